From an optimization exercise on the open Yosys and OpenROAD flow, aimed at small area, a short achievable clock period and few clock cycles per item; shortcuts taken in it are not production practice.
In this exercise RTL edits were held to simulation tests only and were not proved equivalent to the original.
Runs are listed by start time; runs that overlapped did not see each other's results, and the first one shown may already differ from the original design.
Some runs may be left out. An edit can pass the tests and still lose a function that they never use.
Power and IR drop assume default switching activity.

===== design/flow/config.mk =====
export PLATFORM = sky130hd
export DESIGN_NAME = col2im_2d_stream
export DESIGN_NICKNAME = col2im_2d_stream
export VERILOG_FILES = /design/flow/design.v
export SDC_FILE = /design/flow/constraint.sdc
export NUM_CORES = 4
export LEC_CHECK = 0
export CAP_MARGIN = 20
export CORE_MARGIN = 2
export CORE_UTILIZATION = 30
export SLEW_MARGIN = 20

===== design/flow/constraint.sdc =====
create_clock -name core_clock -period 10.0 [get_ports {clk}]
set_input_delay 2.0000 -clock core_clock [delete_from_list [all_inputs] [get_ports {clk}]]
set_output_delay 2.0000 -clock core_clock [all_outputs]
set_load 0.01 [all_outputs]

===== design/flow/design.v =====
package col2im_pkg;
   typedef enum logic [1:0] {
      ST_IDLE  = 2'd0,
      ST_ACCUM = 2'd1,
      ST_DRAIN = 2'd2
   } col2im_state_t;
   function automatic int calc_hp(input int w, input int k, input int s);
      calc_hp = (w - k) / s + 1;
   endfunction
   function automatic int calc_vp(input int h, input int k, input int s);
      calc_vp = (h - k) / s + 1;
   endfunction
   function automatic int calc_npos(input int w, input int h, input int k, input int s);
      calc_npos = calc_hp(w, k, s) * calc_vp(h, k, s);
   endfunction
   function automatic int calc_nelem(input int w, input int h, input int k, input int s);
      calc_nelem = calc_npos(w, h, k, s) * k * k;
   endfunction
   function automatic int cnt_w(input int n);
      cnt_w = (n > 1) ? $clog2(n) : 1;
   endfunction
endpackage
module col2im_addr_gen
#(
   parameter int IMAGE_WIDTH  = 8,
   parameter int IMAGE_HEIGHT = 8,
   parameter int KERNEL_SIZE  = 3,
   parameter int STRIDE       = 1,
   parameter int ROW_W        = col2im_pkg::cnt_w(IMAGE_HEIGHT),
   parameter int COL_W        = col2im_pkg::cnt_w(IMAGE_WIDTH)
) (
   input  logic             clk,
   input  logic             rst_n,
   input  logic             clr,
   input  logic             adv,
   output logic [ROW_W-1:0] row,
   output logic [COL_W-1:0] col,
   output logic             last
);
   localparam int HP  = col2im_pkg::calc_hp(IMAGE_WIDTH, KERNEL_SIZE, STRIDE);
   localparam int VP  = col2im_pkg::calc_vp(IMAGE_HEIGHT, KERNEL_SIZE, STRIDE);
   localparam int KW  = col2im_pkg::cnt_w(KERNEL_SIZE);
   localparam int PXW = col2im_pkg::cnt_w(HP);
   localparam int PYW = col2im_pkg::cnt_w(VP);
   localparam logic [KW-1:0]  KMAX  = KW'(KERNEL_SIZE - 1);
   localparam logic [PXW-1:0] PXMAX = PXW'(HP - 1);
   localparam logic [PYW-1:0] PYMAX = PYW'(VP - 1);
   logic [KW-1:0]  kc;
   logic [KW-1:0]  kr;
   logic [PXW-1:0] px;
   logic [PYW-1:0] py;
   logic           kc_end;
   logic           kr_end;
   logic           px_end;
   logic           py_end;
   assign kc_end = (kc == KMAX);
   assign kr_end = (kr == KMAX);
   assign px_end = (px == PXMAX);
   assign py_end = (py == PYMAX);
   assign last   = kc_end && kr_end && px_end && py_end;
   assign row = ROW_W'(32'(py) * 32'(STRIDE) + 32'(kr));
   assign col = COL_W'(32'(px) * 32'(STRIDE) + 32'(kc));
   always_ff @(posedge clk or negedge rst_n) begin
      if (!rst_n) begin
         kc <= '0;
         kr <= '0;
         px <= '0;
         py <= '0;
      end else if (clr) begin
         kc <= '0;
         kr <= '0;
         px <= '0;
         py <= '0;
      end else if (adv) begin
         if (!kc_end) begin
            kc <= kc + 1'b1;
         end else begin
            kc <= '0;
            if (!kr_end) begin
               kr <= kr + 1'b1;
            end else begin
               kr <= '0;
               if (!px_end) begin
                  px <= px + 1'b1;
               end else begin
                  px <= '0;
                  py <= py_end ? '0 : py + 1'b1;
               end
            end
         end
      end
   end
endmodule
module col2im_2d_stream
#(
   parameter int IMAGE_WIDTH  = 8,
   parameter int IMAGE_HEIGHT = 8,
   parameter int KERNEL_SIZE  = 3,
   parameter int STRIDE       = 1,
   parameter int DATA_WIDTH   = 8,
   parameter int ACC_WIDTH    = DATA_WIDTH + $clog2(KERNEL_SIZE * KERNEL_SIZE)
) (
   input  logic                  clk,
   input  logic                  rst_n,
   input  logic                  start,
   input  logic                  in_valid,
   input  logic [DATA_WIDTH-1:0] in_data,
   output logic                  in_ready,
   output logic                  out_valid,
   output logic [ACC_WIDTH-1:0]  out_data,
   output logic                  out_last,
   input  logic                  out_ready,
   output logic                  busy,
   output logic                  done
);
   localparam int NPIX = IMAGE_WIDTH * IMAGE_HEIGHT;
   localparam int IW   = col2im_pkg::cnt_w(NPIX);
   localparam int RW   = col2im_pkg::cnt_w(IMAGE_HEIGHT);
   localparam int CW   = col2im_pkg::cnt_w(IMAGE_WIDTH);
   localparam logic [IW-1:0] IDX_LAST = IW'(NPIX - 1);
   function automatic logic [ACC_WIDTH-1:0] acc_wrap(input logic [ACC_WIDTH-1:0] a,
                                                     input logic [DATA_WIDTH-1:0] d);
      acc_wrap = a + ACC_WIDTH'(d);
   endfunction
   col2im_pkg::col2im_state_t        state;
   logic [IW-1:0]        rd_idx;
   logic [ACC_WIDTH-1:0] acc [NPIX];
   logic [RW-1:0]        tgt_row;
   logic [CW-1:0]        tgt_col;
   logic                 tgt_last;
   logic                 frame_start;
   logic                 in_hs;
   logic                 out_hs;
   logic [IW-1:0]        wr_idx;
   logic [ACC_WIDTH-1:0] wr_sum;
   logic [IW-1:0]        nxt_idx;
   logic [ACC_WIDTH-1:0] nxt_pix;
   assign frame_start = (state == col2im_pkg::ST_IDLE) && start;
   assign in_hs       = in_valid && in_ready;
   assign out_hs      = out_valid && out_ready;
   col2im_addr_gen #(
      .IMAGE_WIDTH  (IMAGE_WIDTH),
      .IMAGE_HEIGHT (IMAGE_HEIGHT),
      .KERNEL_SIZE  (KERNEL_SIZE),
      .STRIDE       (STRIDE),
      .ROW_W        (RW),
      .COL_W        (CW)
   ) u_addr_gen (
      .clk   (clk),
      .rst_n (rst_n),
      .clr   (frame_start),
      .adv   (in_hs),
      .row   (tgt_row),
      .col   (tgt_col),
      .last  (tgt_last)
   );
   assign wr_idx = IW'(32'(tgt_row) * 32'(IMAGE_WIDTH) + 32'(tgt_col));
   assign wr_sum = acc_wrap(acc[wr_idx], in_data);
   always_comb begin
      nxt_idx = '0;
      if (state == col2im_pkg::ST_DRAIN) begin
         nxt_idx = rd_idx + 1'b1;
      end
      nxt_pix = acc[nxt_idx];
      if (in_hs && (wr_idx == nxt_idx)) begin
         nxt_pix = wr_sum;
      end
   end
   always_ff @(posedge clk) begin
      if (frame_start) begin
         for (int n = 0; n < NPIX; n++) begin
            acc[n] <= '0;
         end
      end else if (in_hs) begin
         acc[wr_idx] <= wr_sum;
      end
   end
   always_ff @(posedge clk or negedge rst_n) begin
      if (!rst_n) begin
         state     <= col2im_pkg::ST_IDLE;
         rd_idx    <= '0;
         in_ready  <= 1'b0;
         out_valid <= 1'b0;
         out_last  <= 1'b0;
         out_data  <= '0;
         busy      <= 1'b0;
         done      <= 1'b0;
      end else begin
         done <= 1'b0;
         case (state)
            col2im_pkg::ST_IDLE: begin
               if (start) begin
                  state    <= col2im_pkg::ST_ACCUM;
                  in_ready <= 1'b1;
                  busy     <= 1'b1;
               end
            end
            col2im_pkg::ST_ACCUM: begin
               if (in_hs && tgt_last) begin
                  state     <= col2im_pkg::ST_DRAIN;
                  in_ready  <= 1'b0;
                  out_valid <= 1'b1;
                  rd_idx    <= '0;
                  out_data  <= nxt_pix;
                  out_last  <= (NPIX == 1);
               end
            end
            col2im_pkg::ST_DRAIN: begin
               if (out_hs) begin
                  if (out_last) begin
                     state     <= col2im_pkg::ST_IDLE;
                     out_valid <= 1'b0;
                     out_last  <= 1'b0;
                     busy      <= 1'b0;
                     done      <= 1'b1;
                  end else begin
                     rd_idx   <= nxt_idx;
                     out_data <= nxt_pix;
                     out_last <= (nxt_idx == IDX_LAST);
                  end
               end
            end
            default: begin
               state     <= col2im_pkg::ST_IDLE;
               in_ready  <= 1'b0;
               out_valid <= 1'b0;
               out_last  <= 1'b0;
               busy      <= 1'b0;
            end
         endcase
      end
   end
endmodule

===== design/flow/run.sh =====
#!/bin/bash
# synth_recipe.tcl (not shown) runs the flow's synth.tcl, then flattens the netlist and writes it again
# the make line also repeats each setting of config.mk as NAME=value (left out here)
make -C /OpenROAD-flow-scripts/flow DESIGN_CONFIG=/design/flow/config.mk WORK_HOME=/design/flow/orfs CLKGATE_MAP_FILE= SYNTH_SCRIPT=/design/flow/synth_recipe.tcl finish

==> run notes, run 1 <==
Route
The via count is between 30,000 and 40,000. The via-per-instance ratio is 6.16. For this run, design rule violations remaining after detail routing come to 0.

Dividing the detail-routed wire length by the instance count gives 30.0 um. The final routed wirelength across all metal layers is 171 mm. The first-pass detailed-route iteration total is 6.

The number of violations reported at the end of detailed-routing iteration 0 is 6,370. The detail route stage leaves a number of antenna-violating nets equal to 0.

Place
The number of buffer cells added on primary ports is 29. Prior to clock tree synthesis, the placed netlist has a worst setup slack of 2230 ps. The final estimated routing congestion in global placement is 0.995. Summed over all nets, the half-perimeter wirelength after detailed placement is 107 mm.

Yosys
After synthesis, the share of flip-flops with an asynchronous set or reset is 4.36%. After synthesis, the mean cell area works out to roughly 11 sq um. The mapped cell area is 42,000 sq um. After synthesis the netlist holds a flip-flop and latch count of 803. After synthesis, the netlist uses 74 different library cells.

The sequential fraction of the synthesis area is 57.1%. In the synthesized netlist the dominant register cell turns out to be edfxtp_1. The instance count of the mapped netlist is 3,933. The number of nets handed over by synthesis was 3,961. The synthesized design contains approximately 770 enable-type register cells. The Yosys step of the flow raised 2 warnings.

Setup path
The start-to-end type of the worst setup path is flop to flop. In this design, the stage delay of the slowest critical-path cell is 1160 ps. STA classifies the critical path startpoint as a flop. Among the stages of the critical path, the cell type that occurs most often is nor2_1.

The critical path's top delay family is simple AND/OR/NAND/NOR gates. The signal on the critical path passes through ha_4, inv_1, fa_4, nor2b_2, buf_4, nand2_2, o22ai_1, nor4_1, nor2_1, nor4_1, nand3_1, nor2_1, ha_1, a21oi_1, nor2b_1, o21a_1, o21ai_0, a21oi_1, nand2_1, xor2_4, buf_4, nor2_1. The maximum fanout along the worst path is 35. The number of buffer and inverter instances along the worst setup path is 3. The critical path required time is 10,400 ps.

The slowest stage of the critical path belongs to the cell fa_4. The data arrival time of the critical path is 8440 ps. The worst setup path is captured at a flop. The minimum setup slack among reg-to-reg paths is 1960 ps.

Status
The run finished with no timing, DRC or antenna violations.

Clock network
TritonCTS built the clock tree. The number of CTS-inserted buffers is 89. The number of gates resized after CTS was 0. The clock passes through at most 3 buffers.

The clock latency at the later pin of the worst-skew pair is 680 ps. The H-tree depth is 3. The number of clock sinks is 803. The clock transition at the register clock pins on the worst setup and hold paths after CTS is 60 ps. Once the clock tree was built, the setup fixing pass inserted 0 buffers. Hold repair after CTS inserted 0 buffers. The buffer type at the clock tree root is clkbuf_16.

Floorplanning
The overall die width is roughly 380 um. The initial utilization of the core area, before any placement, comes to 30.1%. From bottom edge to top edge, the die measures between 300 and 400 um. The area of the core region is 139,000 sq um. The top-level port count is 30. The die area is 143,000 sq um. After floorplanning, the core was divided into 137 placement rows.

Global route
The first global-routing pass estimated 241 mm of wire. For this run the aggregate overflow at the end of global routing stands at 0. The maximum number of pins on one net before global-route repair is 133. The via count of the first global-routing pass is 32,801. The overall track demand over capacity in global routing is between 20 and 25%. The number of antenna violations at the first check in global routing was 5.

STA
Dividing the final minimum period by the clock period gives 80.4%. For the pin with the worst max-slew slack, the measured transition is 1220 ps. The number of hold violations in the final report was 0.

The number of pins exceeding their max-slew limit in the final report was 0. The final setup skew is 29.4 ps. The setup TNS is 0 ps. The worst path in the final design needs a cycle of 8040 ps, including I/O delays and setup. On the final layout, the worst hold slack is approximately 480 ps. The setup violation total in the final timing report is 0. The maximum clock frequency is between 0.1 and 0.15 GHz. The worst slew margin relative to its limit is between 10% and 20%. The smallest setup slack after layout is 1960 ps. Setup repair after global routing left no endpoint under its margin.

Worst hold path
The worst min-delay path class is flop to flop.

Finish
For this run, the post-layout net count is 3,768. From synthesis to final layout, the design area changed by 11.8%. After filler insertion, the fill cell instance count of the layout stands at 13,896.

For this run, the share of the core covered by cells in the final layout is between 30% and 40%. The ratio of cells with drive above 1 in the final layout is 10.5%.

Job
The max-cap violation count is 0.
## final timing paths
check,from,end,cells past startpoint
max,u_addr_gen.px[0]$_DFFE_PN0P_,acc[63][9]$_SDFFCE_PN0P_,22
min,out_data[0]$_DFFE_PN0P_,out_data[0]$_DFFE_PN0P_,2
max reg2reg,u_addr_gen.px[0]$_DFFE_PN0P_,acc[63][9]$_SDFFCE_PN0P_,22
min reg2reg,out_data[0]$_DFFE_PN0P_,out_data[0]$_DFFE_PN0P_,2
max in group asynchronous,rst_n,rd_idx[0]$_DFFE_PN0P_,1
min in group asynchronous,rst_n,rd_idx[5]$_DFFE_PN0P_,1
## cells in the mapped netlist (6+ instances only)
master    count  area share, %
a221oi_1     16           0.33
mux2i_1     128            3.1
mux4_2       87            4.7
nor2_1      736            6.6
nor3b_1      12           0.21
a211oi_1     63            1.1
nor4_1       15           0.22
buf_4        17           0.30
dfrtp_1      35            2.1
nand3_1      79           0.94
nor3_1       83           0.99
a22oi_1       8           0.14
nor2b_1      16           0.24
ha_1         12           0.36
nand3b_1     10           0.18
a21o_1        6           0.11
o22ai_1     282            4.2
and3_1      143            2.1
o211ai_1     21           0.38
edfxtp_1    768             55
a32oi_1       8           0.17
xnor2_1      11           0.23
buf_2        80           0.95
mux2_2       16           0.43
o221ai_1     73            1.5
o31ai_1      17           0.30
o21ai_0     101            1.2
a21oi_1     173            2.1
or3_1         6          0.089
inv_1        16           0.14
buf_1        31           0.28
clkbuf_1    302            2.7
and2_1       10           0.15
nand2b_1      8           0.12
a31oi_1      42           0.63
xor2_1        9           0.19
nand2_1     404            3.6
## layer usage
metal | up-vias | share of wire (%) | global-route usage (%)
met4 | 4 | 6.1 | 12.6
met3 | 506 | 15 | 6.42
li1 | 14344 | - | -
met2 | 2916 | 42 | 34.1
met1 | 17294 | 37 | 30.9
met5 | - | 0.013 | 0
## layout make-up
class / count / area, sq um / share of cell area, %
diodes: 2 / 5.00 / 0.0107
flip-flops and latches: 803 / 23900 / 51.0
well taps: 1876 / 2350 / 5.00
multi-input cells: 2683 / 16500 / 35.1
inverters: 16 / 60.1 / 0.128
clock inverters: 49 / 370 / 0.789
repair buffers: 147 / 1320 / 2.80
clock buffers: 112 / 2420 / 5.16
## registers in the layout (all words and copies together), names as in the netlist
signal	count
u_addr_gen.kr	2
out_data	12
acc	768
in_ready	1
out_last	1
u_addr_gen.kc	2
rd_idx	6
busy	1
done	1
out_valid	1
u_addr_gen.py	3
u_addr_gen.px	3
state	2
## stage by stage
| stage | cells | instance area, sq um |
|---|---|---|
| 2_1_floorplan | 3933 | 42000 |
| 3_3_place_gp | 5524 | 44100 |
| 3_5_place_dp | 5524 | 44100 |
| 4_1_cts | 5685 | 46900 |
| 5_1_grt | 5686 | 46900 |
| 6_report | 5688 | 46900 |
## tightest hold or removal path, stage by stage, from the launching register on
cell     delay [ps]
dfrtp_1         340
nand2_1          50
o21ai_0          60
## cells in the final DEF (no fill, tap or decap), drive strengths merged, types with 13 or more instances in the layout
cell type,synthesis,layout
mux2i,128,128
mux2,16,16
inv,16,16
edfxtp,768,768
o211ai,21,21
o21ai,101,101
nor3,83,83
nor4,15,15
and3,143,143
buf,129,119
clkdlybuf4s50,0,28
a211oi,63,63
a21oi,173,173
nand3,79,79
mux4,87,87
dfrtp,35,35
nor2,737,737
nor3b,13,13
clkbuf,302,112
o221ai,73,73
clkinv,0,40
nand2,404,404
a221oi,16,16
a31oi,42,42
o31ai,17,17
o22ai,282,282
nor2b,16,16
## logic make-up (layout without fill, tap and decap cells)
group	after synthesis	after routing	share of synthesized area [%]
other	0	2	0
adders and majority gates	15	15	0.501
DFF	803	803	57.1
muxes	231	231	8.15
and+or+nand+nor	1549	1549	16.0
buffers and inverters	447	324	4.41
xor gates and xnor gates	21	21	0.456
AOI/OAI and AO/OA	867	867	13.4
Testbench counts, summed over its fixed seeds: cycles 9,336, frames 24.
Power of run 1 is not shown: the default activity estimate is doubtful for this run.
==> run 2: changes to the inputs <==
==> design/flow/design.v (replaced) <==
package col2im_pkg;
   typedef enum logic [1:0] {
      ST_IDLE  = 2'd0,
      ST_ACCUM = 2'd1,
      ST_DRAIN = 2'd2
   } col2im_state_t;
   function automatic int calc_hp(input int w, input int k, input int s);
      calc_hp = (w - k) / s + 1;
   endfunction
   function automatic int calc_vp(input int h, input int k, input int s);
      calc_vp = (h - k) / s + 1;
   endfunction
   function automatic int calc_npos(input int w, input int h, input int k, input int s);
      calc_npos = calc_hp(w, k, s) * calc_vp(h, k, s);
   endfunction
   function automatic int calc_nelem(input int w, input int h, input int k, input int s);
      calc_nelem = calc_npos(w, h, k, s) * k * k;
   endfunction
   function automatic int cnt_w(input int n);
      cnt_w = (n > 1) ? $clog2(n) : 1;
   endfunction
endpackage
module col2im_addr_gen
#(
   parameter int IMAGE_WIDTH  = 8,
   parameter int IMAGE_HEIGHT = 8,
   parameter int KERNEL_SIZE  = 3,
   parameter int STRIDE       = 1,
   parameter int KW           = col2im_pkg::cnt_w(KERNEL_SIZE),
   parameter int PXW          = col2im_pkg::cnt_w(col2im_pkg::calc_hp(IMAGE_WIDTH, KERNEL_SIZE, STRIDE)),
   parameter int PYW          = col2im_pkg::cnt_w(col2im_pkg::calc_vp(IMAGE_HEIGHT, KERNEL_SIZE, STRIDE))
) (
   input  logic            clk,
   input  logic            clr,
   input  logic            adv,
   output logic [KW-1:0]   kc,
   output logic [KW-1:0]   kr,
   output logic [PXW-1:0]  px,
   output logic [PYW-1:0]  py
);
   localparam int HP  = col2im_pkg::calc_hp(IMAGE_WIDTH, KERNEL_SIZE, STRIDE);
   localparam int VP  = col2im_pkg::calc_vp(IMAGE_HEIGHT, KERNEL_SIZE, STRIDE);
   localparam logic [KW-1:0]  KMAX  = KW'(KERNEL_SIZE - 1);
   localparam logic [PXW-1:0] PXMAX = PXW'(HP - 1);
   localparam logic [PYW-1:0] PYMAX = PYW'(VP - 1);
   logic kc_end, kr_end, px_end, py_end;
   assign kc_end = (kc == KMAX);
   assign kr_end = (kr == KMAX);
   assign px_end = (px == PXMAX);
   assign py_end = (py == PYMAX);
   always_ff @(posedge clk) begin
      if (clr) begin
         kc <= '0;
         kr <= '0;
         px <= '0;
         py <= '0;
      end else if (adv) begin
         if (!kc_end) begin
            kc <= kc + 1'b1;
         end else begin
            kc <= '0;
            if (!kr_end) begin
               kr <= kr + 1'b1;
            end else begin
               kr <= '0;
               if (!px_end) begin
                  px <= px + 1'b1;
               end else begin
                  px <= '0;
                  py <= py_end ? '0 : py + 1'b1;
               end
            end
         end
      end
   end
endmodule
module col2im_2d_stream
#(
   parameter int IMAGE_WIDTH  = 8,
   parameter int IMAGE_HEIGHT = 8,
   parameter int KERNEL_SIZE  = 3,
   parameter int STRIDE       = 1,
   parameter int DATA_WIDTH   = 8,
   parameter int ACC_WIDTH    = DATA_WIDTH + $clog2(KERNEL_SIZE * KERNEL_SIZE)
) (
   input  logic                  clk,
   input  logic                  rst_n,
   input  logic                  start,
   input  logic                  in_valid,
   input  logic [DATA_WIDTH-1:0] in_data,
   output logic                  in_ready,
   output logic                  out_valid,
   output logic [ACC_WIDTH-1:0]  out_data,
   output logic                  out_last,
   input  logic                  out_ready,
   output logic                  busy,
   output logic                  done
);
   localparam int WA = 11;
   localparam int WB = 11;
   localparam int WF = 10;
   localparam int WC = 9;
   logic                  v_q;        
   logic [DATA_WIDTH-1:0] x_q;
   logic                  acc_on;     
   logic                  drain;      
   logic [3:0]            dcnt;       
   logic [1:0] kc, kr;
   logic [2:0] px, py;
   logic [WA-1:0] l0a, l1a;
   logic [WB-1:0] l0b, l1b;
   logic [WC-1:0] l0c, l1c;
   logic [WB-1:0] fba [8];
   logic [WF-1:0] fcb [8];
   logic                 skid_valid;
   logic                 skid_last;
   logic [ACC_WIDTH-1:0] skid_data;
   logic frame_start;
   logic lane_a, lane_b, lane_c;
   logic px0, px5, py0;
   logic is_exit, stall, step, dstep;
   logic push, push_last, pop, r0_free;
   logic skid_valid_nx;
   logic in_hs, last_acc, last_elem;
   logic [ACC_WIDTH-1:0] opnd;
   logic [ACC_WIDTH-1:0] sum;
   assign frame_start = start && !busy;
   assign in_hs       = in_valid && in_ready;
   col2im_addr_gen #(
      .IMAGE_WIDTH  (IMAGE_WIDTH),
      .IMAGE_HEIGHT (IMAGE_HEIGHT),
      .KERNEL_SIZE  (KERNEL_SIZE),
      .STRIDE       (STRIDE)
   ) u_addr_gen (
      .clk (clk),
      .clr (frame_start),
      .adv (step),
      .kc  (kc),
      .kr  (kr),
      .px  (px),
      .py  (py)
   );
   assign lane_a = (kr == 2'd0);
   assign lane_b = (kr == 2'd1);
   assign lane_c = (kr == 2'd2);
   assign px0    = (px == 3'd0);
   assign px5    = (px == 3'd5);
   assign py0    = (py == 3'd0);
   assign is_exit   = (kc == 2'd0) || px5;
   assign stall     = lane_a && is_exit && skid_valid;
   assign step      = v_q && !stall;
   assign dstep     = drain && !skid_valid;
   assign last_elem = (py == 3'd5) && px5 && (kr == 2'd2) && (kc == 2'd2);
   always_comb begin
      opnd = '0;
      if (drain) begin
         opnd = dcnt[3] ? ACC_WIDTH'(fcb[7]) : ACC_WIDTH'(fba[7]);
      end else begin
         case (kr)
            2'd0: begin
               if (px0) begin
                  if (!py0) opnd = (kc == 2'd0) ? ACC_WIDTH'(fba[7]) :
                                   (kc == 2'd1) ? ACC_WIDTH'(fba[6]) : ACC_WIDTH'(fba[5]);
               end else if (kc == 2'd0) begin
                  opnd = ACC_WIDTH'(l0a);
               end else if (kc == 2'd1) begin
                  opnd = ACC_WIDTH'(l1a);
               end else if (!py0) begin
                  opnd = ACC_WIDTH'(fba[5]);
               end
            end
            2'd1: begin
               if (px0) begin
                  if (!py0) opnd = (kc == 2'd0) ? ACC_WIDTH'(fcb[7]) :
                                   (kc == 2'd1) ? ACC_WIDTH'(fcb[6]) : ACC_WIDTH'(fcb[5]);
               end else if (kc == 2'd0) begin
                  opnd = ACC_WIDTH'(l0b);
               end else if (kc == 2'd1) begin
                  opnd = ACC_WIDTH'(l1b);
               end else if (!py0) begin
                  opnd = ACC_WIDTH'(fcb[5]);
               end
            end
            default: begin
               if (!px0) begin
                  if (kc == 2'd0)      opnd = ACC_WIDTH'(l0c);
                  else if (kc == 2'd1) opnd = ACC_WIDTH'(l1c);
               end
            end
         endcase
      end
   end
   assign sum = opnd + (drain ? ACC_WIDTH'(0) : ACC_WIDTH'(x_q));
   always_ff @(posedge clk) begin
      if (step && !px5 && kc == 2'd1) begin
         if (lane_a) l0a <= WA'(sum);
         if (lane_b) l0b <= WB'(sum);
         if (lane_c) l0c <= WC'(sum);
      end
      if (step && !px5 && kc == 2'd2) begin
         if (lane_a) l1a <= WA'(sum);
         if (lane_b) l1b <= WB'(sum);
         if (lane_c) l1c <= WC'(sum);
      end
      if ((step && is_exit && lane_b) || (dstep && !dcnt[3])) begin
         fba[0] <= WB'(sum);
         for (int n = 1; n < 8; n++) fba[n] <= fba[n-1];
      end
      if ((step && is_exit && lane_c) || (dstep && dcnt[3])) begin
         fcb[0] <= WF'(sum);
         for (int n = 1; n < 8; n++) fcb[n] <= fcb[n-1];
      end
   end
   assign push      = (step && is_exit && lane_a) || dstep;
   assign push_last = dstep && (dcnt == 4'd15);
   assign pop       = out_valid && out_ready;
   assign r0_free   = !out_valid || out_ready;
   assign skid_valid_nx = skid_valid ? !r0_free : (push && !r0_free);
   always_ff @(posedge clk) begin
      if (r0_free) begin
         if (skid_valid) begin
            out_data <= skid_data;
         end else if (push) begin
            out_data <= sum;
         end
      end else if (push) begin
         skid_data <= sum;
         skid_last <= push_last;
      end
   end
   assign last_acc = in_hs && (v_q ? (py == 3'd5 && px5 && kr == 2'd2 && kc == 2'd1)
                                   : last_elem);
   always_ff @(posedge clk) begin
      if (in_ready) x_q <= in_data;
   end
   always_ff @(posedge clk or negedge rst_n) begin
      if (!rst_n) begin
         v_q        <= 1'b0;
         acc_on     <= 1'b0;
         in_ready   <= 1'b0;
         drain      <= 1'b0;
         dcnt       <= '0;
         out_valid  <= 1'b0;
         out_last   <= 1'b0;
         skid_valid <= 1'b0;
         busy       <= 1'b0;
         done       <= 1'b0;
      end else begin
         done       <= 1'b0;
         v_q        <= in_ready ? in_valid : (v_q && stall);
         skid_valid <= skid_valid_nx;
         if (r0_free) begin
            if (skid_valid) begin
               out_valid <= 1'b1;
               out_last  <= skid_last;
            end else begin
               out_valid <= push;
               out_last  <= push_last;
            end
         end
         if (frame_start) begin
            busy     <= 1'b1;
            acc_on   <= 1'b1;
            in_ready <= 1'b1;
            drain    <= 1'b0;
         end else begin
            if (last_acc) acc_on <= 1'b0;
            in_ready <= acc_on && !last_acc && !skid_valid_nx;
            if (step && last_elem) begin
               drain <= 1'b1;
               dcnt  <= '0;
            end else if (dstep) begin
               dcnt <= dcnt + 1'b1;
               if (dcnt == 4'd15) drain <= 1'b0;
            end
            if (pop && out_last) begin
               busy <= 1'b0;
               done <= 1'b1;
            end
         end
      end
   end
endmodule
==> run 2 against run 1 <==
  * Sequential share of layout area rose by 15 points
  * Sequential cell count fell by 517
  * Non-clock buffer count is 101 lower
  * Synthesized area fell by 74%
  * Critical path type unchanged
  * Fmax is 81% higher
  * First-iteration DRC count is 92% lower
  * Die area decreased by 73%
  * Cell count shrank 79%
  * Still clean
==> run notes, run 2 <==
Clock network
The quantity of gates resized following cts is 0 (unchanged). The post-CTS setup buffer count is 0 (unchanged). The deepest clock path buffer count is 3 (unchanged). The clock tree from TritonCTS is built (unchanged). The buffer type at the clock tree root was clkbuf_16 (unchanged). The clock latency at the later pin of the worst-skew pair is 540 ps (was 680 ps). The clock transition at the register clock pins on the worst setup and hold paths after CTS is 70 ps (was 60 ps). The number of CTS-inserted buffers is 28 (was 89). The number of clock sinks was 286 (was 803).

The hold-fix buffer count after cts was 0 (unchanged). The H-tree depth is 1 (was 3).

Route
The residual DRC count was 0 (unchanged). The via count came to 5,778 (was 35,064). The number of violations reported at the end of detailed-routing iteration 0 is 518 (was 6,370). The number of nets with antenna violations after routing was 0 (unchanged). The via-per-instance ratio was 4.88 (was 6.16). The wire length per cell after detailed routing is 18.6 um (was 30.0 um).

The final routed wirelength across all metal layers was 22.1 mm (was 171 mm). The first-pass detailed-route iteration total is 5 (was 6).

Place
The final estimated routing congestion in global placement is 0.811 (was 0.995). The half-perimeter wire length after detailed placement was 13.5 mm (was 107 mm). The total instance count after detailed placement was 1,133 (was 5,524). The number of buffer cells added on primary ports is 29 (unchanged).

STA
The post-route clock period utilization came to 44.5% (was 80.4%). Setup repair after global routing missed its margin: false (unchanged). The pin slew with the least headroom to its limit was 1050 ps (was 1220 ps). The final critical delay including setup and external delays is 4450 ps (was 8040 ps). The setup violation total in the final timing report came to 0 (unchanged). The setup TNS is 0 ps (unchanged). The final setup skew is 13.7 ps (was 29.4 ps). The maximum clock frequency was 0.225 GHz (was 0.124 GHz). The number of hold violations in the final report is 0 (unchanged). The number of pins exceeding their max-slew limit in the final report is 0 (unchanged). The worst hold margin is 411 ps (was 479 ps).

The worst slew margin relative to its limit was 29.4% (was 18.6%).

Global route
The met3 usage was 2.08% (was 6.42%). The fraction of met1 tracks used by global routing is 16.8% (was 30.9%). The leftover overflow at the end of global routing is 0 (unchanged). The number of antenna violations at the first check in global routing is 0 (was 5). The via count of the first global-routing pass is 5,779 (was 32,801). The wire length of the first global-routing pass is 34.4 mm (was 241 mm).

The routing usage on met2 is 18.0% (was 34.1%). The layer with the highest usage after global routing is met2 (unchanged). The overall track demand over capacity in global routing is 11.8% (was 23.2%). The maximum number of pins on one net before global-route repair was 57 (was 133).

Finish
The fill cell instance count of the final layout came to 3,418 (was 13,896). The register with the highest flop count is fba (was acc). The flip-flop count of the largest register after layout is 88 (was 768). Highest-count cells in the layout ignoring fill and taps: edfxtp_1, mux2_2, nand2_1 (was edfxtp_1, nor2_1, nand2_1).

The number of non-filler instances in the completed layout is 1,183 (was 5,688). The total number of nets in the final design is 726 (was 3,768). The most frequent standard cell in the layout excluding fill and tap cells is edfxtp_1 (unchanged). The number of inserted diodes is 0 (was 2). The flip-flop and latch area is 8420 sq um (was 23,900 sq um). The area taken by multi-input logic gates is 2400 sq um (was 16,500 sq um). The area added between synthesis and finish is 16.3% (was 11.8%).

The ratio of cells with drive above 1 in the final layout was 15.2% (was 10.5%). Biggest regs: fba: 88 flops, fcb: 80 flops (was acc: 768 flops, out_data: 12 flops, rd_idx: 6 flops).

Yosys
The mapped cell area is 10,900 sq um (was 42,000 sq um). The Yosys warning count is 4 (was 2). The area share of the largest cell type after synthesis is 72.3% (was 55.0%). The fraction of synthesis flops using an asynchronous set or reset pin was 4.55% (was 4.36%). Top cells by area in the synthesized netlist: edfxtp_1, mux2_2, dfrtp_1 (was edfxtp_1, nor2_1, mux4_2).

Most numerous cell types in the synthesized netlist: edfxtp_1, mux2_2, nand2_1, nor2_1, o21ai_0 (was edfxtp_1, nor2_1, nand2_1, clkbuf_1, o22ai_1). The distinct cell type count of the synthesized netlist is 54 (was 74). The number of synthesized flops with an enable pin is 263 (was 768). The primary flip-flop cell chosen by synthesis mapping is edfxtp_1 (unchanged). The flop and latch count out of synthesis is 286 (was 803).

The cell accounting for the most synthesized area is edfxtp_1 (unchanged). The post-synthesis net count is 675 (was 3,961). The dominant cell by count in the synthesized netlist is edfxtp_1 (unchanged). The sequential fraction of the synthesis area is 77.1% (was 57.1%).

The mean instance size in the synthesized netlist is 16.7 sq um (was 10.7 sq um). The instance count of the mapped netlist is 652 (was 3,933).

Job
The max-cap violation count is 0 (unchanged).

Power
Across the VDD grid, the largest voltage drop is around 0.00016 V. The completed layout was analyzed and its total power is 3800 uW. In this run the static leakage power is 0.00410 uW. The power density over the cells is 299 nW/um^2.

Setup path
The count of cells along the worst register-to-register path came to 13 (was 22). The minimum setup slack among reg-to-reg paths is 5550 ps (was 1960 ps). The library cell appearing most often on the critical path is or3_1 (was nor2_1). The capture point of the worst reg-to-reg path is out_data[9]$_DFFE_PP_ (was acc[63][9]$_SDFFCE_PN0P_). Critical path, cell by cell: or3_1, or3_1, nor2_1, a2111oi_0, o31ai_1, ha_1, a21o_1, a21oi_1, o21ai_0, a31oi_1, and2b_4, xor2_2, mux2_2 (was ha_4, inv_1, fa_4, nor2b_2, buf_4, nand2_2, o22ai_1, nor4_1, nor2_1, nor4_1, nand3_1, nor2_1, ha_1, a21oi_1, nor2b_1, o21a_1, o21ai_0, a21oi_1, nand2_1, xor2_4, buf_4, nor2_1). The sort of element at the start of the critical path is a flop (unchanged).

The critical path capture point type was a flop (unchanged). The critical path required time is 10,300 ps (was 10,400 ps). The start-to-end type of the worst setup path is flop to flop (unchanged). The worst stage delay on the critical path was 730 ps (was 1160 ps). The critical path's slowest cell is or3_1 (was fa_4). The data arrival time of the critical path was 4750 ps (was 8440 ps).

The startpoint of the worst register-to-register path is u_addr_gen.px[2]$_SDFFE_PP0P_ (was u_addr_gen.px[0]$_DFFE_PN0P_). The maximum fanout along the worst path is 16 (was 35).

Worst hold path
The worst hold path startpoint is fcb[4][6]$_DFFE_PP_ (was out_data[0]$_DFFE_PN0P_). The worst hold endpoint was fcb[5][6]$_DFFE_PP_ (was out_data[0]$_DFFE_PN0P_). The worst min-delay path class is flop to flop (unchanged).

The instance count along the most critical hold path is 0 (was 2).

Status
Run status: complete, no violations (unchanged).

Floorplanning
The overall die width is 195 um (was 378 um). The top-level port count is 30 (unchanged). The area of the core region was 35,700 sq um (was 139,000 sq um). The die area is 37,900 sq um (was 143,000 sq um). The die height is 195 um (was 378 um). The starting utilization of the core area is 30.5% (was 30.1%).

The row count is 69 (was 137).
[run 2: changes by cell type after synthesis, moves of 74 or more]
cell / before / now
clkbuf_1: 302 / 14
nor2_1: 736 / 35
and3_1: 143 / 1
o22ai_1: 282 / 4
mux2i_1: 128 / 28
edfxtp_1: 768 / 263
nand2_1: 404 / 37
a21oi_1: 173 / 23
nor3_1: 83 / 9
mux4_2: 87 / 0
[run 2: worst max path at each step]
stage	startpoint	endpoint	slack, ps	cells after the start
final	u_addr_gen.px[2]$_SDFFE_PP0P_	out_data[9]$_DFFE_PP_	5550	13
after global routing	u_addr_gen.px[2]$_SDFFE_PP0P_	out_data[6]$_DFFE_PP_	5170	13
after CTS	u_addr_gen.kc[0]$_SDFFE_PP0P_	out_data[8]$_DFFE_PP_	5520	14
after detailed placement	u_addr_gen.kc[0]$_SDFFE_PP0P_	out_data[8]$_DFFE_PP_	5540	14
after global placement	u_addr_gen.kc[0]$_SDFFE_PP0P_	out_data[8]$_DFFE_PP_	5650	14
after floorplan	drain$_DFFE_PN0P_	fba[0][0]$_DFFE_PP_	4110	4
[run 2: final cells by class]
class	count	share of cell area, %
clock inverter	17	1.02
multi-input combinational	331	18.9
sequential	286	66.3
timing repair buffer	46	3.29
clock buffer	32	5.64
tap	461	4.54
inverter	10	0.296
[run 2: report_power, final]
group	switching (uW)	internal (uW)	leakage (uW)
logic	647	392	0.00106
registers	85.7	1700	0.00263
clock network	435	541	0.000408
total	1170	2630	0.00410
[run 2: stage by stage]
stage / utilization [%] / area (sq um) / worst slack [ps]
after floorplan: - / 10900 / 4110
after global placement: 33.1 / 11800 / 5650
after detailed placement: 33.1 / 11800 / 5540
after CTS: 35.5 / 12700 / 5520
after global routing: 35.5 / 12700 / 5170
final: 35.5 / 12700 / 5550
[run 2: cell families (layout without fill, tap and decap cells)]
family / Yosys count / count (layout) / share of synthesized area (%)
simple gates: 129 / 129 / 5.72
mux: 71 / 71 / 7.00
flops: 286 / 286 / 77.1
xor+xnor: 10 / 10 / 0.871
fa+ha+maj: 10 / 10 / 1.21
compound gates: 111 / 111 / 6.76
buf+inv: 35 / 105 / 1.28
[run 2: routing by layer]
layer  share of wire [%]  vias to the layer above
li1                    -                     2644
met1                  46                     2903
met2                  46                      192
met3                 5.7                       39
met4                 2.8                        0
met5                   0                        -
[run 2: critical path: cells and delay by family, from the launching register on]
kind,cells,cell delay (ps)
compound gates,6,1350
flops,1,360
mux,1,300
fa+ha+maj,1,290
simple gates,4,1680
xor+xnor,1,210
Testbench counts for the RTL of run 2, summed over its fixed seeds: cycles 8,232, frames 24.
==> run 3: changes to the inputs <==
==> design/flow/design.v (replaced) <==
package col2im_pkg;
   typedef enum logic [1:0] {
      ST_IDLE  = 2'd0,
      ST_ACCUM = 2'd1,
      ST_DRAIN = 2'd2
   } col2im_state_t;
   function automatic int calc_hp(input int w, input int k, input int s);
      calc_hp = (w - k) / s + 1;
   endfunction
   function automatic int calc_vp(input int h, input int k, input int s);
      calc_vp = (h - k) / s + 1;
   endfunction
   function automatic int calc_npos(input int w, input int h, input int k, input int s);
      calc_npos = calc_hp(w, k, s) * calc_vp(h, k, s);
   endfunction
   function automatic int calc_nelem(input int w, input int h, input int k, input int s);
      calc_nelem = calc_npos(w, h, k, s) * k * k;
   endfunction
   function automatic int cnt_w(input int n);
      cnt_w = (n > 1) ? $clog2(n) : 1;
   endfunction
endpackage
module col2im_addr_gen
#(
   parameter int IMAGE_WIDTH  = 8,
   parameter int IMAGE_HEIGHT = 8,
   parameter int KERNEL_SIZE  = 3,
   parameter int STRIDE       = 1,
   parameter int KW           = col2im_pkg::cnt_w(KERNEL_SIZE),
   parameter int PXW          = col2im_pkg::cnt_w(IMAGE_WIDTH),
   parameter int PYW          = col2im_pkg::cnt_w(col2im_pkg::calc_vp(IMAGE_HEIGHT, KERNEL_SIZE, STRIDE) + 1)
) (
   input  logic            clk,
   input  logic            clr,
   input  logic            adv,
   input  logic            dadv,
   output logic [KW-1:0]   kc,
   output logic [KW-1:0]   kr,
   output logic [PXW-1:0]  px,
   output logic [PYW-1:0]  py
);
   localparam int HP  = col2im_pkg::calc_hp(IMAGE_WIDTH, KERNEL_SIZE, STRIDE);
   localparam logic [KW-1:0]  KMAX  = KW'(KERNEL_SIZE - 1);
   localparam logic [PXW-1:0] PXMAX = PXW'(HP - 1);
   localparam logic [PXW-1:0] CMAX  = PXW'(IMAGE_WIDTH - 1);
   logic kc_end, kr_end, px_end;
   assign kc_end = (kc == KMAX);
   assign kr_end = (kr == KMAX);
   assign px_end = (px == PXMAX);
   always_ff @(posedge clk) begin
      if (clr) begin
         kc <= '0;
         kr <= '0;
         px <= '0;
         py <= '0;
      end else if (adv) begin
         if (!kc_end) begin
            kc <= kc + 1'b1;
         end else begin
            kc <= '0;
            if (!kr_end) begin
               kr <= kr + 1'b1;
            end else begin
               kr <= '0;
               if (!px_end) begin
                  px <= px + 1'b1;
               end else begin
                  px <= '0;
                  py <= py + 1'b1;
               end
            end
         end
      end else if (dadv) begin
         if (px == CMAX) begin
            px <= '0;
            kr <= kr + 1'b1;
         end else begin
            px <= px + 1'b1;
         end
      end
   end
endmodule
module col2im_2d_stream
#(
   parameter int IMAGE_WIDTH  = 8,
   parameter int IMAGE_HEIGHT = 8,
   parameter int KERNEL_SIZE  = 3,
   parameter int STRIDE       = 1,
   parameter int DATA_WIDTH   = 8,
   parameter int ACC_WIDTH    = DATA_WIDTH + $clog2(KERNEL_SIZE * KERNEL_SIZE)
) (
   input  logic                  clk,
   input  logic                  rst_n,
   input  logic                  start,
   input  logic                  in_valid,
   input  logic [DATA_WIDTH-1:0] in_data,
   output logic                  in_ready,
   output logic                  out_valid,
   output logic [ACC_WIDTH-1:0]  out_data,
   output logic                  out_last,
   input  logic                  out_ready,
   output logic                  busy,
   output logic                  done
);
   localparam int WBA = 11;
   localparam int WCB = 10;
   localparam int WCH = 11;
   localparam int WC  = 9;
   logic                  v_q;        
   logic [DATA_WIDTH-1:0] x_q;
   logic                  acc_on;     
   logic [1:0] kc, kr;
   logic [2:0] px, py;
   logic [WC-1:0]  l0c, l1c;
   logic [WBA-1:0] fba [8];
   logic [WCB-1:0] fcb [6];
   logic [WCH-1:0] fcb6, fcb7;
   logic frame_start, in_hs, pop;
   logic lane_a, lane_b, lane_c, px0, px5, py0, kc0, kc1, kc2;
   logic is_exit, exit_a, stall, step, drain, dstep, push, push_last;
   logic zero_op, last_elem, last_acc;
   logic exit_a_succ, v_q_nx, out_valid_nx, risk_nx;
   logic [ACC_WIDTH-1:0] opnd, sum;
   logic [DATA_WIDTH-1:0] x_eff;
   assign frame_start = start && !busy;
   assign in_hs       = in_valid && in_ready;
   assign pop         = out_valid && out_ready;
   col2im_addr_gen #(
      .IMAGE_WIDTH  (IMAGE_WIDTH),
      .IMAGE_HEIGHT (IMAGE_HEIGHT),
      .KERNEL_SIZE  (KERNEL_SIZE),
      .STRIDE       (STRIDE)
   ) u_addr_gen (
      .clk  (clk),
      .clr  (frame_start),
      .adv  (step),
      .dadv (dstep),
      .kc   (kc),
      .kr   (kr),
      .px   (px),
      .py   (py)
   );
   assign lane_a = (kr == 2'd0);
   assign lane_b = (kr == 2'd1);
   assign lane_c = (kr == 2'd2);
   assign kc0    = (kc == 2'd0);
   assign kc1    = (kc == 2'd1);
   assign kc2    = (kc == 2'd2);
   assign px0    = (px == 3'd0);
   assign px5    = (px == 3'd5);
   assign py0    = (py == 3'd0);
   assign is_exit   = kc0 || px5;
   assign exit_a    = lane_a && is_exit;
   assign stall     = exit_a && out_valid && !out_ready;
   assign step      = v_q && !stall;
   assign last_elem = (py == 3'd5) && px5 && lane_c && kc2;
   assign drain     = busy && py[2] && py[1] && !kr[1];
   assign dstep     = drain && (!out_valid || out_ready);
   assign push      = (step && exit_a) || dstep;
   assign push_last = drain && kr[0] && (px == 3'd7);
   assign zero_op = (px0 || kc2) && (lane_c || py0);
   always_comb begin
      case (kr)
         2'd0:    opnd = kc0 ? ACC_WIDTH'(fba[7]) : kc1 ? ACC_WIDTH'(fba[6]) : ACC_WIDTH'(fba[5]);
         2'd1:    opnd = kc0 ? ACC_WIDTH'(fcb7)   : kc1 ? ACC_WIDTH'(fcb6)   : ACC_WIDTH'(fcb[5]);
         default: opnd = kc0 ? ACC_WIDTH'(l0c)    : ACC_WIDTH'(l1c);
      endcase
      if (zero_op) opnd = '0;
   end
   assign x_eff = v_q ? x_q : '0;
   assign sum   = opnd + ACC_WIDTH'(x_eff);
   always_ff @(posedge clk) begin
      if (step && !px5 && lane_c && kc1) l0c <= WC'(sum);
      if (step && !px5 && lane_c && kc2) l1c <= WC'(sum);
      if ((step && is_exit && lane_b) || (dstep && !kr[0])) begin
         fba[0] <= WBA'(sum);
         for (int n = 1; n < 8; n++) fba[n] <= fba[n-1];
      end else if (step && !px5 && lane_a) begin
         if (kc1) fba[6] <= WBA'(sum);
         if (kc2) fba[5] <= WBA'(sum);
      end
      if ((step && is_exit && lane_c) || (dstep && kr[0])) begin
         fcb[0] <= WCB'(sum);
         for (int n = 1; n < 6; n++) fcb[n] <= fcb[n-1];
         fcb6 <= WCH'(fcb[5]);
         fcb7 <= fcb6;
      end else if (step && !px5 && lane_b) begin
         if (kc1) fcb6   <= WCH'(sum);
         if (kc2) fcb[5] <= WCB'(sum);
      end
      if (push) out_data <= sum;
   end
   assign exit_a_succ  = (lane_c && kc2) || (lane_a && px5 && !kc2);
   assign v_q_nx       = in_ready ? in_valid : (v_q && stall);
   assign out_valid_nx = push || (out_valid && !out_ready);
   assign risk_nx      = v_q_nx && out_valid_nx && (step ? exit_a_succ : exit_a);
   assign last_acc = in_hs && (v_q ? ((py == 3'd5) && px5 && lane_c && kc1) : last_elem);
   always_ff @(posedge clk) begin
      if (in_ready) x_q <= in_data;
   end
   always_ff @(posedge clk or negedge rst_n) begin
      if (!rst_n) begin
         v_q       <= 1'b0;
         acc_on    <= 1'b0;
         in_ready  <= 1'b0;
         out_valid <= 1'b0;
         out_last  <= 1'b0;
         busy      <= 1'b0;
         done      <= 1'b0;
      end else begin
         done      <= 1'b0;
         v_q       <= v_q_nx;
         out_valid <= out_valid_nx;
         if (push) out_last <= push_last;
         if (frame_start) begin
            busy     <= 1'b1;
            acc_on   <= 1'b1;
            in_ready <= 1'b1;
         end else begin
            if (last_acc) acc_on <= 1'b0;
            in_ready <= acc_on && !last_acc && !risk_nx;
            if (pop && out_last) begin
               busy <= 1'b0;
               done <= 1'b1;
            end
         end
      end
   end
endmodule
==> run 3 against run 2 <==
  * Still clean
  * Cell area decreased by 18%
  * Sequential share of layout area fell by 3.1 points
  * Power shrank 27%
  * Synthesized area decreased by 18%
  * Utilization fell by 0.17 points
  * Global-route usage is 0.49 points lower
  * Sequential power is 28% lower
  * Worst setup slack better by 80 ps
  * Via count fell by 15%
==> run notes, run 3 <==
Finish
The most frequent standard cell in the layout excluding fill and tap cells is edfxtp_1 (unchanged). Biggest regs: fba: 88 flops, fcb: 60 flops, out_data: 12 flops (was fba: 88 flops, fcb: 80 flops). The total number of nets in the final design is 676 (was 726). The register with the highest flop count is fba (unchanged). The ratio of cells with drive above 1 in the final layout came to 10.1% (was 15.2%). The number of non-filler instances in the completed layout came to 1,053 (was 1,183). Highest-count cells in the layout ignoring fill and taps: edfxtp_1, nand2_1, nor2_1 (was edfxtp_1, mux2_2, nand2_1). The fill cell instance count of the final layout is 2,835 (was 3,418). The number of inserted diodes is 0 (unchanged).

The area added between synthesis and finish came to 16.6% (was 16.3%). The flip-flop count of the largest register after layout came to 88 (unchanged).

Setup path
The critical path's slowest cell is clkinv_2 (was or3_1). The sort of element at the start of the critical path is an input port (was flop). Critical path, cell by cell: clkdlybuf4s50_1, nor2b_1, nor2_1, nand2_1, o31a_1, clkinv_2, buf_4, nand2_1, o21ai_0 (was or3_1, or3_1, nor2_1, a2111oi_0, o31ai_1, ha_1, a21o_1, a21oi_1, o21ai_0, a31oi_1, and2b_4, xor2_2, mux2_2).

The library cell appearing most often on the critical path is nand2_1 (was or3_1). The maximum fanout along the worst path was 57 (was 16). The critical path depth is 9 (was 13). The minimum setup slack among reg-to-reg paths is 5940 ps (was 5550 ps). The endpoint of the worst setup timing path is fcb[5][6]$_DFFE_PP_ (was out_data[9]$_DFFE_PP_).

The count of cells along the worst register-to-register path was 14 (was 13). The start-to-end type of the worst setup path is input port to flop (was flop to flop). The data arrival time of the critical path was 4580 ps (was 4750 ps).

The startpoint of the worst register-to-register path is u_addr_gen.kc[0]$_SDFFE_PP0N_ (was u_addr_gen.px[2]$_SDFFE_PP0P_). The critical path required time was 10,220 ps (was 10,300 ps). The critical path's top delay family is buffers and inverters (was simple AND/OR/NAND/NOR gates). The launch point of the critical path was out_ready (was u_addr_gen.px[2]$_SDFFE_PP0P_). The critical path capture point type is a flop (unchanged). The number of buffer and inverter instances along the worst setup path is 3 (was 0). The capture point of the worst reg-to-reg path is fba[5][8]$_DFFE_PP_ (was out_data[9]$_DFFE_PP_). The worst stage delay on the critical path was 530 ps (was 730 ps).

Clock network
The clock latency at the later pin of the worst-skew pair came to 500 ps (was 540 ps). The deepest clock path buffer count is 3 (unchanged). The quantity of gates resized following cts is 0 (unchanged). The clock tree from TritonCTS is built (unchanged). The number of CTS-inserted buffers is 23 (was 28). The hold-fix buffer count after cts is 0 (unchanged).

The buffer type at the clock tree root is clkbuf_16 (unchanged). The number of clock sinks is 225 (was 286). The clock transition at the register clock pins on the worst setup and hold paths after CTS is 60 ps (was 70 ps). The post-CTS setup buffer count is 0 (unchanged). The H-tree depth was 1 (unchanged).

Route
The wire length per cell after detailed routing came to 16.5 um (was 18.6 um). The number of nets with antenna violations after routing is 0 (unchanged). The number of violations reported at the end of detailed-routing iteration 0 was 557 (was 518). The final routed wirelength across all metal layers came to 17.4 mm (was 22.1 mm). The via-per-instance ratio came to 4.67 (was 4.88). The via count is 4,917 (was 5,778).

The residual DRC count was 0 (unchanged). The first-pass detailed-route iteration total came to 7 (was 5).

Yosys
The dominant cell by count in the synthesized netlist is edfxtp_1 (unchanged). The flop and latch count out of synthesis is 225 (was 286). Most numerous cell types in the synthesized netlist: edfxtp_1, nand2_1, nor2_1, a21oi_1, o21ai_0 (was edfxtp_1, mux2_2, nand2_1, nor2_1, o21ai_0). The post-synthesis net count came to 635 (was 675). The cell accounting for the most synthesized area is edfxtp_1 (unchanged). The instance count of the mapped netlist is 606 (was 652).

The number of synthesized flops with an enable pin is 207 (was 263). The mean instance size in the synthesized netlist came to 14.8 sq um (was 16.7 sq um). The distinct cell type count of the synthesized netlist was 63 (was 54).

The area share of the largest cell type after synthesis came to 69.3% (was 72.3%). Top cells by area in the synthesized netlist: edfxtp_1, nand2_1, dfxtp_1 (was edfxtp_1, mux2_2, dfrtp_1). The Yosys warning count is 4 (unchanged). The mapped cell area is 8960 sq um (was 10,900 sq um). The sequential fraction of the synthesis area is 73.7% (was 77.1%). The primary flip-flop cell chosen by synthesis mapping is edfxtp_1 (unchanged).

The fraction of synthesis flops using an asynchronous set or reset pin is 3.11% (was 4.55%).

Floorplanning
The overall die width is 177 um (was 195 um). The starting utilization of the core area was 30.3% (was 30.5%). The top-level port count is 30 (unchanged). The die height was 177 um (was 195 um). The row count is 63 (was 69). The area of the core region is 29,600 sq um (was 35,700 sq um). The die area is 31,300 sq um (was 37,900 sq um).

STA
The number of hold violations in the final report is 0 (unchanged). The worst slew margin relative to its limit is 29.7% (was 29.4%). The setup TNS is 0 ps (unchanged). The setup violation total in the final timing report is 0 (unchanged).

The pin slew with the least headroom to its limit was 1060 ps (was 1050 ps). Setup repair after global routing missed its margin: false (unchanged). The post-route clock period utilization is 43.7% (was 44.5%).

The number of pins exceeding their max-slew limit in the final report is 0 (unchanged). The final setup skew is 11.0 ps (was 13.7 ps). The maximum clock frequency is 0.229 GHz (was 0.225 GHz).

The final critical delay including setup and external delays came to 4370 ps (was 4450 ps).

Power
The total leakage power is 0.00362 uW (was 0.00410 uW). The power density over the cells is 267 nW/um^2 (was 299 nW/um^2). The worst supply voltage drop on vdd is 0.000185 V (was 0.000157 V).

Global route
The via count of the first global-routing pass is 4,800 (was 5,779). The maximum number of pins on one net before global-route repair is 92 (was 57). The number of antenna violations at the first check in global routing is 0 (unchanged). The overall track demand over capacity in global routing is 11.3% (was 11.8%). The leftover overflow at the end of global routing is 0 (unchanged). The wire length of the first global-routing pass is 27.4 mm (was 34.4 mm).

Status
Run status: complete, no violations (unchanged).

Place
The number of buffer cells added on primary ports is 29 (unchanged). The total instance count after detailed placement is 1,012 (was 1,133). The final estimated routing congestion in global placement is 0.805 (was 0.811).

The half-perimeter wire length after detailed placement came to 10.9 mm (was 13.5 mm).

Job
The max-cap violation count is 0 (unchanged).

Worst hold path
The worst min-delay path class is flop to flop (unchanged).
==> run 3: cell types whose count changed in the layout (fill, tap and decap cells not counted), moves of 6 or more <==
cell / change
mux4_2: +8
a311oi_1: +6
edfxtp_1: -56
dfrtp_1: -6
nor2_1: +16
buf_4: -7
mux2i_1: -13
mux2_2: -41
ha_1: +6
a32o_1: -6
nand2_1: +55
o21ai_0: -8
a221oi_1: -14
==> run 3: metrics by stage <==
step	total power (uW)	util [%]	worst slack [ps]	area, sq um	hold WS [ps]
floorplan	1750	-	5100	8960	400
global placement	1960	32.9	5190	9710	401
detailed placement	1970	32.9	5120	9710	405
CTS	2810	35.3	5630	10400	414
global route	2930	35.4	5430	10500	424
finish	2790	35.4	5630	10500	414
==> run 3: how the worst min path moves through the flow <==
| stage | startpoint | endpoint | slack, ps | cells after the start |
|---|---|---|---|---|
| after floorplan | fba[0][0]$_DFFE_PP_ | fba[1][0]$_DFFE_PP_ | 400 | 0 |
| after global placement | fcb[2][8]$_DFFE_PP_ | fcb[3][8]$_DFFE_PP_ | 400 | 0 |
| after detailed placement | fba[0][4]$_DFFE_PP_ | fba[1][4]$_DFFE_PP_ | 400 | 0 |
| after CTS | fba[2][2]$_DFFE_PP_ | fba[3][2]$_DFFE_PP_ | 410 | 0 |
| after global routing | fba[3][4]$_DFFE_PP_ | fba[4][4]$_DFFE_PP_ | 420 | 0 |
| final | fba[2][2]$_DFFE_PP_ | fba[3][2]$_DFFE_PP_ | 410 | 0 |
==> run 3: layout make-up <==
class / instances / area (sq um) / share of cell area, %
inverters: 16 / 62.6 / 0.599
clock buffers: 24 / 579 / 5.54
clock inverters: 17 / 159 / 1.52
multi-input cells: 341 / 2180 / 20.8
repair buffers: 40 / 377 / 3.60
well taps: 390 / 488 / 4.67
flip-flops and latches: 225 / 6610 / 63.3
==> run 3: logic make-up after synthesis <==
logic type	after synthesis	synth area share [%]
fa+ha+maj	16	2.32
compound gates	95	7.19
flops	225	73.7
mux	25	3.94
xor+xnor	10	0.977
simple gates	195	9.81
buf+inv	40	2.02
==> run 3: per-layer routing <==
layer  vias to the layer above  global-route usage, %  share of wire [%]
li1                       2337                      -                  -
met5                         -                      0                  0
met4                         0                   4.06                2.8
met2                       130                   17.1                 45
met3                        31                   2.02                5.3
met1                      2419                   16.2                 47
==> run 3: power by group <==
group | internal (uW) | switching (uW) | total, uW
registers | 1240 | 49.3 | 1290
clock network | 497 | 343 | 840
logic | 219 | 438 | 658
total | 1960 | 830 | 2790
Testbench counts for the RTL of run 3, summed over its fixed seeds: cycles 8,376, frames 24.
==> run 4: changes to the inputs <==
--- a/design/flow/design.v
+++ b/design/flow/design.v
@@ -37,7 +37,11 @@
    output logic [KW-1:0]   kc,
    output logic [KW-1:0]   kr,
    output logic [PXW-1:0]  px,
-   output logic [PYW-1:0]  py
+   output logic [PYW-1:0]  py,
+   output logic [KW-1:0]   kc_n,
+   output logic [KW-1:0]   kr_n,
+   output logic [PXW-1:0]  px_n,
+   output logic [PYW-1:0]  py_n
 );
    localparam int HP  = col2im_pkg::calc_hp(IMAGE_WIDTH, KERNEL_SIZE, STRIDE);
    localparam logic [KW-1:0]  KMAX  = KW'(KERNEL_SIZE - 1);
@@ -47,36 +51,48 @@
    assign kc_end = (kc == KMAX);
    assign kr_end = (kr == KMAX);
    assign px_end = (px == PXMAX);
+   always_comb begin
+      kc_n = kc;
+      kr_n = kr;
+      px_n = px;
+      py_n = py;
+      if (adv) begin
+         if (!kc_end) begin
+            kc_n = kc + 1'b1;
+         end else begin
+            kc_n = '0;
+            if (!kr_end) begin
+               kr_n = kr + 1'b1;
+            end else begin
+               kr_n = '0;
+               if (!px_end) begin
+                  px_n = px + 1'b1;
+               end else begin
+                  px_n = '0;
+                  py_n = py + 1'b1;
+               end
+            end
+         end
+      end else if (dadv) begin
+         if (px == CMAX) begin
+            px_n = '0;
+            kr_n = kr + 1'b1;
+         end else begin
+            px_n = px + 1'b1;
+         end
+      end
+   end
    always_ff @(posedge clk) begin
       if (clr) begin
          kc <= '0;
          kr <= '0;
          px <= '0;
          py <= '0;
-      end else if (adv) begin
-         if (!kc_end) begin
-            kc <= kc + 1'b1;
-         end else begin
-            kc <= '0;
-            if (!kr_end) begin
-               kr <= kr + 1'b1;
-            end else begin
-               kr <= '0;
-               if (!px_end) begin
-                  px <= px + 1'b1;
-               end else begin
-                  px <= '0;
-                  py <= py + 1'b1;
-               end
-            end
-         end
-      end else if (dadv) begin
-         if (px == CMAX) begin
-            px <= '0;
-            kr <= kr + 1'b1;
-         end else begin
-            px <= px + 1'b1;
-         end
+      end else begin
+         kc <= kc_n;
+         kr <= kr_n;
+         px <= px_n;
+         py <= py_n;
       end
    end
 endmodule
@@ -109,18 +125,21 @@
    logic                  v_q;        
    logic [DATA_WIDTH-1:0] x_q;
    logic                  acc_on;     
-   logic [1:0] kc, kr;
-   logic [2:0] px, py;
+   logic [1:0] kc, kr, kc_n, kr_n;
+   logic [2:0] px, py, px_n, py_n;
    logic [WC-1:0]  l0c, l1c;
    logic [WBA-1:0] fba [8];
    logic [WCB-1:0] fcb [6];
    logic [WCH-1:0] fcb6, fcb7;
-   logic frame_start, in_hs, pop;
-   logic lane_a, lane_b, lane_c, px0, px5, py0, kc0, kc1, kc2;
+   logic                 skid_valid;   
+   logic                 skid_last;
+   logic [ACC_WIDTH-1:0] skid_data;
+   logic frame_start, in_hs, pop, r0_free, skid_valid_nx;
+   logic lane_a, lane_b, lane_c, px5, kc0, kc1, kc2;
    logic is_exit, exit_a, stall, step, drain, dstep, push, push_last;
    logic zero_op, last_elem, last_acc;
-   logic exit_a_succ, v_q_nx, out_valid_nx, risk_nx;
-   logic [ACC_WIDTH-1:0] opnd, sum;
+   logic v_q_nx;
+   logic [ACC_WIDTH-1:0] opnd_n, opnd_q, sum;
    logic [DATA_WIDTH-1:0] x_eff;
    assign frame_start = start && !busy;
    assign in_hs       = in_valid && in_ready;
@@ -138,7 +157,11 @@
       .kc   (kc),
       .kr   (kr),
       .px   (px),
-      .py   (py)
+      .py   (py),
+      .kc_n (kc_n),
+      .kr_n (kr_n),
+      .px_n (px_n),
+      .py_n (py_n)
    );
    assign lane_a = (kr == 2'd0);
    assign lane_b = (kr == 2'd1);
@@ -146,29 +169,39 @@
    assign kc0    = (kc == 2'd0);
    assign kc1    = (kc == 2'd1);
    assign kc2    = (kc == 2'd2);
-   assign px0    = (px == 3'd0);
    assign px5    = (px == 3'd5);
-   assign py0    = (py == 3'd0);
    assign is_exit   = kc0 || px5;
    assign exit_a    = lane_a && is_exit;
-   assign stall     = exit_a && out_valid && !out_ready;
+   assign stall     = exit_a && skid_valid;
    assign step      = v_q && !stall;
    assign last_elem = (py == 3'd5) && px5 && lane_c && kc2;
    assign drain     = busy && py[2] && py[1] && !kr[1];
-   assign dstep     = drain && (!out_valid || out_ready);
+   assign dstep     = drain && !skid_valid;
    assign push      = (step && exit_a) || dstep;
    assign push_last = drain && kr[0] && (px == 3'd7);
-   assign zero_op = (px0 || kc2) && (lane_c || py0);
+   assign zero_op = ((px_n == 3'd0) || (kc_n == 2'd2)) && ((kr_n == 2'd2) || (py_n == 3'd0));
    always_comb begin
-      case (kr)
-         2'd0:    opnd = kc0 ? ACC_WIDTH'(fba[7]) : kc1 ? ACC_WIDTH'(fba[6]) : ACC_WIDTH'(fba[5]);
-         2'd1:    opnd = kc0 ? ACC_WIDTH'(fcb7)   : kc1 ? ACC_WIDTH'(fcb6)   : ACC_WIDTH'(fcb[5]);
-         default: opnd = kc0 ? ACC_WIDTH'(l0c)    : ACC_WIDTH'(l1c);
-      endcase
-      if (zero_op) opnd = '0;
+      if (!busy) begin
+         opnd_n = '0;
+      end else if (py_n[2] && py_n[1]) begin
+         if (!kr_n[0]) opnd_n = (dstep && !kr[0]) ? ACC_WIDTH'(fba[6]) : ACC_WIDTH'(fba[7]);
+         else          opnd_n = (dstep &&  kr[0]) ? ACC_WIDTH'(fcb6)   : ACC_WIDTH'(fcb7);
+      end else begin
+         case (kr_n)
+            2'd0:    opnd_n = (kc_n == 2'd0) ? ACC_WIDTH'(fba[7]) :
+                              (kc_n == 2'd1) ? ACC_WIDTH'(fba[6]) : ACC_WIDTH'(fba[5]);
+            2'd1:    opnd_n = (kc_n == 2'd0) ? ACC_WIDTH'(fcb7) :
+                              (kc_n == 2'd1) ? ACC_WIDTH'(fcb6) : ACC_WIDTH'(fcb[5]);
+            default: opnd_n = (kc_n == 2'd0) ? ACC_WIDTH'(l0c) : ACC_WIDTH'(l1c);
+         endcase
+         if (zero_op) opnd_n = '0;
+      end
+   end
+   always_ff @(posedge clk) begin
+      opnd_q <= opnd_n;
    end
    assign x_eff = v_q ? x_q : '0;
-   assign sum   = opnd + ACC_WIDTH'(x_eff);
+   assign sum   = opnd_q + ACC_WIDTH'(x_eff);
    always_ff @(posedge clk) begin
       if (step && !px5 && lane_c && kc1) l0c <= WC'(sum);
       if (step && !px5 && lane_c && kc2) l1c <= WC'(sum);
@@ -188,12 +221,19 @@
          if (kc1) fcb6   <= WCH'(sum);
          if (kc2) fcb[5] <= WCB'(sum);
       end
-      if (push) out_data <= sum;
-   end
-   assign exit_a_succ  = (lane_c && kc2) || (lane_a && px5 && !kc2);
-   assign v_q_nx       = in_ready ? in_valid : (v_q && stall);
-   assign out_valid_nx = push || (out_valid && !out_ready);
-   assign risk_nx      = v_q_nx && out_valid_nx && (step ? exit_a_succ : exit_a);
+   end
+   assign r0_free       = !out_valid || out_ready;
+   assign skid_valid_nx = skid_valid ? !r0_free : (push && !r0_free);
+   always_ff @(posedge clk) begin
+      if (r0_free) begin
+         if (skid_valid) out_data <= skid_data;
+         else if (push)  out_data <= sum;
+      end else if (push) begin
+         skid_data <= sum;
+         skid_last <= push_last;
+      end
+   end
+   assign v_q_nx   = in_ready ? in_valid : (v_q && stall);
    assign last_acc = in_hs && (v_q ? ((py == 3'd5) && px5 && lane_c && kc1) : last_elem);
    always_ff @(posedge clk) begin
       if (in_ready) x_q <= in_data;
@@ -205,20 +245,24 @@
          in_ready  <= 1'b0;
          out_valid <= 1'b0;
          out_last  <= 1'b0;
+         skid_valid <= 1'b0;
          busy      <= 1'b0;
          done      <= 1'b0;
       end else begin
          done      <= 1'b0;
          v_q       <= v_q_nx;
-         out_valid <= out_valid_nx;
-         if (push) out_last <= push_last;
+         skid_valid <= skid_valid_nx;
+         if (r0_free) begin
+            out_valid <= skid_valid || push;
+            out_last  <= skid_valid ? skid_last : push_last;
+         end
          if (frame_start) begin
             busy     <= 1'b1;
             acc_on   <= 1'b1;
             in_ready <= 1'b1;
          end else begin
             if (last_acc) acc_on <= 1'b0;
-            in_ready <= acc_on && !last_acc && !risk_nx;
+            in_ready <= acc_on && !last_acc && !skid_valid_nx;
             if (pop && out_last) begin
                busy <= 1'b0;
                done <= 1'b1;
==> design/flow/flow/run.sh (new file) <==
#!/bin/bash
set -euo pipefail
bash standard.sh SETUP_SLACK_MARGIN=7 \
  "BUFFER_PORTS_ARGS=-buffer_cell sky130_fd_sc_hd__buf_2" \
  finish > flow_make.log 2>&1
==> design/flow/standard.sh (new file) <==
#!/bin/bash
# synth_recipe.tcl (not shown) runs the flow's synth.tcl, then flattens the netlist and writes it again
# the make line also repeats each setting of config.mk as NAME=value (left out here)
make -C /OpenROAD-flow-scripts/flow DESIGN_CONFIG=/design/flow/config.mk WORK_HOME=/design/flow/orfs CLKGATE_MAP_FILE= SYNTH_SCRIPT=/design/flow/synth_recipe.tcl "${@:-finish}"
--- a/design/flow/config.mk
+++ b/design/flow/config.mk
@@ -5,6 +5,7 @@
 export SDC_FILE = /design/flow/constraint.sdc
 export NUM_CORES = 4
 export LEC_CHECK = 0
+export ABC_CLOCK_PERIOD_IN_PS = 3000
 export CAP_MARGIN = 20
 export CORE_MARGIN = 2
 export CORE_UTILIZATION = 30
removed: design/flow/run.sh
==> run 4 against run 3 <==
  * Register-to-register slack improved by 1200 ps
  * Via count increased by 43%
  * Synthesized cell count increased by 42%
  * Still clean
  * Critical endpoint is now in_ready
  * Clock power increased by 21%
  * Count of clock-buffer cells in the layout increased by 9
  * Die area increased by 22%
==> run notes, run 4 <==
Finish
The ratio of cells with drive above 1 in the final layout was 18.2% (was 10.1%). The number of inserted diodes is 0 (unchanged). The flip-flop and latch area is 7260 sq um (was 6610 sq um). The register with the highest flop count is fba (unchanged). The total number of nets in the final design came to 933 (was 676). The area taken by multi-input logic gates is 3550 sq um (was 2180 sq um). Highest-count cells in the layout ignoring fill and taps: edfxtp_1, nand2_1, nor2_1 (unchanged). Biggest regs: fba: 88 flops, fcb: 60 flops (was fba: 88 flops, fcb: 60 flops, out_data: 12 flops). The fill cell instance count of the final layout was 3,484 (was 2,835). The most frequent standard cell in the layout excluding fill and tap cells was edfxtp_1 (unchanged).

The flip-flop count of the largest register after layout is 88 (unchanged). The area added between synthesis and finish is 18.0% (was 16.6%).

Setup path
The data arrival time of the critical path came to 1100 ps (was 4580 ps). The maximum fanout along the worst path is 2 (was 57). The critical path's slowest cell is dfrtp_2 (was clkinv_2). The worst stage delay on the critical path is 430 ps (was 530 ps). The number of buffer and inverter instances along the worst setup path was 1 (was 3). The sort of element at the start of the critical path is a flop (was input port).

The critical path's top delay family is flip-flops (was buffers and inverters). Critical path, cell by cell: buf_6 (was clkdlybuf4s50_1, nor2b_1, nor2_1, nand2_1, o31a_1, clkinv_2, buf_4, nand2_1, o21ai_0). The critical path capture point type is an output pin (was flop). The start-to-end type of the worst setup path is flop to output pin (was input port to flop). The critical path required time came to 8000 ps (was 10,220 ps).

Route
The number of violations reported at the end of detailed-routing iteration 0 was 601 (was 557). The final routed wirelength across all metal layers is 26.1 mm (was 17.4 mm). The via count came to 7,023 (was 4,917). The wire length per cell after detailed routing is 18.7 um (was 16.5 um). The first-pass detailed-route iteration total came to 5 (was 7). The number of nets with antenna violations after routing was 0 (unchanged).

The via-per-instance ratio was 5.05 (was 4.67). The residual DRC count is 0 (unchanged).

Clock network
The hold-fix buffer count after cts is 0 (unchanged). The clock transition at the register clock pins on the worst setup and hold paths after CTS is 60 ps (about the same). The number of clock sinks is 250 (was 225).

The deepest clock path buffer count is 3 (unchanged). The H-tree depth is 1 (unchanged). The clock latency at the later pin of the worst-skew pair was 550 ps (was 500 ps). The number of CTS-inserted buffers came to 27 (was 23). The clock tree from TritonCTS was built (unchanged). The buffer type at the clock tree root is clkbuf_16 (unchanged).

Yosys
The post-synthesis net count is 889 (was 635). The sequential fraction of the synthesis area was 66.0% (was 73.7%). The area share of the largest cell type after synthesis is 60.1% (was 69.3%).

The fraction of synthesis flops using an asynchronous set or reset pin is 3.20% (was 3.11%). The dominant cell by count in the synthesized netlist was edfxtp_1 (unchanged). Top cells by area in the synthesized netlist: edfxtp_1, nand2_1, dfxtp_1 (unchanged). The flop and latch count out of synthesis is 250 (was 225). Most numerous cell types in the synthesized netlist: edfxtp_1, nand2_1, nor2_1, nand3_1, a21o_1 (was edfxtp_1, nand2_1, nor2_1, a21oi_1, o21ai_0). The primary flip-flop cell chosen by synthesis mapping is edfxtp_1 (unchanged). The distinct cell type count of the synthesized netlist is 62 (was 63). The cell accounting for the most synthesized area was edfxtp_1 (unchanged). The Yosys warning count is 4 (unchanged). The number of synthesized flops with an enable pin is 220 (was 207). The mapped cell area came to 11,000 sq um (was 8960 sq um).

The instance count of the mapped netlist is 859 (was 606). The mean instance size in the synthesized netlist came to 12.8 sq um (was 14.8 sq um).

STA
The number of hold violations in the final report is 0 (unchanged). The worst slew margin relative to its limit is 30.0% (was 29.7%). The final setup skew is 14.9 ps (was 11.0 ps). The final critical delay including setup and external delays was 3100 ps (was 4370 ps). The maximum clock frequency is 0.322 GHz (was 0.229 GHz).

The pin slew with the least headroom to its limit is 1040 ps (was 1060 ps). The smallest setup slack after layout came to 6900 ps (was 5630 ps). The post-route clock period utilization is 31.0% (was 43.7%). The setup violation total in the final timing report is 0 (unchanged). The setup TNS is 0 ps (unchanged). Setup repair after global routing missed its margin: true (was false). The number of pins exceeding their max-slew limit in the final report is 0 (unchanged).

Status
Run status: complete, no violations (unchanged).

Power
The power density over the cells is 285 nW/um^2 (was 267 nW/um^2). The total leakage power came to 0.00486 uW (was 0.00362 uW). The worst supply voltage drop on vdd is 0.000172 V (was 0.000185 V).

Global route
The wire length of the first global-routing pass came to 39.4 mm (was 27.4 mm). The via count of the first global-routing pass is 6,697 (was 4,800). The overall track demand over capacity in global routing is 13.4% (was 11.3%).

The number of antenna violations at the first check in global routing is 0 (unchanged). The leftover overflow at the end of global routing came to 0 (unchanged). The maximum number of pins on one net before global-route repair came to 80 (was 92).

Place
The number of buffer cells added on primary ports is 29 (unchanged). The half-perimeter wire length after detailed placement is 15.7 mm (was 10.9 mm). The final estimated routing congestion in global placement is 0.844 (was 0.805). The placement-stage worst setup slack is 5910 ps (was 5120 ps).

Floorplanning
The starting utilization of the core area came to 30.2% (was 30.3%). The die height is 195 um (was 177 um). The area of the core region is 36,300 sq um (was 29,600 sq um). The die area is 38,200 sq um (was 31,300 sq um). The top-level port count was 30 (unchanged).

The overall die width was 195 um (was 177 um). The row count is 70 (was 63).

Job
The max-cap violation count is 0 (unchanged).

Worst hold path
The worst min-delay path class is flop to flop (unchanged).
[run 4: cell types whose count changed after synthesis, moves of 13 or more]
cell      previous run  this run
mux2_2               1        27
nand2_1             92       167
a21o_1               4        31
o21ai_0             24        11
mux2i_1             15        30
and3_1               1        14
nand3_1              4        32
buf_2                7        23
edfxtp_1           207       220
[run 4: what timing repair did]
item | in CTS | in global routing
pin swaps | 2 | 3
setup buffers | 10 | 2
gates cloned | 2 | 3
resized for setup | 32 | 19
setup endpoints to repair | 281 | 111
[run 4: layer usage]
layer | up-vias | global-route usage, % | part of all wire [%]
li1 | 3269 | - | -
met1 | 3469 | 18.9 | 46
met4 | 0 | 5.65 | 4.0
met5 | - | 0 | 0
met2 | 230 | 20.6 | 44
met3 | 55 | 2.02 | 5.3
[run 4: area by class of cell]
class                           instances  share of cell area, %
Clock buffer                           33                   5.46
Inverter                               18                  0.559
Clock inverter                         17                   1.54
Multi-Input combinational cell        545                   27.4
Timing Repair Buffer                   61                   4.53
Tap cell                              468                   4.51
Sequential cell                       250                   56.0
[run 4: path summary, 6_finish.rpt]
kind | slack (ps) | from | cells past startpoint | to
worst max-delay path | 6900 | in_ready$_DFF_PN0_ | 1 | in_ready
worst min-delay path | 420 | fba[3][9]$_DFFE_PP_ | 0 | fba[4][9]$_DFFE_PP_
worst max register to register | 7130 | u_addr_gen.kr[1]$_SDFF_PP0_ | 8 | opnd_q[9]$_SDFF_PN0_
worst min register to register | 420 | fba[3][9]$_DFFE_PP_ | 0 | fba[4][9]$_DFFE_PP_
max in group asynchronous | 8520 | rst_n | 1 | v_q$_DFF_PN0_
min in group asynchronous | 1280 | rst_n | 1 | busy$_DFFE_PN0P_
[run 4: power breakdown]
group	leakage (uW)	total, uW	internal, uW	switching [uW]
registers	0.00230	1550	1420	122
logic	0.00212	1130	426	701
clock network	0.000444	1020	609	410
total	0.00486	3690	2460	1230
[run 4: cell families (layout without fill, tap and decap cells)]
group / count (synthesis) / after routing / share of synthesized area [%]
AO/OA/AOI/OAI: 147 / 148 / 9.85
XOR/XNOR: 13 / 13 / 1.04
adder cells (fa/ha/maj): 17 / 17 / 2.00
buffers and inverters: 65 / 129 / 2.65
flip-flops: 250 / 250 / 66.0
multiplexers: 60 / 60 / 5.94
AND/OR/NAND/NOR: 307 / 307 / 12.6
[run 4: stage by stage]
| step | instance area [sq um] | utilization, % | total power, uW | hold slack [ps] | instances |
|---|---|---|---|---|---|
| after detailed placement | 11600 | 32.0 | 2570 | 405 | 1325 |
| after CTS | 12800 | 35.3 | 3670 | 417 | 1387 |
| after floorplan | 11000 | - | 2230 | 400 | 859 |
| after global routing | 13000 | 35.7 | 3870 | 420 | 1392 |
| final | 13000 | 35.7 | 3690 | 416 | 1392 |
| after global placement | 11600 | 32.0 | 2550 | 400 | 1325 |
[run 4: worst reg2reg max path: cells and delay by family (launching register included)]
kind,cells,cell delay [ps]
and+or+nand+nor,2,540
adders and majority gates,1,360
AOI/OAI and AO/OA,4,1020
muxes,1,410
DFF,1,460
Testbench counts for the RTL of run 4, summed over its fixed seeds: cycles 8,232, frames 24.
==> run 5: changes to the inputs <==
--- a/design/flow/design.v
+++ b/design/flow/design.v
@@ -34,6 +34,7 @@
    input  logic            clr,
    input  logic            adv,
    input  logic            dadv,
+   input  logic            hold,
    output logic [KW-1:0]   kc,
    output logic [KW-1:0]   kr,
    output logic [PXW-1:0]  px,
@@ -88,7 +89,7 @@
          kr <= '0;
          px <= '0;
          py <= '0;
-      end else begin
+      end else if (!hold) begin
          kc <= kc_n;
          kr <= kr_n;
          px <= px_n;
@@ -131,14 +132,11 @@
    logic [WBA-1:0] fba [8];
    logic [WCB-1:0] fcb [6];
    logic [WCH-1:0] fcb6, fcb7;
-   logic                 skid_valid;   
-   logic                 skid_last;
-   logic [ACC_WIDTH-1:0] skid_data;
-   logic frame_start, in_hs, pop, r0_free, skid_valid_nx;
+   logic frame_start, in_hs, pop, r0_free, hold;
    logic lane_a, lane_b, lane_c, px5, kc0, kc1, kc2;
    logic is_exit, exit_a, stall, step, drain, dstep, push, push_last;
    logic zero_op, last_elem, last_acc;
-   logic v_q_nx;
+   logic exit_a_succ, v_q_nx, out_valid_nx, risk_nx;
    logic [ACC_WIDTH-1:0] opnd_n, opnd_q, sum;
    logic [DATA_WIDTH-1:0] x_eff;
    assign frame_start = start && !busy;
@@ -152,8 +150,9 @@
    ) u_addr_gen (
       .clk  (clk),
       .clr  (frame_start),
-      .adv  (step),
-      .dadv (dstep),
+      .adv  (v_q),
+      .dadv (drain),
+      .hold (hold),
       .kc   (kc),
       .kr   (kr),
       .px   (px),
@@ -172,20 +171,20 @@
    assign px5    = (px == 3'd5);
    assign is_exit   = kc0 || px5;
    assign exit_a    = lane_a && is_exit;
-   assign stall     = exit_a && skid_valid;
+   assign r0_free   = !out_valid || out_ready;
+   assign stall     = v_q && exit_a && !r0_free;
    assign step      = v_q && !stall;
    assign last_elem = (py == 3'd5) && px5 && lane_c && kc2;
    assign drain     = busy && py[2] && py[1] && !kr[1];
-   assign dstep     = drain && !skid_valid;
+   assign dstep     = drain && r0_free;
+   assign hold      = stall || (drain && !r0_free);
    assign push      = (step && exit_a) || dstep;
    assign push_last = drain && kr[0] && (px == 3'd7);
    assign zero_op = ((px_n == 3'd0) || (kc_n == 2'd2)) && ((kr_n == 2'd2) || (py_n == 3'd0));
    always_comb begin
-      if (!busy) begin
-         opnd_n = '0;
-      end else if (py_n[2] && py_n[1]) begin
-         if (!kr_n[0]) opnd_n = (dstep && !kr[0]) ? ACC_WIDTH'(fba[6]) : ACC_WIDTH'(fba[7]);
-         else          opnd_n = (dstep &&  kr[0]) ? ACC_WIDTH'(fcb6)   : ACC_WIDTH'(fcb7);
+      if (py_n[2] && py_n[1]) begin
+         if (!kr_n[0]) opnd_n = (drain && !kr[0]) ? ACC_WIDTH'(fba[6]) : ACC_WIDTH'(fba[7]);
+         else          opnd_n = (drain &&  kr[0]) ? ACC_WIDTH'(fcb6)   : ACC_WIDTH'(fcb7);
       end else begin
          case (kr_n)
             2'd0:    opnd_n = (kc_n == 2'd0) ? ACC_WIDTH'(fba[7]) :
@@ -198,41 +197,36 @@
       end
    end
    always_ff @(posedge clk) begin
-      opnd_q <= opnd_n;
+      if (!hold) opnd_q <= opnd_n;
    end
    assign x_eff = v_q ? x_q : '0;
    assign sum   = opnd_q + ACC_WIDTH'(x_eff);
    always_ff @(posedge clk) begin
-      if (step && !px5 && lane_c && kc1) l0c <= WC'(sum);
-      if (step && !px5 && lane_c && kc2) l1c <= WC'(sum);
-      if ((step && is_exit && lane_b) || (dstep && !kr[0])) begin
+      if (v_q && !px5 && lane_c && kc1) l0c <= WC'(sum);
+      if (v_q && !px5 && lane_c && kc2) l1c <= WC'(sum);
+      if ((v_q && is_exit && lane_b) || (dstep && !kr[0])) begin
          fba[0] <= WBA'(sum);
          for (int n = 1; n < 8; n++) fba[n] <= fba[n-1];
-      end else if (step && !px5 && lane_a) begin
+      end else if (v_q && !px5 && lane_a) begin
          if (kc1) fba[6] <= WBA'(sum);
          if (kc2) fba[5] <= WBA'(sum);
       end
-      if ((step && is_exit && lane_c) || (dstep && kr[0])) begin
+      if ((v_q && is_exit && lane_c) || (dstep && kr[0])) begin
          fcb[0] <= WCB'(sum);
          for (int n = 1; n < 6; n++) fcb[n] <= fcb[n-1];
          fcb6 <= WCH'(fcb[5]);
          fcb7 <= fcb6;
-      end else if (step && !px5 && lane_b) begin
+      end else if (v_q && !px5 && lane_b) begin
          if (kc1) fcb6   <= WCH'(sum);
          if (kc2) fcb[5] <= WCB'(sum);
       end
    end
-   assign r0_free       = !out_valid || out_ready;
-   assign skid_valid_nx = skid_valid ? !r0_free : (push && !r0_free);
-   always_ff @(posedge clk) begin
-      if (r0_free) begin
-         if (skid_valid) out_data <= skid_data;
-         else if (push)  out_data <= sum;
-      end else if (push) begin
-         skid_data <= sum;
-         skid_last <= push_last;
-      end
-   end
+   always_ff @(posedge clk) begin
+      if (push) out_data <= sum;
+   end
+   assign exit_a_succ  = (lane_c && kc2) || (lane_a && px5 && !kc2);
+   assign out_valid_nx = push || (out_valid && !out_ready);
+   assign risk_nx      = v_q_nx && out_valid_nx && (step ? exit_a_succ : exit_a);
    assign v_q_nx   = in_ready ? in_valid : (v_q && stall);
    assign last_acc = in_hs && (v_q ? ((py == 3'd5) && px5 && lane_c && kc1) : last_elem);
    always_ff @(posedge clk) begin
@@ -245,24 +239,20 @@
          in_ready  <= 1'b0;
          out_valid <= 1'b0;
          out_last  <= 1'b0;
-         skid_valid <= 1'b0;
          busy      <= 1'b0;
          done      <= 1'b0;
       end else begin
          done      <= 1'b0;
          v_q       <= v_q_nx;
-         skid_valid <= skid_valid_nx;
-         if (r0_free) begin
-            out_valid <= skid_valid || push;
-            out_last  <= skid_valid ? skid_last : push_last;
-         end
+         out_valid <= out_valid_nx;
+         if (push) out_last <= push_last;
          if (frame_start) begin
             busy     <= 1'b1;
             acc_on   <= 1'b1;
             in_ready <= 1'b1;
          end else begin
             if (last_acc) acc_on <= 1'b0;
-            in_ready <= acc_on && !last_acc && !skid_valid_nx;
+            in_ready <= acc_on && !last_acc && !risk_nx;
             if (pop && out_last) begin
                busy <= 1'b0;
                done <= 1'b1;
--- a/design/flow/config.mk
+++ b/design/flow/config.mk
@@ -5,8 +5,10 @@
 export SDC_FILE = /design/flow/constraint.sdc
 export NUM_CORES = 4
 export LEC_CHECK = 0
-export ABC_CLOCK_PERIOD_IN_PS = 3000
+export ABC_AREA = 1
 export CAP_MARGIN = 20
 export CORE_MARGIN = 2
-export CORE_UTILIZATION = 30
+export CORE_UTILIZATION = 50
+export CTS_CLUSTER_DIAMETER = 100
+export CTS_CLUSTER_SIZE = 30
 export SLEW_MARGIN = 20
==> run 5 against run 4 <==
  * Die area down 44%
  * Synthesized cell count increased by 4.1%
  * Fmax rose by 2.1%
  * Routed wire length fell by 11%
  * Via count is 6.0% lower
  * Highest routed layer unchanged
  * Synthesized area is 8.4% lower
  * Sequential share of layout area is 6.4 points higher
  * Global-route usage up 8.6 points
  * Still clean on timing, DRC and antenna
  * Clock skew rose by 34 ps
  * Sequential cell count shrank 14
  * Hold slack worse by 1.5 ps
==> run notes, run 5 <==
Worst hold path
The worst hold endpoint is fba[4][2]$_DFFE_PP_ (was fba[4][9]$_DFFE_PP_). The instance count along the most critical hold path came to 0 (unchanged). The worst min-delay path class is flop to flop (unchanged). The worst hold path startpoint is fba[3][2]$_DFFE_PP_ (was fba[3][9]$_DFFE_PP_).

Setup path
The critical path capture point type is an output pin (unchanged). The critical path depth is 1 (unchanged). The maximum fanout along the worst path is 1 (was 2). Critical path, cell by cell: buf_2 (was buf_6).

The count of cells along the worst register-to-register path is 10 (was 8). The minimum setup slack among reg-to-reg paths is 7200 ps (was 7130 ps). The startpoint of the worst register-to-register path is u_addr_gen.kr[0]$_SDFFE_PP0N_ (was u_addr_gen.kr[1]$_SDFF_PP0_). The capture point of the worst reg-to-reg path is opnd_q[4]$_DFFE_PN_ (was opnd_q[9]$_SDFF_PN0_). The critical path required time is 8000 ps (about the same).

The critical path's top delay family is flip-flops (unchanged). The start-to-end type of the worst setup path is flop to output pin (unchanged). The sort of element at the start of the critical path is a flop (unchanged). The data arrival time of the critical path was 1040 ps (was 1100 ps).

The critical path's slowest cell was edfxtp_1 (was dfrtp_2). The number of buffer and inverter instances along the worst setup path is 1 (unchanged). The worst stage delay on the critical path is 390 ps (was 430 ps).

Place
The placement-stage worst setup slack is 5680 ps (was 5910 ps). The final estimated routing congestion in global placement is 0.965 (was 0.844). The number of buffer cells added on primary ports came to 29 (unchanged). The half-perimeter wire length after detailed placement is 15.1 mm (was 15.7 mm).

Yosys
The instance count of the mapped netlist was 894 (was 859). The Yosys warning count is 4 (unchanged). The distinct cell type count of the synthesized netlist is 36 (was 62).

The flop and latch count out of synthesis is 236 (was 250). The area share of the largest cell type after synthesis is 65.1% (was 60.1%). The cell accounting for the most synthesized area is edfxtp_1 (unchanged). The dominant cell by count in the synthesized netlist was nand2_1 (was edfxtp_1).

The number of synthesized flops with an enable pin was 218 (was 220). The sequential fraction of the synthesis area is 69.0% (was 66.0%). Top cells by area in the synthesized netlist: edfxtp_1, nand2_1, nand3_1 (was edfxtp_1, nand2_1, dfxtp_1). Most numerous cell types in the synthesized netlist: nand2_1, edfxtp_1, nand3_1, inv_1, o21ai_0 (was edfxtp_1, nand2_1, nor2_1, nand3_1, a21o_1).

The mapped cell area is 10,100 sq um (was 11,000 sq um). The post-synthesis net count is 925 (was 889). The mean instance size in the synthesized netlist is 11.3 sq um (was 12.8 sq um). The fraction of synthesis flops using an asynchronous set or reset pin was 2.97% (was 3.20%).

The primary flip-flop cell chosen by synthesis mapping is edfxtp_1 (unchanged).

Finish
The share of the core filled with cells was 56.8% (was 35.7%). The register with the highest flop count is fba (unchanged). Highest-count cells in the layout ignoring fill and taps: nand2_1, edfxtp_1, nand3_1 (was edfxtp_1, nand2_1, nor2_1). Biggest regs: fba: 88 flops, fcb: 60 flops, out_data: 12 flops (was fba: 88 flops, fcb: 60 flops).

The ratio of cells with drive above 1 in the final layout is 12.1% (was 18.2%). The fill cell instance count of the final layout is 1,630 (was 3,484). The number of inserted diodes was 0 (unchanged). The area added between synthesis and finish is 10.6% (was 18.0%). The total number of nets in the final design is 960 (was 933). The most frequent standard cell in the layout excluding fill and tap cells is nand2_1 (was edfxtp_1).

The flip-flop count of the largest register after layout is 88 (unchanged).

Floorplanning
The overall die width is 146 um (was 195 um). The die height is 146 um (was 195 um). The top-level port count is 30 (unchanged). The row count was 51 (was 70).

The starting utilization of the core area came to 51.4% (was 30.2%). The die area is 21,300 sq um (was 38,200 sq um). The area of the core region is 19,600 sq um (was 36,300 sq um).

Route
The final routed wirelength across all metal layers is 23.2 mm (was 26.1 mm). The number of violations reported at the end of detailed-routing iteration 0 is 598 (was 601). The via count is 6,603 (was 7,023). The wire length per cell after detailed routing is 19.3 um (was 18.7 um). The number of nets with antenna violations after routing is 0 (unchanged). The residual DRC count came to 0 (unchanged).

The via-per-instance ratio is 5.50 (was 5.05). The first-pass detailed-route iteration total was 5 (unchanged).

STA
The worst slew margin relative to its limit is 22.2% (was 30.0%). The number of pins exceeding their max-slew limit in the final report is 0 (unchanged). The maximum clock frequency is 0.329 GHz (was 0.322 GHz). The setup TNS is 0 ps (unchanged). The setup violation total in the final timing report was 0 (unchanged). The post-route clock period utilization is 30.4% (was 31.0%). The smallest setup slack after layout is 6960 ps (was 6900 ps).

The number of hold violations in the final report is 0 (unchanged). The final setup skew is 48.6 ps (was 14.9 ps). The final critical delay including setup and external delays is 3040 ps (was 3100 ps). Setup repair after global routing missed its margin: true (unchanged). The pin slew with the least headroom to its limit came to 1160 ps (was 1040 ps).

Clock network
The deepest clock path buffer count came to 3 (unchanged). The clock tree from TritonCTS is built (unchanged). The number of clock sinks was 236 (was 250). The clock transition at the register clock pins on the worst setup and hold paths after CTS is 110 ps (was 60 ps). The clock latency at the later pin of the worst-skew pair is 500 ps (was 550 ps). The number of CTS-inserted buffers came to 12 (was 27). The H-tree depth came to 1 (unchanged).

The buffer type at the clock tree root is clkbuf_16 (unchanged).

Global route
The maximum number of pins on one net before global-route repair is 45 (was 80). The via count of the first global-routing pass is 6,465 (was 6,697). The wire length of the first global-routing pass is 36.0 mm (was 39.4 mm). The number of antenna violations at the first check in global routing was 0 (unchanged). The overall track demand over capacity in global routing came to 22.0% (was 13.4%). The leftover overflow at the end of global routing is 0 (unchanged).

Job
The max-cap violation count is 0 (unchanged).

Status
Run status: complete, no violations (unchanged).
## run 5: changes by cell type in the layout (fill, tap and decap cells not counted), moves of 11 or more
cell,delta
nand2_1,+134
nand3_1,+76
inv_1,+32
a21o_1,-31
mux2i_1,-29
nor2_1,-25
o21ai_0,+21
mux2_2,-19
clkbuf_16,-17
and3_1,-14
o211ai_1,-11
## run 5: per-layer routing
metal	GRT usage, %	wire length (um)	vias up
met5	0	0	-
met1	30.4	10000	3161
met4	9.85	1120	0
met3	3.39	1400	61
met2	34.7	10700	240
li1	-	-	3141
## run 5: cell type report
class | instances | area, sq um | area share (%)
multi-input cells | 571 | 2880 | 25.9
repair inverters | 1 | 7.51 | 0.0675
flip-flops and latches | 236 | 6940 | 62.4
well taps | 265 | 332 | 2.98
inverters | 56 | 225 | 2.02
repair buffers | 51 | 393 | 3.53
clock buffers | 17 | 319 | 2.87
clock inverters | 3 | 23.8 | 0.214
## run 5: worst max-delay path by stage
| stage | start | end | slack [ps] |
|---|---|---|---|
| finish | out_data[5]$_DFFE_PP_ | out_data[5] | 6960 |
| CTS | out_data[5]$_DFFE_PP_ | out_data[5] | 6950 |
| detailed placement | out_ready | fcb[5][2]$_DFFE_PP_ | 5680 |
| global route | out_data[5]$_DFFE_PP_ | out_data[5] | 6920 |
| global placement | out_ready | fba[5][10]$_DFFE_PP_ | 5760 |
| floorplan | out_ready | fba[0][0]$_DFFE_PP_ | 6950 |
## run 5: kinds of logic after synthesis
kind of cell	after synthesis	share of synthesized area (%)
AND/OR/NAND/NOR	455	18.9
flip-flops	236	69.0
buffers and inverters	90	4.00
AO/OA/AOI/OAI	80	4.33
adder cells (fa/ha/maj)	18	2.31
multiplexers	8	0.895
XOR/XNOR	7	0.609
## run 5: through the flow
| step | cell area (sq um) | std cells | hold slack [ps] |
|---|---|---|---|
| after floorplan | 10100 | 894 | 400 |
| after global placement | 10500 | 1160 | 400 |
| after detailed placement | 10500 | 1160 | 405 |
| after CTS | 11000 | 1190 | 426 |
| after global routing | 11100 | 1200 | 430 |
| final | 11100 | 1200 | 415 |
## run 5: what timing repair did
| action | CTS | global route |
|---|---|---|
| hold buffers | 0 | 0 |
| setup buffers | 4 | 10 |
| gates resized for setup | 15 | 10 |
| endpoints found under the setup margin | 248 | 48 |
| pin swaps | 1 | 0 |
| gates cloned | 6 | 0 |
Testbench counts for the RTL of run 5, summed over its fixed seeds: cycles 8,376, frames 24.
Power of run 5 is not shown: the default activity estimate is doubtful for this run.
==> run 6: changes to the inputs <==
--- a/design/flow/design.v
+++ b/design/flow/design.v
@@ -121,7 +121,7 @@
 );
    localparam int WBA = 11;
    localparam int WCB = 10;
-   localparam int WCH = 11;
+   localparam int WCW = 11;
    localparam int WC  = 9;
    logic                  v_q;        
    logic [DATA_WIDTH-1:0] x_q;
@@ -130,12 +130,13 @@
    logic [2:0] px, py, px_n, py_n;
    logic [WC-1:0]  l0c, l1c;
    logic [WBA-1:0] fba [8];
-   logic [WCB-1:0] fcb [6];
-   logic [WCH-1:0] fcb6, fcb7;
+   logic [WCB-1:0] fcb [5];
+   logic [WCW-1:0] fcb5, fcb6, fcb7;
    logic frame_start, in_hs, pop, r0_free, hold;
    logic lane_a, lane_b, lane_c, px5, kc0, kc1, kc2;
    logic is_exit, exit_a, stall, step, drain, dstep, push, push_last;
-   logic zero_op, last_elem, last_acc;
+   logic fetch, drain_n, zero_op, last_elem, last_acc;
+   logic rot_a, rot_b, rot_c, shift_ba, shift_cb;
    logic exit_a_succ, v_q_nx, out_valid_nx, risk_nx;
    logic [ACC_WIDTH-1:0] opnd_n, opnd_q, sum;
    logic [DATA_WIDTH-1:0] x_eff;
@@ -180,54 +181,64 @@
    assign hold      = stall || (drain && !r0_free);
    assign push      = (step && exit_a) || dstep;
    assign push_last = drain && kr[0] && (px == 3'd7);
+   assign fetch   = step || dstep;
+   assign drain_n = py_n[2] && py_n[1];
    assign zero_op = ((px_n == 3'd0) || (kc_n == 2'd2)) && ((kr_n == 2'd2) || (py_n == 3'd0));
    always_comb begin
-      if (py_n[2] && py_n[1]) begin
-         if (!kr_n[0]) opnd_n = (drain && !kr[0]) ? ACC_WIDTH'(fba[6]) : ACC_WIDTH'(fba[7]);
-         else          opnd_n = (drain &&  kr[0]) ? ACC_WIDTH'(fcb6)   : ACC_WIDTH'(fcb7);
+      if (drain_n) begin
+         opnd_n = kr_n[0] ? ACC_WIDTH'(fcb7) : ACC_WIDTH'(fba[7]);
       end else begin
          case (kr_n)
-            2'd0:    opnd_n = (kc_n == 2'd0) ? ACC_WIDTH'(fba[7]) :
-                              (kc_n == 2'd1) ? ACC_WIDTH'(fba[6]) : ACC_WIDTH'(fba[5]);
-            2'd1:    opnd_n = (kc_n == 2'd0) ? ACC_WIDTH'(fcb7) :
-                              (kc_n == 2'd1) ? ACC_WIDTH'(fcb6) : ACC_WIDTH'(fcb[5]);
-            default: opnd_n = (kc_n == 2'd0) ? ACC_WIDTH'(l0c) : ACC_WIDTH'(l1c);
+            2'd0:    opnd_n = ACC_WIDTH'(fba[7]);
+            2'd1:    opnd_n = ACC_WIDTH'(fcb7);
+            default: opnd_n = ACC_WIDTH'(l0c);
          endcase
          if (zero_op) opnd_n = '0;
       end
    end
    always_ff @(posedge clk) begin
-      if (!hold) opnd_q <= opnd_n;
+      if (frame_start) opnd_q <= '0;
+      else if (fetch)  opnd_q <= opnd_n;
    end
    assign x_eff = v_q ? x_q : '0;
    assign sum   = opnd_q + ACC_WIDTH'(x_eff);
-   always_ff @(posedge clk) begin
-      if (v_q && !px5 && lane_c && kc1) l0c <= WC'(sum);
-      if (v_q && !px5 && lane_c && kc2) l1c <= WC'(sum);
-      if ((v_q && is_exit && lane_b) || (dstep && !kr[0])) begin
+   assign rot_a    = (step && lane_a) || (v_q && lane_c && kc2 && !last_elem);
+   assign rot_b    = (v_q && lane_b) || (step && lane_a && kc2);
+   assign rot_c    = v_q && (lane_c || (lane_b && kc2));
+   assign shift_ba = (v_q && ((is_exit && lane_b) || last_elem)) ||
+                     (dstep && !kr[0] && (px != 3'd7));
+   assign shift_cb = (v_q && is_exit && lane_c) ||
+                     (dstep && (kr[0] ? (px != 3'd7) : (px == 3'd7)));
+   always_ff @(posedge clk) begin
+      if (rot_c) begin
+         l0c <= l1c;
+         l1c <= WC'(sum);
+      end
+      if (shift_ba) begin
          fba[0] <= WBA'(sum);
          for (int n = 1; n < 8; n++) fba[n] <= fba[n-1];
-      end else if (v_q && !px5 && lane_a) begin
-         if (kc1) fba[6] <= WBA'(sum);
-         if (kc2) fba[5] <= WBA'(sum);
-      end
-      if ((v_q && is_exit && lane_c) || (dstep && kr[0])) begin
+      end else if (rot_a) begin
+         fba[5] <= WBA'(sum);
+         fba[6] <= fba[5];
+         fba[7] <= fba[6];
+      end
+      if (shift_cb) begin
          fcb[0] <= WCB'(sum);
-         for (int n = 1; n < 6; n++) fcb[n] <= fcb[n-1];
-         fcb6 <= WCH'(fcb[5]);
+         for (int n = 1; n < 5; n++) fcb[n] <= fcb[n-1];
+         fcb5 <= WCW'(fcb[4]);
+         fcb6 <= fcb5;
          fcb7 <= fcb6;
-      end else if (v_q && !px5 && lane_b) begin
-         if (kc1) fcb6   <= WCH'(sum);
-         if (kc2) fcb[5] <= WCB'(sum);
-      end
-   end
-   always_ff @(posedge clk) begin
+      end else if (rot_b) begin
+         fcb5 <= WCW'(sum);
+         fcb6 <= fcb5;
+         fcb7 <= fcb6;
+      end
       if (push) out_data <= sum;
    end
    assign exit_a_succ  = (lane_c && kc2) || (lane_a && px5 && !kc2);
    assign out_valid_nx = push || (out_valid && !out_ready);
+   assign v_q_nx       = in_ready ? in_valid : (v_q && stall);
    assign risk_nx      = v_q_nx && out_valid_nx && (step ? exit_a_succ : exit_a);
-   assign v_q_nx   = in_ready ? in_valid : (v_q && stall);
    assign last_acc = in_hs && (v_q ? ((py == 3'd5) && px5 && lane_c && kc1) : last_elem);
    always_ff @(posedge clk) begin
       if (in_ready) x_q <= in_data;
==> run 6 against run 5 <==
  * Non-clock buffer count is 2 lower
  * Cell count is 23% lower
  * Fmax is 0.60% higher
  * Utilization is 1.1 points higher
  * Worst setup slack better by 18 ps
  * Count of clock-buffer cells in the layout stayed put
  * Global-route usage is 3.4 points lower
  * First-iteration DRC count is 45% lower
  * Register-to-register slack better by 30 ps
  * Die area is 11% lower
  * Critical endpoint is now out_last
  * Largest cell class unchanged
==> run notes, run 6 <==
Status
Run status: complete, no violations (unchanged).

Yosys
The mapped cell area is 8890 sq um (was 10,100 sq um). The flop and latch count out of synthesis is 237 (was 236). The mean instance size in the synthesized netlist is 14.0 sq um (was 11.3 sq um). The Yosys warning count is 4 (unchanged). The cell accounting for the most synthesized area is edfxtp_1 (unchanged). The distinct cell type count of the synthesized netlist was 37 (was 36).

The post-synthesis net count is 669 (was 925). The number of synthesized flops with an enable pin is 208 (was 218). The sequential fraction of the synthesis area is 77.2% (was 69.0%).

The instance count of the mapped netlist is 637 (was 894). The area share of the largest cell type after synthesis is 70.2% (was 65.1%). Most numerous cell types in the synthesized netlist: edfxtp_1, nand2_1, inv_1, nand3_1, o21ai_0 (was nand2_1, edfxtp_1, nand3_1, inv_1, o21ai_0).

The fraction of synthesis flops using an asynchronous set or reset pin is 2.95% (was 2.97%). The dominant cell by count in the synthesized netlist is edfxtp_1 (was nand2_1). The primary flip-flop cell chosen by synthesis mapping is edfxtp_1 (unchanged). Top cells by area in the synthesized netlist: edfxtp_1, nand2_1, dfxtp_1 (was edfxtp_1, nand2_1, nand3_1).

Power
The worst supply voltage drop on vdd is 0.000238 V. Net switching is 34.3% of the power. Per report_power, the sequential group accounts for 51.8% of the total.

Summed over all cells, the static leakage comes to 0.00382 uW. The share of total power dissipated in combinational logic is 30.4%. The post-layout total power is 3090 uW.

The cell internal power dissipation is between 2000 and 2500 uW. The clock group share of total power is 17.8%. For this design the total switching power over the nets is 1060 uW. In this run the power density over the cells is 308 nW/um^2.

Clock network
The clock latency at the later pin of the worst-skew pair is 480 ps (was 500 ps). The number of clock sinks came to 237 (was 236). The deepest clock path buffer count is 3 (unchanged).

The clock transition at the register clock pins on the worst setup and hold paths after CTS is 110 ps (about the same). The number of CTS-inserted buffers was 12 (unchanged). The clock tree from TritonCTS was built (unchanged).

The H-tree depth is 1 (unchanged). The buffer type at the clock tree root is clkbuf_16 (unchanged).

Route
The number of violations reported at the end of detailed-routing iteration 0 was 331 (was 598). The via count is 4,833 (was 6,603). The residual DRC count is 0 (unchanged).

The final routed wirelength across all metal layers is 16.9 mm (was 23.2 mm). The first-pass detailed-route iteration total is 4 (was 5). The wire length per cell after detailed routing is 18.3 um (was 19.3 um). The number of nets with antenna violations after routing is 0 (unchanged). The via-per-instance ratio is 5.24 (was 5.50).

Global route
The via count of the first global-routing pass is 4,728 (was 6,465). The layer with the highest usage after global routing is met2 (unchanged). The fraction of met1 tracks used by global routing is 26.1% (was 30.4%). The leftover overflow at the end of global routing is 0 (unchanged). The met3 usage was 3.61% (was 3.39%). The routing usage on met2 is 29.1% (was 34.7%). The overall track demand over capacity in global routing came to 18.6% (was 22.0%). The maximum number of pins on one net before global-route repair is 36 (was 45).

The wire length of the first global-routing pass is 25.7 mm (was 36.0 mm). The number of antenna violations at the first check in global routing is 0 (unchanged).

Setup path
The critical path capture point type is an output pin (unchanged). The data arrival time of the critical path is 1020 ps (was 1040 ps). The startpoint of the worst register-to-register path is v_q$_DFF_PN0_ (was u_addr_gen.kr[0]$_SDFFE_PP0N_). The critical path required time was 8000 ps (about the same). The critical path's top delay family is flip-flops (unchanged).

The count of cells along the worst register-to-register path is 12 (was 10). The worst stage delay on the critical path is 400 ps (was 390 ps). The critical path's slowest cell is dfrtp_1 (was edfxtp_1). Critical path, cell by cell: buf_2 (unchanged).

The number of buffer and inverter instances along the worst setup path is 1 (unchanged). The sort of element at the start of the critical path is a flop (unchanged). The capture point of the worst reg-to-reg path is fba[5][10]$_DFFE_PP_ (was opnd_q[4]$_DFFE_PN_).

The start-to-end type of the worst setup path is flop to output pin (unchanged). The maximum fanout along the worst path came to 2 (was 1). The minimum setup slack among reg-to-reg paths came to 7230 ps (was 7200 ps).

Place
The final estimated routing congestion in global placement is 0.879 (was 0.965). The half-perimeter wire length after detailed placement was 10.4 mm (was 15.1 mm). The number of buffer cells added on primary ports is 29 (unchanged).

STA
The worst slew margin relative to its limit came to 31.2% (was 22.2%). The number of hold violations in the final report is 0 (unchanged). The pin slew with the least headroom to its limit is 1030 ps (was 1160 ps). The post-route clock period utilization is 30.2% (was 30.4%). The final critical delay including setup and external delays came to 3020 ps (was 3040 ps). Setup repair after global routing missed its margin: true (unchanged).

The setup violation total in the final timing report came to 0 (unchanged). The maximum clock frequency is 0.331 GHz (was 0.329 GHz). The setup TNS is 0 ps (unchanged).

The final setup skew is 23.7 ps (was 48.6 ps). The number of pins exceeding their max-slew limit in the final report is 0 (unchanged).

Floorplanning
The die area is 18,900 sq um (was 21,300 sq um). The top-level port count is 30 (unchanged). The row count came to 48 (was 51). The area of the core region is 17,400 sq um (was 19,600 sq um). The starting utilization of the core area came to 51.2% (was 51.4%).

The die height came to 137 um (was 146 um). The overall die width is 137 um (was 146 um).

Finish
The register with the highest flop count is fba (unchanged). The fill cell instance count of the final layout is 1,354 (was 1,630). The flip-flop count of the largest register after layout came to 88 (unchanged). The ratio of cells with drive above 1 in the final layout is 16.1% (was 12.1%). The total number of nets in the final design is 723 (was 960).

The area added between synthesis and finish is 13.0% (was 10.6%). Highest-count cells in the layout ignoring fill and taps: edfxtp_1, nand2_1, nand3_1 (was nand2_1, edfxtp_1, nand3_1). Biggest regs: fba: 88 flops, fcb: 50 flops, out_data: 12 flops (was fba: 88 flops, fcb: 60 flops, out_data: 12 flops). The most frequent standard cell in the layout excluding fill and tap cells was edfxtp_1 (was nand2_1). The number of inserted diodes is 0 (unchanged).

Worst hold path
The instance count along the most critical hold path is 0 (unchanged). The worst hold endpoint is fcb[3][9]$_DFFE_PP_ (was fba[4][2]$_DFFE_PP_). The worst hold path startpoint is fcb[2][9]$_DFFE_PP_ (was fba[3][2]$_DFFE_PP_). The worst min-delay path class is flop to flop (unchanged).

Job
The max-cap violation count was 0 (unchanged).
==> run 6: cell types whose count changed after synthesis, moves of 11 or more <==
cell / before / now
dfxtp_1: 11 / 22
nand2_1: 307 / 144
a21oi_1: 17 / 28
a31oi_1: 13 / 1
buf_2: 20 / 4
nand3_1: 108 / 45
==> run 6: power by group through the flow <==
stage | Combinational, uW | Clock, uW | Sequential, uW
after global placement | 836 | 0 | 1620
after floorplan | 572 | 0 | 1590
after detailed placement | 862 | 0 | 1640
final | 939 | 550 | 1600
after global routing | 1040 | 594 | 1630
after CTS | 934 | 567 | 1610
==> run 6: how the worst max path moves through the flow <==
stage,from,to,slack (ps),cells past startpoint
after floorplan,out_ready,fcb5[0]$_DFFE_PP_,6750,7
after global placement,out_ready,fba[7][9]$_DFFE_PP_,5730,9
after detailed placement,out_ready,fba[7][5]$_DFFE_PP_,5650,9
after CTS,out_last$_DFFE_PN0P_,out_last,6960,1
after global routing,out_data[2]$_DFFE_PP_,out_data[2],6940,1
final,out_last$_DFFE_PN0P_,out_last,6980,1
==> run 6: layout make-up <==
type	instances	area (sq um)	share of cell area (%)
clock buffer	17	340	3.39
sequential	237	6870	68.3
inverter	52	219	2.18
timing repair buffer	49	387	3.85
multi-input combinational	339	1920	19.1
clock inverter	3	37.5	0.374
tap	225	282	2.80
==> run 6: kinds of logic (layout without fill, tap and decap cells) <==
family	Yosys count	after routing	synth area share [%]
flops	237	237	77.2
xor+xnor	9	9	0.886
simple gates	232	238	11.5
buf+inv	67	121	3.22
fa+ha+maj	19	19	2.76
compound gates	73	73	4.47
==> run 6: repair_timing <==
action | 4_1_cts | 5_1_grt
setup buffers | 11 | 0
hold buffers | 0 | 0
setup endpoints to repair | 210 | 119
resized for setup | 17 | 7
gates cloned | 7 | 1
pin swaps | 6 | 1
==> run 6: through the flow <==
stage               area (sq um)  hold WS (ps)  worst slack, ps  utilization, %  cells
floorplan                   9010           400             6750               -    637
global placement            9370           400             5730            54.0    883
detailed placement          9380           405             5650            54.0    883
CTS                        10000           415             6960            57.7    921
global route               10000           428             6940            57.9    922
finish                     10000           414             6980            57.9    922
==> run 6: layer usage <==
layer	share of wire (%)	up-vias
met4	3.1	0
met2	46	118
met3	6.5	28
met1	44	2344
li1	-	2343
met5	0	-
Testbench counts for the RTL of run 6, summed over its fixed seeds: cycles 8,376, frames 24.
==> run 7: changes to the inputs <==
--- a/design/flow/design.v
+++ b/design/flow/design.v
@@ -38,17 +38,16 @@
    output logic [KW-1:0]   kc,
    output logic [KW-1:0]   kr,
    output logic [PXW-1:0]  px,
-   output logic [PYW-1:0]  py,
-   output logic [KW-1:0]   kc_n,
-   output logic [KW-1:0]   kr_n,
-   output logic [PXW-1:0]  px_n,
-   output logic [PYW-1:0]  py_n
+   output logic [PYW-1:0]  py
 );
    localparam int HP  = col2im_pkg::calc_hp(IMAGE_WIDTH, KERNEL_SIZE, STRIDE);
    localparam logic [KW-1:0]  KMAX  = KW'(KERNEL_SIZE - 1);
    localparam logic [PXW-1:0] PXMAX = PXW'(HP - 1);
    localparam logic [PXW-1:0] CMAX  = PXW'(IMAGE_WIDTH - 1);
    logic kc_end, kr_end, px_end;
+   logic [KW-1:0]  kc_n, kr_n;
+   logic [PXW-1:0] px_n;
+   logic [PYW-1:0] py_n;
    assign kc_end = (kc == KMAX);
    assign kr_end = (kr == KMAX);
    assign px_end = (px == PXMAX);
@@ -126,8 +125,8 @@
    logic                  v_q;        
    logic [DATA_WIDTH-1:0] x_q;
    logic                  acc_on;     
-   logic [1:0] kc, kr, kc_n, kr_n;
-   logic [2:0] px, py, px_n, py_n;
+   logic [1:0] kc, kr;
+   logic [2:0] px, py;
    logic [WC-1:0]  l0c, l1c;
    logic [WBA-1:0] fba [8];
    logic [WCB-1:0] fcb [5];
@@ -135,10 +134,10 @@
    logic frame_start, in_hs, pop, r0_free, hold;
    logic lane_a, lane_b, lane_c, px5, kc0, kc1, kc2;
    logic is_exit, exit_a, stall, step, drain, dstep, push, push_last;
-   logic fetch, drain_n, zero_op, last_elem, last_acc;
+   logic zero_op, last_elem, last_acc;
    logic rot_a, rot_b, rot_c, shift_ba, shift_cb;
    logic exit_a_succ, v_q_nx, out_valid_nx, risk_nx;
-   logic [ACC_WIDTH-1:0] opnd_n, opnd_q, sum;
+   logic [ACC_WIDTH-1:0] opnd, sum;
    logic [DATA_WIDTH-1:0] x_eff;
    assign frame_start = start && !busy;
    assign in_hs       = in_valid && in_ready;
@@ -157,11 +156,7 @@
       .kc   (kc),
       .kr   (kr),
       .px   (px),
-      .py   (py),
-      .kc_n (kc_n),
-      .kr_n (kr_n),
-      .px_n (px_n),
-      .py_n (py_n)
+      .py   (py)
    );
    assign lane_a = (kr == 2'd0);
    assign lane_b = (kr == 2'd1);
@@ -181,34 +176,22 @@
    assign hold      = stall || (drain && !r0_free);
    assign push      = (step && exit_a) || dstep;
    assign push_last = drain && kr[0] && (px == 3'd7);
-   assign fetch   = step || dstep;
-   assign drain_n = py_n[2] && py_n[1];
-   assign zero_op = ((px_n == 3'd0) || (kc_n == 2'd2)) && ((kr_n == 2'd2) || (py_n == 3'd0));
+   assign zero_op = (px == 3'd0 || kc2) && (lane_c || py == 3'd0);
    always_comb begin
-      if (drain_n) begin
-         opnd_n = kr_n[0] ? ACC_WIDTH'(fcb7) : ACC_WIDTH'(fba[7]);
-      end else begin
-         case (kr_n)
-            2'd0:    opnd_n = ACC_WIDTH'(fba[7]);
-            2'd1:    opnd_n = ACC_WIDTH'(fcb7);
-            default: opnd_n = ACC_WIDTH'(l0c);
-         endcase
-         if (zero_op) opnd_n = '0;
-      end
-   end
-   always_ff @(posedge clk) begin
-      if (frame_start) opnd_q <= '0;
-      else if (fetch)  opnd_q <= opnd_n;
+      case (kr)
+         2'd0:    opnd = ACC_WIDTH'(fba[7]);
+         2'd1:    opnd = ACC_WIDTH'(fcb7);
+         default: opnd = ACC_WIDTH'(l0c);
+      endcase
+      if (zero_op) opnd = '0;
    end
    assign x_eff = v_q ? x_q : '0;
-   assign sum   = opnd_q + ACC_WIDTH'(x_eff);
-   assign rot_a    = (step && lane_a) || (v_q && lane_c && kc2 && !last_elem);
-   assign rot_b    = (v_q && lane_b) || (step && lane_a && kc2);
-   assign rot_c    = v_q && (lane_c || (lane_b && kc2));
-   assign shift_ba = (v_q && ((is_exit && lane_b) || last_elem)) ||
-                     (dstep && !kr[0] && (px != 3'd7));
-   assign shift_cb = (v_q && is_exit && lane_c) ||
-                     (dstep && (kr[0] ? (px != 3'd7) : (px == 3'd7)));
+   assign sum   = opnd + ACC_WIDTH'(x_eff);
+   assign rot_a    = step && lane_a;
+   assign rot_b    = v_q && lane_b;
+   assign rot_c    = v_q && lane_c;
+   assign shift_ba = (v_q && is_exit && lane_b) || (dstep && !kr[0]);
+   assign shift_cb = (v_q && is_exit && lane_c) || (dstep && kr[0]);
    always_ff @(posedge clk) begin
       if (rot_c) begin
          l0c <= l1c;
==> run 7 against run 6 <==
  * Sequential cell count decreased by 11
  * Critical path depth unchanged
  * Fmax about the same
  * Critical endpoint is now out_data[9]
  * Synthesized area decreased by 6.1%
  * Register-to-register slack got worse by 40 ps
  * Worst setup slack got worse by 1.1 ps
==> run notes, run 7 <==
Yosys
The instance count of the mapped netlist is 578 (was 637). The cell accounting for the most synthesized area is edfxtp_1 (unchanged). The mux contribution to synthesized area came to 0% (unchanged). Top cells by area in the synthesized netlist: edfxtp_1, nand2_1, dfxtp_1 (unchanged). The dominant cell by count in the synthesized netlist is edfxtp_1 (unchanged). The post-synthesis net count is 607 (was 669). The adder-cell area share of the yosys netlist is 2.49% (was 2.76%).

The mapped cell area was 8350 sq um (was 8890 sq um). The flop and latch count out of synthesis is 226 (was 237). The primary flip-flop cell chosen by synthesis mapping is edfxtp_1 (unchanged). The post-synthesis share of cell area spent on and, or, nand and nor gates was 11.7% (was 11.5%). The fraction of synthesis flops using an asynchronous set or reset pin was 3.10% (was 2.95%). The compound-gate portion of the synthesized area came to 2.44% (was 4.47%). The xor/xnor share of the synthesized area came to 0.824% (was 0.886%). The dominant combinational cell family by area after synthesis is simple AND/OR/NAND/NOR gates (unchanged). The area share of the largest cell type after synthesis is 74.8% (was 70.2%).

The sequential fraction of the synthesis area is 79.6% (was 77.2%). Most numerous cell types in the synthesized netlist: edfxtp_1, nand2_1, inv_1, nor2_1, nand3_1 (was edfxtp_1, nand2_1, inv_1, nand3_1, o21ai_0). The distinct cell type count of the synthesized netlist is 37 (unchanged). The number of synthesized flops with an enable pin is 208 (unchanged). The Yosys warning count was 4 (unchanged). The mean instance size in the synthesized netlist is 14.4 sq um (was 14.0 sq um).

Route
The wire length per cell after detailed routing is 17.8 um (was 18.3 um). The final routed wirelength across all metal layers is 15.2 mm (was 16.9 mm). The number of violations reported at the end of detailed-routing iteration 0 is 249 (was 331). The via count is 4,351 (was 4,833). The residual DRC count came to 0 (unchanged). The via-per-instance ratio is 5.07 (was 5.24). The number of nets with antenna violations after routing is 0 (unchanged).

The first-pass detailed-route iteration total is 5 (was 4).

Setup path
The number of buffer and inverter instances along the worst setup path came to 1 (unchanged). The critical path capture point type is an output pin (unchanged). The worst stage delay on the critical path is 410 ps (was 400 ps). The critical path's top delay family was flip-flops (unchanged). The maximum fanout along the worst path came to 1 (was 2). The critical path required time is 8000 ps (about the same). The sort of element at the start of the critical path is a flop (unchanged). The critical path's slowest cell is edfxtp_1 (was dfrtp_1). Critical path, cell by cell: buf_2 (unchanged).

The data arrival time of the critical path is 1020 ps (about the same). The start-to-end type of the worst setup path is flop to output pin (unchanged).

Finish
The area added between synthesis and finish was 14.5% (was 13.0%). The register with the highest flop count is fba (unchanged). Highest-count cells in the layout ignoring fill and taps: edfxtp_1, nand2_1, inv_1 (was edfxtp_1, nand2_1, nand3_1).

The ratio of cells with drive above 1 in the final layout is 16.6% (was 16.1%). Biggest regs: fba: 88 flops, fcb: 50 flops, out_data: 12 flops (unchanged). The total number of nets in the final design was 663 (was 723).

The number of inserted diodes is 0 (unchanged). The most frequent standard cell in the layout excluding fill and tap cells is edfxtp_1 (unchanged). The flip-flop count of the largest register after layout is 88 (unchanged).

STA
The pin slew with the least headroom to its limit was 899 ps (was 1030 ps). Setup repair after global routing missed its margin: true (unchanged). The worst slew margin relative to its limit is 39.8% (was 31.2%).

The number of pins exceeding their max-slew limit in the final report is 0 (unchanged). The final critical delay including setup and external delays is 3020 ps (about the same). The setup violation total in the final timing report was 0 (unchanged). The number of hold violations in the final report is 0 (unchanged). The post-route clock period utilization is 30.2% (about the same). The setup TNS was 0 ps (unchanged). The maximum clock frequency came to 0.331 GHz (about the same). The final setup skew came to 24.4 ps (was 23.7 ps).

Clock network
The number of CTS-inserted buffers is 11 (was 12). The clock latency at the later pin of the worst-skew pair is 470 ps (was 480 ps). The clock tree from TritonCTS is built (unchanged).

The deepest clock path buffer count was 3 (unchanged). The buffer type at the clock tree root is clkbuf_16 (unchanged). The number of clock sinks came to 226 (was 237). The clock transition at the register clock pins on the worst setup and hold paths after CTS was 110 ps (about the same).

The H-tree depth is 1 (unchanged). The hold-fix buffer count after cts is 0 (unchanged).

Floorplanning
The starting utilization of the core area is 50.7% (was 51.2%). The overall die width is 133 um (was 137 um). The area of the core region is 16,500 sq um (was 17,400 sq um). The row count is 47 (was 48). The die area was 17,700 sq um (was 18,900 sq um). The die height was 133 um (was 137 um). The top-level port count is 30 (unchanged).

Global route
The wire length of the first global-routing pass is 22.8 mm (was 25.7 mm). The number of antenna violations at the first check in global routing came to 1 (was 0). The overall track demand over capacity in global routing is 17.1% (was 18.6%). The leftover overflow at the end of global routing is 0 (unchanged). The maximum number of pins on one net before global-route repair is 35 (was 36). The via count of the first global-routing pass came to 4,204 (was 4,728).

Place
The number of buffer cells added on primary ports is 29 (unchanged). The final estimated routing congestion in global placement is 0.914 (was 0.879). The half-perimeter wire length after detailed placement is 9.35 mm (was 10.4 mm).

Status
Run status: complete, no violations (unchanged).

Job
The max-cap violation count was 0 (unchanged).

Worst hold path
The worst min-delay path class is flop to flop (unchanged).
## run 7: changes by cell type in the layout (fill, tap and decap cells not counted), moves of 7 or more
cell     delta
a21oi_1    -17
or2_1       -7
nor2_1     +11
nand2_1    +16
nand3_1    -22
dfxtp_1    -12
o21ai_0    -18
## run 7: cell families after synthesis
| logic type | count (synthesis) |
|---|---|
| fa+ha+maj | 16 |
| compound gates | 37 |
| simple gates | 233 |
| xor+xnor | 7 |
| buf+inv | 59 |
| flops | 226 |
## run 7: layout make-up
cell class	count	area [sq um]
Multi-Input combinational cell	297	1680
Inverter	51	196
Clock inverter	2	41.3
Sequential cell	226	6650
Timing Repair Buffer	47	429
Clock buffer	15	290
Tap cell	220	275
Fill cell	1288	6910
## run 7: stage by stage
stage	setup slack (ps)	std cells	util, %	hold WS [ps]	area, sq um
6_report	6980	858	58.0	406	9560
2_1_floorplan	6940	578	-	400	8410
3_3_place_gp	5940	823	53.4	400	8790
4_1_cts	6870	848	56.8	410	9360
3_5_place_dp	5890	823	53.5	405	8810
5_1_grt	6930	858	58.0	416	9560
## run 7: routing by layer
metal | global-route usage (%) | share of wire (%)
met4 | 6.86 | 3.8
met2 | 28.3 | 48
met3 | 2.66 | 6.2
met5 | 0 | 0
met1 | 23.2 | 42
## run 7: worst paths after layout
check,endpoint,start,slack (ps),depth (start not counted)
hold / removal,fcb[4][8]$_DFFE_PP_,fcb[3][8]$_DFFE_PP_,410,0
min in group asynchronous,out_valid$_DFF_PN0_,rst_n,1330,1
hold reg to reg,fcb[4][8]$_DFFE_PP_,fcb[3][8]$_DFFE_PP_,410,0
max in group asynchronous,in_ready$_DFF_PN0_,rst_n,8500,1
setup reg to reg,fba[5][6]$_DFFE_PP_,u_addr_gen.px[0]$_SDFFE_PP0P_,7190,17
setup / recovery,out_data[9],out_data[9]$_DFFE_PP_,6980,1
## run 7: what timing repair did
| action | 4_1_cts | 5_1_grt |
|---|---|---|
| pin swaps | 1 | 2 |
| setup buffers | 3 | 7 |
| setup endpoints to repair | 227 | 135 |
| gates resized for setup | 14 | 16 |
| gates cloned | 5 | 3 |
Testbench counts for the RTL of run 7, summed over its fixed seeds: cycles 8,376, frames 24.
Power of run 7 is not shown: the default activity estimate is doubtful for this run.
==> run 8: changes to the inputs <==
==> design/flow/flow/run.sh (replaced) <==
#!/bin/bash
set -euo pipefail
bash standard.sh SETUP_SLACK_MARGIN=7.1 \
  "BUFFER_PORTS_ARGS=-buffer_cell sky130_fd_sc_hd__buf_2" \
  finish > flow_make.log 2>&1
--- a/design/flow/config.mk
+++ b/design/flow/config.mk
@@ -12,3 +12,4 @@
 export CTS_CLUSTER_DIAMETER = 100
 export CTS_CLUSTER_SIZE = 30
 export SLEW_MARGIN = 20
+export TNS_END_PERCENT = 0
==> run 8 against run 7 <==
  * Largest cell class unchanged
  * Hold slack improved by 8.3 ps
  * Register-to-register slack got worse by 120 ps
  * Highest routed layer unchanged
  * Clock skew decreased by 4.1 ps
  * Non-clock buffer count decreased by 9
  * Cell count decreased by 1.3%
==> run notes, run 8 <==
Status
Run status: complete, no violations (unchanged).

Setup path
Critical path, cell by cell: buf_6 (was buf_2). The number of buffer and inverter instances along the worst setup path is 1 (unchanged). The start-to-end type of the worst setup path is flop to output pin (unchanged).

The critical path capture point type is an output pin (unchanged). The worst stage delay on the critical path was 430 ps (was 410 ps). The critical path required time is 8000 ps (about the same). The critical path's top delay family is flip-flops (unchanged). The sort of element at the start of the critical path is a flop (unchanged). The maximum fanout along the worst path is 2 (was 1).

The data arrival time of the critical path was 1030 ps (was 1020 ps). The critical path's slowest cell is dfrtp_2 (was edfxtp_1).

Global route
The overall track demand over capacity in global routing is 17.5% (was 17.1%). The fraction of met1 tracks used by global routing was 21.9% (was 23.2%). The layer with the highest usage after global routing is met2 (unchanged). The wire length of the first global-routing pass is 22.9 mm (was 22.8 mm).

The met3 usage was 3.01% (was 2.66%). The number of antenna violations at the first check in global routing came to 0 (was 1). The routing usage on met2 is 30.4% (was 28.3%). The leftover overflow at the end of global routing is 0 (unchanged). The via count of the first global-routing pass is 4,134 (was 4,204).

The maximum number of pins on one net before global-route repair was 36 (was 35).

Yosys
The distinct cell type count of the synthesized netlist is 37 (unchanged). The mean instance size in the synthesized netlist is 14.4 sq um (unchanged). The number of synthesized flops with an enable pin is 208 (unchanged). The dominant combinational cell family by area after synthesis is simple AND/OR/NAND/NOR gates (unchanged). The post-synthesis share of cell area spent on and, or, nand and nor gates is 11.7% (unchanged). The instance count of the mapped netlist is 578 (unchanged). The dominant cell by count in the synthesized netlist is edfxtp_1 (unchanged). The flop and latch count out of synthesis is 226 (unchanged). The fraction of synthesis flops using an asynchronous set or reset pin was 3.10% (unchanged). The sequential fraction of the synthesis area came to 79.6% (unchanged). The mux contribution to synthesized area is 0% (unchanged). The primary flip-flop cell chosen by synthesis mapping is edfxtp_1 (unchanged). The xor/xnor share of the synthesized area is 0.824% (unchanged). The adder-cell area share of the yosys netlist is 2.49% (unchanged). The compound-gate portion of the synthesized area is 2.44% (unchanged). The cell accounting for the most synthesized area is edfxtp_1 (unchanged). The Yosys warning count came to 4 (unchanged). The post-synthesis net count is 607 (unchanged).

Top cells by area in the synthesized netlist: edfxtp_1, nand2_1, dfxtp_1 (unchanged). The area share of the largest cell type after synthesis is 74.8% (unchanged). Most numerous cell types in the synthesized netlist: edfxtp_1, nand2_1, inv_1, nor2_1, nand3_1 (unchanged). The mapped cell area was 8350 sq um (unchanged).

Route
The wire length per cell after detailed routing was 18.0 um (was 17.8 um). The number of violations reported at the end of detailed-routing iteration 0 is 279 (was 249). The via-per-instance ratio is 5.11 (was 5.07). The residual DRC count came to 0 (unchanged). The first-pass detailed-route iteration total is 4 (was 5). The number of nets with antenna violations after routing came to 0 (unchanged). The via count was 4,329 (was 4,351).

The final routed wirelength across all metal layers came to 15.3 mm (was 15.2 mm).

Clock network
The buffer type at the clock tree root is clkbuf_16 (unchanged). The clock transition at the register clock pins on the worst setup and hold paths after CTS was 110 ps (about the same). The clock tree from TritonCTS was built (unchanged). The H-tree depth is 1 (unchanged). The number of CTS-inserted buffers is 11 (unchanged). The hold-fix buffer count after cts is 0 (unchanged). The clock latency at the later pin of the worst-skew pair was 470 ps (about the same). The number of clock sinks is 226 (unchanged).

The deepest clock path buffer count is 3 (unchanged).

Finish
Highest-count cells in the layout ignoring fill and taps: edfxtp_1, nand2_1, inv_1 (unchanged). The flip-flop count of the largest register after layout is 88 (unchanged). The area added between synthesis and finish is 12.8% (was 14.5%). The share of the core filled with cells came to 57.2% (was 58.0%). Biggest regs: fba: 88 flops, fcb: 50 flops, out_data: 12 flops (unchanged). The total number of nets in the final design came to 654 (was 663).

The fill cell instance count of the final layout is 1,313 (was 1,288). The ratio of cells with drive above 1 in the final layout is 15.8% (was 16.6%). The register with the highest flop count is fba (unchanged). The flip-flop and latch area is 6650 sq um (about the same).

The number of inserted diodes is 0 (unchanged). The area taken by multi-input logic gates was 1690 sq um (was 1680 sq um). The most frequent standard cell in the layout excluding fill and tap cells is edfxtp_1 (unchanged).

Floorplanning
The starting utilization of the core area is 50.7% (unchanged). The die height is 133 um (unchanged). The die area is 17,700 sq um (unchanged). The top-level port count is 30 (unchanged). The overall die width is 133 um (unchanged).

The row count is 47 (unchanged). The area of the core region is 16,500 sq um (unchanged).

Place
The final estimated routing congestion in global placement is 0.848 (was 0.914). The half-perimeter wire length after detailed placement was 9.81 mm (was 9.35 mm). The number of buffer cells added on primary ports was 29 (unchanged).

Job
The max-cap violation count is 0 (unchanged).

STA
The number of hold violations in the final report was 0 (unchanged). The number of pins exceeding their max-slew limit in the final report is 0 (unchanged). The setup TNS came to 0 ps (unchanged). Setup repair after global routing missed its margin: true (unchanged).

The final critical delay including setup and external delays was 3030 ps (was 3020 ps). The maximum clock frequency is 0.330 GHz (was 0.331 GHz). The post-route clock period utilization came to 30.3% (was 30.2%).

The pin slew with the least headroom to its limit was 736 ps (was 899 ps). The worst slew margin relative to its limit is 51.0% (was 39.8%). The setup violation total in the final timing report is 0 (unchanged). The final setup skew is 20.3 ps (was 24.4 ps).

Worst hold path
The worst min-delay path class is flop to flop (unchanged).
[run 8: cell count changes in the layout (fill, tap and decap cells not counted), sizes merged]
cell and change:
bufinv -1, inv +1, bufbuf -1, clkbuf -3, buf -7
[run 8: worst paths after layout]
path | startpoint | end | slack (ps) | depth (start not counted)
min in group asynchronous | rst_n | v_q$_DFF_PN0_ | 1330 | 1
max reg2reg | u_addr_gen.kr[1]$_SDFFE_PP0P_ | fcb5[6]$_DFFE_PP_ | 7070 | 17
min | fcb[1][0]$_DFFE_PP_ | fcb[2][0]$_DFFE_PP_ | 410 | 0
min reg2reg | fcb[1][0]$_DFFE_PP_ | fcb[2][0]$_DFFE_PP_ | 410 | 0
max in group asynchronous | rst_n | in_ready$_DFF_PN0_ | 8510 | 1
max | in_ready$_DFF_PN0_ | in_ready | 6970 | 1
[run 8: logic make-up (layout without fill, tap and decap cells)]
group	Yosys count	after routing
simple gates	233	234
buf+inv	59	104
xor+xnor	7	7
fa+ha+maj	16	16
compound gates	37	40
flops	226	226
[run 8: routing by layer]
metal	vias to the layer above	wire, um	share of wire (%)
li1	2099	-	-
met1	2105	6330	41
met2	97	7730	51
met3	28	628	4.1
met4	0	586	3.8
met5	-	0	0
[run 8: stage by stage]
stage                     setup slack (ps)  hold slack [ps]  cell area [sq um]  cells
after CTS                             6960              422               9290    843
after global routing                  6920              430               9410    847
after floorplan                       6940              400               8410    578
after detailed placement              5940              405               8790    822
final                                 6970              414               9410    847
after global placement                5970              401               8790    822
[run 8: what timing repair did]
action                     4_1_cts  5_1_grt
cloned                           3        3
gates resized for setup         19       14
setup buffers                    3        1
setup endpoints to repair      253      142
pin swaps                        0        2
[run 8: cell type report]
type,instances,share of cell area [%]
sequential,226,70.6
tap,220,2.92
clock buffer,13,3.00
clock inverter,2,0.186
inverter,51,2.09
timing repair buffer,38,3.26
multi-input combinational,297,17.9
Power of run 8 is not shown: the default activity estimate is doubtful for this run.
==> run 9: changes to the inputs <==
--- a/design/flow/design.v
+++ b/design/flow/design.v
@@ -138,7 +138,6 @@
    logic rot_a, rot_b, rot_c, shift_ba, shift_cb;
    logic exit_a_succ, v_q_nx, out_valid_nx, risk_nx;
    logic [ACC_WIDTH-1:0] opnd, sum;
-   logic [DATA_WIDTH-1:0] x_eff;
    assign frame_start = start && !busy;
    assign in_hs       = in_valid && in_ready;
    assign pop         = out_valid && out_ready;
@@ -185,8 +184,7 @@
       endcase
       if (zero_op) opnd = '0;
    end
-   assign x_eff = v_q ? x_q : '0;
-   assign sum   = opnd + ACC_WIDTH'(x_eff);
+   assign sum = opnd + ACC_WIDTH'(x_q);
    assign rot_a    = step && lane_a;
    assign rot_b    = v_q && lane_b;
    assign rot_c    = v_q && lane_c;
@@ -224,7 +222,7 @@
    assign risk_nx      = v_q_nx && out_valid_nx && (step ? exit_a_succ : exit_a);
    assign last_acc = in_hs && (v_q ? ((py == 3'd5) && px5 && lane_c && kc1) : last_elem);
    always_ff @(posedge clk) begin
-      if (in_ready) x_q <= in_data;
+      if (in_ready || !acc_on) x_q <= acc_on ? in_data : '0;
    end
    always_ff @(posedge clk or negedge rst_n) begin
       if (!rst_n) begin
==> run 9 against run 8 <==
  * Sequential share of layout area increased by 0.41 points
  * First-iteration DRC count grew 28%
  * Register-to-register slack better by 50 ps
  * Synthesized area up 0.22%
  * Cell area is 0.57% lower
  * Global-route usage increased by 0.33 points
  * Die area increased by 0.22%
  * Clock skew shrank 6.3 ps
  * Fmax shrank 0.16%
  * Via count up 1.2%
  * Routed wire length rose by 3.1%
  * Sequential cell count unchanged
  * Critical path type unchanged
  * Critical endpoint is now busy
  * Largest cell class unchanged
==> run notes, run 9 <==
Status
Run status: complete, no violations (unchanged).

Setup path
The count of cells along the worst register-to-register path is 15 (was 17). The number of buffer and inverter instances along the worst setup path is 1 (unchanged). The critical path's slowest cell is dfrtp_1 (was dfrtp_2). The worst stage delay on the critical path is 420 ps (was 430 ps). The critical path required time is 8000 ps (about the same). The critical path's top delay family is flip-flops (unchanged).

The sort of element at the start of the critical path is a flop (unchanged). Critical path, cell by cell: buf_2 (was buf_6). The startpoint of the worst register-to-register path is u_addr_gen.py[0]$_SDFFE_PP0P_ (was u_addr_gen.kr[1]$_SDFFE_PP0P_). The maximum fanout along the worst path is 4 (was 2).

The launch point of the critical path is busy$_DFFE_PN0P_ (was in_ready$_DFF_PN0_). The critical path capture point type was an output pin (unchanged). The start-to-end type of the worst setup path is flop to output pin (unchanged). The data arrival time of the critical path is 1030 ps (about the same). The critical path depth is 1 (unchanged).

Worst hold path
The worst min-delay path class is flop to flop (unchanged). The instance count along the most critical hold path is 0 (unchanged). The worst hold path startpoint is fcb[3][1]$_DFFE_PP_ (was fcb[1][0]$_DFFE_PP_).

Yosys
The flop and latch count out of synthesis is 226 (unchanged). The number of synthesized flops with an enable pin is 208 (unchanged). Top cells by area in the synthesized netlist: edfxtp_1, nand2_1, dfxtp_1 (unchanged). The primary flip-flop cell chosen by synthesis mapping is edfxtp_1 (unchanged). The dominant cell by count in the synthesized netlist is edfxtp_1 (unchanged). The mapped cell area is 8370 sq um (was 8350 sq um). Most numerous cell types in the synthesized netlist: edfxtp_1, nand2_1, inv_1, nor2_1, nand3_1 (unchanged). The post-synthesis net count is 618 (was 607).

The mean instance size in the synthesized netlist came to 14.2 sq um (was 14.4 sq um). The instance count of the mapped netlist is 589 (was 578). The area share of the largest cell type after synthesis is 74.7% (was 74.8%). The Yosys warning count is 4 (unchanged).

The cell accounting for the most synthesized area is edfxtp_1 (unchanged). The distinct cell type count of the synthesized netlist is 35 (was 37). The sequential fraction of the synthesis area is 79.4% (was 79.6%). The fraction of synthesis flops using an asynchronous set or reset pin is 3.10% (unchanged).

Finish
The number of inserted diodes is 0 (unchanged). Biggest regs: fba: 88 flops, fcb: 50 flops, out_data: 12 flops (unchanged). The total number of nets in the final design is 660 (was 654). The ratio of cells with drive above 1 in the final layout was 13.9% (was 15.8%). The fill cell instance count of the final layout is 1,346 (was 1,313).

The most frequent standard cell in the layout excluding fill and tap cells was edfxtp_1 (unchanged). The area added between synthesis and finish is 11.9% (was 12.8%). The share of the core filled with cells is 56.8% (was 57.2%). The register with the highest flop count is fba (unchanged). Highest-count cells in the layout ignoring fill and taps: edfxtp_1, nand2_1, inv_1 (unchanged). The flip-flop count of the largest register after layout is 88 (unchanged).

Place
The final estimated routing congestion in global placement is 0.924 (was 0.848). The half-perimeter wire length after detailed placement was 10.2 mm (was 9.81 mm). The number of buffer cells added on primary ports is 29 (unchanged).

Global route
The number of antenna violations at the first check in global routing is 0 (unchanged). The maximum number of pins on one net before global-route repair came to 36 (unchanged). The via count of the first global-routing pass came to 4,308 (was 4,134).

The leftover overflow at the end of global routing is 0 (unchanged). The overall track demand over capacity in global routing is 17.8% (was 17.5%). The wire length of the first global-routing pass is 23.9 mm (was 22.9 mm).

Route
The wire length per cell after detailed routing was 18.4 um (was 18.0 um). The number of nets with antenna violations after routing is 0 (unchanged). The first-pass detailed-route iteration total is 4 (unchanged). The residual DRC count is 0 (unchanged). The via count was 4,381 (was 4,329). The final routed wirelength across all metal layers is 15.7 mm (was 15.3 mm).

The via-per-instance ratio was 5.12 (was 5.11). The number of violations reported at the end of detailed-routing iteration 0 came to 357 (was 279).

STA
The pin slew with the least headroom to its limit is 715 ps (was 736 ps). Setup repair after global routing missed its margin: true (unchanged). The maximum clock frequency is 0.330 GHz (about the same). The number of hold violations in the final report is 0 (unchanged). The post-route clock period utilization is 30.3% (about the same).

The final critical delay including setup and external delays was 3030 ps (about the same). The setup violation total in the final timing report is 0 (unchanged). The final setup skew was 14.0 ps (was 20.3 ps). The number of pins exceeding their max-slew limit in the final report is 0 (unchanged). The setup TNS came to 0 ps (unchanged). The worst slew margin relative to its limit is 52.1% (was 51.0%).

Clock network
The hold-fix buffer count after cts is 0 (unchanged). The clock transition at the register clock pins on the worst setup and hold paths after CTS is 110 ps (about the same). The number of clock sinks is 226 (unchanged).

The clock latency at the later pin of the worst-skew pair is 460 ps (was 470 ps). The clock tree from TritonCTS is built (unchanged). The buffer type at the clock tree root is clkbuf_16 (unchanged). The H-tree depth was 1 (unchanged). The deepest clock path buffer count is 3 (unchanged). The number of CTS-inserted buffers is 11 (unchanged).

Floorplanning
The overall die width came to 133 um (about the same). The starting utilization of the core area is 50.8% (was 50.7%). The area of the core region came to 16,500 sq um (unchanged). The row count is 47 (unchanged).

The die height is 133 um (about the same). The top-level port count is 30 (unchanged). The die area is 17,800 sq um (was 17,700 sq um).

Job
The max-cap violation count came to 0 (unchanged).
-- run 9: cell count changes after synthesis, sizes merged, moves of 2 or more --
cell / delta
a21o: -2
inv: +6
nand4: -2
o21ai: +6
-- run 9: metal layers --
layer,vias to the layer above,part of all wire [%],GRT usage [%]
li1,2103,-,-
met1,2135,42,23.6
met2,114,50,30.4
met3,29,5.0,2.40
met4,0,2.6,6.44
met5,-,0,0
-- run 9: worst paths after layout --
check                                           end  slack (ps)
worst min-delay path            fcb[4][1]$_DFFE_PP_         420
worst max register to register  fcb[0][8]$_DFFE_PP_        7120
worst min register to register  fcb[4][1]$_DFFE_PP_         420
min in group asynchronous       out_valid$_DFF_PN0_        1340
worst max-delay path                           busy        6970
max in group asynchronous        in_ready$_DFF_PN0_        8510
-- run 9: cell type report --
cell class | instances | area, sq um | area share [%]
Sequential cell | 226 | 6650 | 71.0
Multi-Input combinational cell | 298 | 1620 | 17.3
Timing Repair Buffer | 37 | 293 | 3.13
Clock buffer | 15 | 290 | 3.10
Tap cell | 220 | 275 | 2.94
Inverter | 57 | 219 | 2.34
Clock inverter | 2 | 17.5 | 0.187
-- run 9: logic make-up (layout without fill, tap and decap cells) --
logic type      after synthesis  after routing  synth area share (%)
simple gates                234            234                  11.5
flops                       226            226                  79.4
buf+inv                      66            111                  3.29
compound gates               41             42                  2.69
fa+ha+maj                    16             16                  2.48
xor+xnor                      6              6                 0.628
-- run 9: repair_timing --
action	4_1_cts	5_1_grt
setup buffers	1	2
gates resized for setup	20	9
cloned	3	0
endpoints found under the setup margin	251	140
pin swaps	1	1
-- run 9: per-stage QoR --
step	worst slack, ps	std cells	cell area [sq um]	hold slack, ps
final	6970	855	9360	423
after global placement	6020	832	8790	400
after CTS	6950	853	9290	423
after floorplan	6930	589	8430	400
after global routing	6870	855	9360	427
after detailed placement	5970	832	8800	405
Testbench counts for the RTL of run 9, summed over its fixed seeds: cycles 8,376, frames 24.
Power of run 9 is not shown: the default activity estimate is doubtful for this run.

-- separate check: timing with driven ports --
The results above use ideal ports. As a check the final layouts listed here were re-extracted and re-timed, cells and wires unchanged.
Step 1 sets driving cells, clkbuf_16 on the clock port and buf_2 on the other inputs (assumed; they add their load-dependent delay and slew).
Step 2 adds t to the input delays and takes it off the output delays; t is the mean of the earliest and latest rising clock arrival at the registers after step 1. Input paths then give back, and output paths get back, about the clock's delay inside the block.
Slacks: ideal ports / drivers / drivers and shift; pairs: ideal ports / drivers.
run | t (ns) | setup slack, ns | worst setup path at the end
run 1 | 0.743 | 1.957 / 1.957 / 1.957 | register to register
run 2 | 0.591 | 5.554 / 5.554 / 5.554 | register to register
run 3 | 0.542 | 5.634 / 5.657 / 5.116 | input to register
run 4 | 0.591 | 6.896 / 6.849 / 6.544 | input to register
run 5 | 0.520 | 6.960 / 6.918 / 6.506 | input to register
run 6 | 0.512 | 6.978 / 6.937 / 6.555 | input to register
run 7 | 0.496 | 6.977 / 6.937 / 6.595 | input to register
run 8 | 0.503 | 6.974 / 6.931 / 6.537 | input to register
run 9 | 0.495 | 6.969 / 6.928 / 6.503 | input to register
After both steps every run listed still meets setup and hold. For run 3, which loses most, drivers alone change the setup slack by +0.023 ns; drivers and shift together by -0.518 ns.
